Background: an optimization exercise with open tools, aiming at small area. Do not read the settings as production practice. RTL that was checked went through simulation tests only; none was proved equivalent to the original. The runs stand in the order in which they began. Some may have run side by side, so a run need not build on the results above it, and the first need not be the original design. Not every run is shown, and edits may drop behaviour that the tests do not exercise. Only the layout flow was run in runs 4 and 5; the RTL was not checked for function there. No activity file was given, so power comes from the tool's default toggle rates.

<file path="design/flow/config.mk">
export PLATFORM = sky130hd
export DESIGN_NAME = pio_sm_top
export DESIGN_NICKNAME = pio_sm_top
export VERILOG_FILES = /design/flow/design.v
export SDC_FILE = /design/flow/constraint.sdc
export NUM_CORES = 4
export LEC_CHECK = 0
export CAP_MARGIN = 40
export CORE_MARGIN = 2
export CORE_UTILIZATION = 30
export PLACE_DENSITY = 0.5
export SLEW_MARGIN = 40
</file>
<file path="design/flow/constraint.sdc">
create_clock -name core_clock -period 12.0 [get_ports {clk}]
set_input_delay 2.4000 -clock core_clock [delete_from_list [all_inputs] [get_ports {clk}]]
set_output_delay 2.4000 -clock core_clock [all_outputs]
set_load 0.01 [all_outputs]
</file>
<file path="design/flow/design.v">
package pio_pkg;
  typedef union packed {
    struct packed {
      logic [2:0] op;
      logic [4:0] delay;
      logic [2:0] op1;           
      logic [4:0] op2;           
    } gen;
    struct packed {
      logic [2:0] op;
      logic [4:0] delay;
      logic [2:0] dest;
      logic [1:0] mov_op;        
      logic [2:0] mov_src;
    } mov;
  } instr_t;
endpackage
module sm_exec (
  input  logic                   clk,
  input  logic                   rst_n,
  input  logic                   en,
  input  logic [15:0]            instr,
  input  logic [32-1:0] input_pins,
  input  logic                   empty,
  input  logic                   full,
  input  logic                   jmp_pin,
  input  logic [4:0]             pins_in_base,
  input  logic [4:0]             osr_threshold,
  input  logic [32-1:0] din,
  output logic                   push,
  output logic                   pull,
  output logic [32-1:0] dout,
  input  logic [32-1:0]  bus_x,
  input  logic [32-1:0]  bus_y,
  input  logic [32-1:0]  bus_isr,
  input  logic [6-1:0] bus_isr_count,
  input  logic [32-1:0]  bus_osr,
  input  logic [6-1:0] bus_osr_count,
  input  logic [32-1:0]  bus_out_data,
  output logic [32-1:0]  bus_new_val,
  output logic [4:0]              bus_shift_n,
  output logic                    bus_wr_x,
  output logic                    bus_wr_y,
  output logic                    bus_dec_x,
  output logic                    bus_dec_y,
  output logic                    bus_wr_isr,
  output logic                    bus_shift_isr,
  output logic                    bus_wr_osr,
  output logic                    bus_shift_osr,
  output logic                    bus_wr_pc,
  output logic                    bus_advance,
  output logic                    bus_wr_out_pins,
  output logic                    bus_wr_out_dirs,
  output logic                    bus_wr_set_pins,
  output logic                    bus_wr_set_dirs
);
  pio_pkg::instr_t           iw;
  logic [4:0]                delay_cnt;
  logic                      waiting, fire, jmp_take;
  logic [4:0]                rel_pin;
  logic [2:0]                src_sel;
  logic [2*32-1:0]  pins_dbl;
  logic [32-1:0]    in_pins, src_val, mov_val, op2_ext;
  function automatic logic [32-1:0] bit_op(input logic [32-1:0] v,
                                                    input logic [1:0] op);
    logic [32-1:0] r;
    r = v;
    if (op == 2'd1) r = ~v;
    else if (op == 2'd2) begin
      for (int i = 0; i < 32; i++) begin
        r[i] = v[32-1-i];
      end
    end
    bit_op = r;
  endfunction
  assign iw       = instr;
  assign pins_dbl = {input_pins, input_pins} >> pins_in_base;
  assign in_pins  = pins_dbl[32-1:0];       
  assign rel_pin  = pins_in_base + iw.gen.op2;
  assign op2_ext  = {{(32-5){1'b0}}, iw.gen.op2};
  assign src_sel  = (iw.gen.op == 3'd5) ? iw.mov.mov_src : iw.gen.op1;
  assign mov_val  = bit_op(src_val, iw.mov.mov_op);
  assign fire     = en && (delay_cnt == '0) && !waiting;
  assign bus_shift_n = iw.gen.op2;
  assign bus_advance = fire && !bus_wr_pc;
  assign dout     = push ? bus_isr : '0;
  always_comb begin
    case (src_sel)
      3'd0: src_val = in_pins;
      3'd1:    src_val = bus_x;
      3'd2:    src_val = bus_y;
      3'd6:  src_val = bus_isr;
      3'd7:  src_val = bus_osr;
      default:   src_val = '0;                       
    endcase
  end
  always_comb begin
    case (iw.gen.op1)
      3'd0:    jmp_take = 1'b1;
      3'd1:    jmp_take = (bus_x == '0);
      3'd2:    jmp_take = (bus_x != '0);              
      3'd3:    jmp_take = (bus_y == '0);
      3'd4:    jmp_take = (bus_y != '0);              
      3'd5:    jmp_take = (bus_x != bus_y);
      3'd6:    jmp_take = jmp_pin;
      default: jmp_take = (bus_osr_count < {1'b0, osr_threshold});  
    endcase
  end
  always_comb begin
    waiting = 1'b0;
    if (iw.gen.op == 3'd1) begin
      if (iw.gen.op1[1:0] == 2'd0) waiting = (input_pins[iw.gen.op2] != iw.gen.op1[2]);
      else if (iw.gen.op1[1:0] == 2'd1) waiting = (input_pins[rel_pin] != iw.gen.op1[2]);
    end else if (iw.gen.op == 3'd4) begin
      waiting = iw.gen.op1[0] && (iw.gen.op1[2] ? empty : full);
    end
  end
  always_comb begin
    bus_new_val = '0;
    {bus_wr_x, bus_wr_y, bus_dec_x, bus_dec_y} = '0;
    {bus_wr_isr, bus_shift_isr, bus_wr_osr, bus_shift_osr, bus_wr_pc} = '0;
    {bus_wr_out_pins, bus_wr_out_dirs, bus_wr_set_pins, bus_wr_set_dirs} = '0;
    push = 1'b0;
    pull = 1'b0;
    if (fire) begin
      case (iw.gen.op)
        3'd0: begin
          bus_new_val = op2_ext;
          bus_wr_pc   = jmp_take;
          bus_dec_x   = (iw.gen.op1 == 3'd2) && (bus_x != '0);
          bus_dec_y   = (iw.gen.op1 == 3'd4) && (bus_y != '0);
        end
        3'd2: begin
          bus_new_val   = src_val;
          bus_shift_isr = (src_sel != 3'd4) && (src_sel != 3'd5);
        end
        3'd3: begin
          bus_new_val   = bus_out_data;
          bus_shift_osr = 1'b1;
          bus_wr_out_pins = (iw.gen.op1 == 3'd0);
          bus_wr_x        = (iw.gen.op1 == 3'd1);
          bus_wr_y        = (iw.gen.op1 == 3'd2);
          bus_wr_out_dirs = (iw.gen.op1 == 3'd4);
          bus_wr_pc       = (iw.gen.op1 == 3'd5);
          bus_wr_isr      = (iw.gen.op1 == 3'd6);
        end
        3'd4: begin
          if (!iw.gen.op1[2]) begin
            bus_wr_isr = 1'b1;                        
            push       = !full;
          end else begin
            bus_wr_osr  = 1'b1;
            pull        = !empty;
            bus_new_val = empty ? bus_x : din;        
          end
        end
        3'd5: begin
          bus_new_val     = mov_val;
          bus_wr_out_pins = (iw.mov.dest == 3'd0);
          bus_wr_x        = (iw.mov.dest == 3'd1);
          bus_wr_y        = (iw.mov.dest == 3'd2);
          bus_wr_pc       = (iw.mov.dest == 3'd5);
          bus_wr_isr      = (iw.mov.dest == 3'd6);
          bus_wr_osr      = (iw.mov.dest == 3'd7);
        end
        3'd7: begin
          bus_new_val     = op2_ext;
          bus_wr_set_pins = (iw.gen.op1 == 3'd0);
          bus_wr_x        = (iw.gen.op1 == 3'd1);
          bus_wr_y        = (iw.gen.op1 == 3'd2);
          bus_wr_set_dirs = (iw.gen.op1 == 3'd4);
        end
        default: ;                                    
      endcase
    end
  end
  always_ff @(posedge clk or negedge rst_n) begin
    if (!rst_n) begin
      delay_cnt <= '0;
    end else if (en) begin
      if (delay_cnt != '0) delay_cnt <= delay_cnt - 1'b1;
      else if (fire) delay_cnt <= iw.gen.delay;       
    end
  end
endmodule
module sm_pc (
  input  logic                   clk,
  input  logic                   rst_n,
  input  logic [4:0]             pend,
  input  logic [4:0]             wrap_target,
  input  logic [32-1:0]  bus_new_val,
  input  logic                    bus_wr_pc,
  input  logic                    bus_advance,
  output logic [5-1:0] pc
);
  always_ff @(posedge clk or negedge rst_n) begin
    if (!rst_n) begin
      pc <= '0;
    end else if (bus_wr_pc) begin
      pc <= bus_new_val[5-1:0];           
    end else if (bus_advance) begin
      pc <= (pc == pend) ? wrap_target : pc + 1'b1;
    end
  end
endmodule
module sm_scratch (
  input  logic       clk,
  input  logic       rst_n,
  input  logic [32-1:0]  bus_new_val,
  input  logic                    bus_wr_x,
  input  logic                    bus_wr_y,
  input  logic                    bus_dec_x,
  input  logic                    bus_dec_y,
  output logic [32-1:0]  bus_x,
  output logic [32-1:0]  bus_y
);
  logic [32-1:0] regs [2];                 
  logic [1:0]             wr, dec;
  assign wr  = {bus_wr_y, bus_wr_x};
  assign dec = {bus_dec_y, bus_dec_x};
  always_ff @(posedge clk or negedge rst_n) begin
    if (!rst_n) begin
      for (int i = 0; i < 2; i++) begin
        regs[i] <= '0;
      end
    end else begin
      for (int i = 0; i < 2; i++) begin
        if (wr[i]) regs[i] <= bus_new_val;
        else if (dec[i]) regs[i] <= regs[i] - 1'b1;
      end
    end
  end
  assign bus_x = regs[0];
  assign bus_y = regs[1];
endmodule
module sm_shift_in (
  input  logic        clk,
  input  logic        rst_n,
  input  logic        in_shift_dir,                 
  input  logic [32-1:0]  bus_new_val,
  input  logic [4:0]              bus_shift_n,
  input  logic                    bus_wr_isr,
  input  logic                    bus_shift_isr,
  output logic [32-1:0]  bus_isr,
  output logic [6-1:0] bus_isr_count
);
  logic [6-1:0]  n;
  logic [6:0]    sum;
  logic [2*32-1:0] left_cat, right_cat;
  assign n   = (bus_shift_n == '0) ? 6'(32) : {1'b0, bus_shift_n};
  assign sum = bus_isr_count + n;
  assign left_cat  = {bus_isr, bus_new_val << (32 - n)} << n;
  assign right_cat = {bus_new_val, bus_isr} >> n;
  always_ff @(posedge clk or negedge rst_n) begin
    if (!rst_n) begin
      bus_isr       <= '0;
      bus_isr_count <= '0;
    end else if (bus_wr_isr) begin
      bus_isr       <= bus_new_val;
      bus_isr_count <= '0;
    end else if (bus_shift_isr) begin
      bus_isr       <= in_shift_dir ? right_cat[32-1:0]
                                    : left_cat[2*32-1:32];
      bus_isr_count <= (sum > 32) ? 6'(32)
                                           : sum[6-1:0];
    end
  end
endmodule
module sm_shift_out (
  input  logic         clk,
  input  logic         rst_n,
  input  logic         out_shift_dir,               
  input  logic [32-1:0]  bus_new_val,
  input  logic [4:0]              bus_shift_n,
  input  logic                    bus_wr_osr,
  input  logic                    bus_shift_osr,
  output logic [32-1:0]  bus_osr,
  output logic [6-1:0] bus_osr_count,
  output logic [32-1:0]  bus_out_data
);
  logic [6-1:0]  n;
  logic [6:0]    sum;
  logic [2*32-1:0] shl, shr, mask_wide;
  assign n   = (bus_shift_n == '0) ? 6'(32) : {1'b0, bus_shift_n};
  assign sum = bus_osr_count + n;
  assign shl       = {{32{1'b0}}, bus_osr} << n;   
  assign shr       = {bus_osr, {32{1'b0}}} >> n;
  assign mask_wide = ({{(2*32-1){1'b0}}, 1'b1} << n) - 1'b1;
  assign bus_out_data = out_shift_dir ? (bus_osr & mask_wide[32-1:0])
                                      : shl[2*32-1:32];
  always_ff @(posedge clk or negedge rst_n) begin
    if (!rst_n) begin
      bus_osr       <= '0;
      bus_osr_count <= 6'(32);   
    end else if (bus_wr_osr) begin
      bus_osr       <= bus_new_val;
      bus_osr_count <= '0;
    end else if (bus_shift_osr) begin
      bus_osr       <= out_shift_dir ? shr[2*32-1:32]
                                     : shl[32-1:0];
      bus_osr_count <= (sum > 32) ? 6'(32)
                                           : sum[6-1:0];
    end
  end
endmodule
module sm_pins (
  input  logic                   clk,
  input  logic                   rst_n,
  input  logic [4:0]             pins_out_base,
  input  logic [5:0]             pins_out_count,
  input  logic [4:0]             pins_set_base,
  input  logic [2:0]             pins_set_count,
  input  logic [32-1:0]  bus_new_val,
  input  logic                    bus_wr_out_pins,
  input  logic                    bus_wr_out_dirs,
  input  logic                    bus_wr_set_pins,
  input  logic                    bus_wr_set_dirs,
  output logic [32-1:0] output_pins,
  output logic [32-1:0] pin_directions
);
  logic                     set_sel;
  logic [4:0]               base;
  logic [5:0]               count;
  logic [2*32-1:0] mask_wide, mask_rot, data_rot;
  logic [32-1:0]   wmask, wdata;
  assign set_sel   = bus_wr_set_pins || bus_wr_set_dirs;
  assign base      = set_sel ? pins_set_base : pins_out_base;
  assign count     = set_sel ? {3'b000, pins_set_count} : pins_out_count;
  assign mask_wide = ({{(2*32-1){1'b0}}, 1'b1} << count) - 1'b1;
  assign mask_rot  = {mask_wide[32-1:0], mask_wide[32-1:0]} << base;
  assign data_rot  = {bus_new_val, bus_new_val} << base;
  assign wmask     = mask_rot[2*32-1:32];
  assign wdata     = data_rot[2*32-1:32];
  always_ff @(posedge clk or negedge rst_n) begin
    if (!rst_n) begin
      output_pins    <= '0;
      pin_directions <= '0;
    end else begin
      if (bus_wr_out_pins || bus_wr_set_pins)
        output_pins <= (output_pins & ~wmask) | (wdata & wmask);
      if (bus_wr_out_dirs || bus_wr_set_dirs)
        pin_directions <= (pin_directions & ~wmask) | (wdata & wmask);
    end
  end
endmodule
module pio_sm_top (
  input  logic                   clk,
  input  logic                   rst_n,
  input  logic                   en,                
  input  logic [15:0]            instr,
  input  logic [32-1:0] input_pins,
  input  logic [32-1:0] din,               
  input  logic                   empty,
  input  logic                   full,
  input  logic                   jmp_pin,
  input  logic [4:0]             pend,
  input  logic [4:0]             wrap_target,
  input  logic [4:0]             pins_out_base,
  input  logic [5:0]             pins_out_count,
  input  logic [4:0]             pins_set_base,
  input  logic [2:0]             pins_set_count,
  input  logic [4:0]             pins_in_base,
  input  logic                   out_shift_dir,     
  input  logic                   in_shift_dir,      
  input  logic [4:0]             osr_threshold,
  output logic [5-1:0] pc,
  output logic                   push,
  output logic                   pull,
  output logic [32-1:0] dout,              
  output logic [32-1:0] output_pins,
  output logic [32-1:0] pin_directions
);
  logic [32-1:0]  bus_new_val;
  logic [4:0]              bus_shift_n;
  logic                    bus_wr_x;
  logic                    bus_wr_y;
  logic                    bus_dec_x;
  logic                    bus_dec_y;
  logic                    bus_wr_isr;
  logic                    bus_shift_isr;
  logic                    bus_wr_osr;
  logic                    bus_shift_osr;
  logic                    bus_wr_pc;
  logic                    bus_advance;
  logic                    bus_wr_out_pins;
  logic                    bus_wr_out_dirs;
  logic                    bus_wr_set_pins;
  logic                    bus_wr_set_dirs;
  logic [32-1:0]  bus_x;
  logic [32-1:0]  bus_y;
  logic [32-1:0]  bus_isr;
  logic [6-1:0] bus_isr_count;
  logic [32-1:0]  bus_osr;
  logic [6-1:0] bus_osr_count;
  logic [32-1:0]  bus_out_data;
  sm_exec u_exec (
    .clk           (clk),
    .rst_n         (rst_n),
    .en            (en),
    .instr         (instr),
    .input_pins    (input_pins),
    .empty         (empty),
    .full          (full),
    .jmp_pin       (jmp_pin),
    .pins_in_base  (pins_in_base),
    .osr_threshold (osr_threshold),
    .din           (din),
    .push          (push),
    .pull          (pull),
    .dout          (dout),
    .bus_new_val   (bus_new_val),
    .bus_shift_n   (bus_shift_n),
    .bus_wr_x      (bus_wr_x),
    .bus_wr_y      (bus_wr_y),
    .bus_dec_x     (bus_dec_x),
    .bus_dec_y     (bus_dec_y),
    .bus_wr_isr    (bus_wr_isr),
    .bus_shift_isr (bus_shift_isr),
    .bus_wr_osr    (bus_wr_osr),
    .bus_shift_osr (bus_shift_osr),
    .bus_wr_pc     (bus_wr_pc),
    .bus_advance   (bus_advance),
    .bus_wr_out_pins(bus_wr_out_pins),
    .bus_wr_out_dirs(bus_wr_out_dirs),
    .bus_wr_set_pins(bus_wr_set_pins),
    .bus_wr_set_dirs(bus_wr_set_dirs),
    .bus_x         (bus_x),
    .bus_y         (bus_y),
    .bus_isr       (bus_isr),
    .bus_isr_count (bus_isr_count),
    .bus_osr       (bus_osr),
    .bus_osr_count (bus_osr_count),
    .bus_out_data  (bus_out_data)
  );
  sm_pc u_pc (
    .clk         (clk),
    .rst_n       (rst_n),
    .pend        (pend),
    .wrap_target (wrap_target),
    .bus_new_val   (bus_new_val),
    .bus_wr_pc     (bus_wr_pc),
    .bus_advance   (bus_advance),
    .pc          (pc)
  );
  sm_scratch u_scratch (
    .clk          (clk),
    .rst_n        (rst_n),
    .bus_new_val   (bus_new_val),
    .bus_wr_x      (bus_wr_x),
    .bus_wr_y      (bus_wr_y),
    .bus_dec_x     (bus_dec_x),
    .bus_dec_y     (bus_dec_y),
    .bus_x         (bus_x),
    .bus_y         (bus_y)
  );
  sm_shift_in u_isr (
    .clk          (clk),
    .rst_n        (rst_n),
    .in_shift_dir (in_shift_dir),
    .bus_new_val   (bus_new_val),
    .bus_shift_n   (bus_shift_n),
    .bus_wr_isr    (bus_wr_isr),
    .bus_shift_isr (bus_shift_isr),
    .bus_isr       (bus_isr),
    .bus_isr_count (bus_isr_count)
  );
  sm_shift_out u_osr (
    .clk           (clk),
    .rst_n         (rst_n),
    .out_shift_dir (out_shift_dir),
    .bus_new_val   (bus_new_val),
    .bus_shift_n   (bus_shift_n),
    .bus_wr_osr    (bus_wr_osr),
    .bus_shift_osr (bus_shift_osr),
    .bus_osr       (bus_osr),
    .bus_osr_count (bus_osr_count),
    .bus_out_data  (bus_out_data)
  );
  sm_pins u_pins (
    .clk            (clk),
    .rst_n          (rst_n),
    .pins_out_base  (pins_out_base),
    .pins_out_count (pins_out_count),
    .pins_set_base  (pins_set_base),
    .pins_set_count (pins_set_count),
    .bus_new_val   (bus_new_val),
    .bus_wr_out_pins(bus_wr_out_pins),
    .bus_wr_out_dirs(bus_wr_out_dirs),
    .bus_wr_set_pins(bus_wr_set_pins),
    .bus_wr_set_dirs(bus_wr_set_dirs),
    .output_pins    (output_pins),
    .pin_directions (pin_directions)
  );
endmodule
</file>
<file path="design/flow/run.sh">
#!/bin/bash
# synth_recipe.tcl (not shown) runs the flow's synth.tcl, then flattens the netlist and writes it again
# the make line also repeats each setting of config.mk as NAME=value (left out here)
make -C /OpenROAD-flow-scripts/flow DESIGN_CONFIG=/design/flow/config.mk WORK_HOME=/design/flow/orfs CLKGATE_MAP_FILE= SYNTH_SCRIPT=/design/flow/synth_recipe.tcl finish
</file>
==> results of run 1 <==
## worst paths after layout
path / to / cells after the start / start / slack [ns]
min in group asynchronous: async pin / 1 / rst_n / 1.72
min reg2reg: u_osr.bus_osr_count[5] / 2 / u_osr.bus_osr_count[5] / 0.50
min: u_osr.bus_osr_count[5] / 2 / u_osr.bus_osr_count[5] / 0.50
max: dout[31] / 13 / pins_in_base[0] / 1.44
max in group asynchronous: u_osr.bus_osr[18] / 3 / rst_n / 8.49
max reg2reg: u_isr.bus_isr[17] / 20 / u_exec.delay_cnt[0] / 5.07
## layout by cell type (no fill, tap or decap), types with 90 or more instances in the layout
| cell | instances |
|---|---|
| a21oi_1 | 396 |
| o21ai_0 | 435 |
| and2_1 | 90 |
| nor3_1 | 137 |
| clkdlybuf4s50_1 | 219 |
| dfrtp_1 | 205 |
| nor2_1 | 561 |
| mux2i_1 | 399 |
| buf_4 | 208 |
| nand2_1 | 640 |
| mux2_2 | 131 |
| nand3_1 | 128 |
| o211ai_1 | 98 |
## per-layer routing
layer | global-route usage [%] | wire [um]
met3 | 14.1 | 37100
met1 | 52.3 | 111000
met4 | 30.5 | 26500
met2 | 59.2 | 115000
met5 | 0 | 167
## kinds of logic after synthesis
| kind of cell | synth area share [%] |
|---|---|
| adders and majority gates | 1.00 |
| DFF | 13.3 |
| AOI/OAI and AO/OA | 34.5 |
| xor gates and xnor gates | 2.66 |
| and+or+nand+nor | 23.5 |
| buffers and inverters | 6.63 |
| muxes | 18.4 |
## report_power, final
| group | leakage, uW | switching, uW | internal, uW |
|---|---|---|---|
| clock | 0.000487 | 401 | 596 |
| sequential | 0.00278 | 468 | 810 |
| combinational | 0.0138 | 1760 | 862 |
## worst max-delay path: stages
cell             delay [ns]
clkdlybuf4s50_1        0.76
ha_1                   0.41
fa_1                   0.78
mux4_2                 0.57
mux4_2                 0.46
mux2i_1                0.54
a211o_1                0.23
and3b_1                0.17
o21ai_2                0.09
nor4_2                 0.63
buf_4                  0.37
and2_1                 0.18
clkdlybuf4s50_1        0.54
## per-stage QoR
stage / util (%) / power, uW / cells / hold slack (ns)
5_1_grt: 34.3 / 4980 / 7206 / 0.523
2_1_floorplan: - / 2490 / 5496 / 0.468
6_report: 34.4 / 4900 / 7219 / 0.498
3_5_place_dp: 33.5 / 3710 / 7152 / 0.494
4_1_cts: 34.3 / 4710 / 7202 / 0.505
3_3_place_gp: 33.3 / 3720 / 7143 / 0.489
## cell type report
class                           instances  area, um^2
Antenna cell                           15        37.5
Clock buffer                           34         712
Clock inverter                         16         310
Fill cell                           14100       85000
Inverter                               62         246
Multi-Input combinational cell       4692       31800
Sequential cell                       208        5210
Tap cell                             1742        2180
Timing Repair Buffer                  450        4020
==> out/results.ini, run 1 <==
[power_and_ir_drop]
p_leak_uw = 0.0170
peakVddDrop_v = 0.000124
powerDensity_mw_per_mm2 = 110

[logic_synthesis]
syn_area_mm2 = 0.0392
yosysMostFrequentCell = nand2_1
synth-edff-count = 0
ys_warn_count = 7
yosys_register_bits = 208
yosys-top-cells-count = 649 x nand2_1, 582 x nor2_1, 439 x o21ai_0, 407 x mux2i_1, 399 x a21oi_1
ys_seq_area_share_pct = 13.3
synth.avg_cell_area_um2 = 7.13
yosysUniqueCellTypes = 141
async_flop_share_pct = 100
yosysTopAreaCell = dfrtp_1
synth_top_area_share_pct = 13.2
synth_ff_type = dfrtp_1
syn_nets = 5650
synthCells = 5496
yosys-top-cells-area = dfrtp_1 13%, mux2i_1 10%, nand2_1 6.2%

[sta]
finalHoldViolCount = 0
slew_headroom_pct = 31.5
setup_viol_count_final = 0
fin_crit_ns = 10.56
setup_slack_ns = 1.44
worst_slew_pin_slew_ns = 1.02
tns_ns = 0
rsz0062_at_grt = no
finalCritPeriodShare_pct = 88.0
max_clock_freq_ghz = 0.0947
finClkSkew_ns = 0.0291
final_max_slew_viol_count = 0

[placement]
gp_congestion = 1.15
place_hpwl_um = 219000
port_buffers = 229
place_ws_ns = 1.69
placed_area_mm2 = 0.0433

[setup_path]
cp-end-kind = primary output
critPathKind = in -> out
start_kind = input port
crit_path_max_fanout = 33
worstPathRequired_ns = 9.60
worstPathArrival_ns = 8.16

[clock_tree]
cts_buffer_depth = 3
cts.repair.resized = 0
clock-sinks = 208
clock-root-buffer = clkbuf_16
htree_levels = 1
clkLatencyLatePin_ns = 0.64
cts_buffers = 27
cts_hold_buffers = 0
postCtsSetupRepairBufs = 0
clk_pin_slew_ns = 0.07
cts_tree = built

[floorplan]
io_pins = 230
die_x_um = 365
die_h_um = 365
fp.coreArea_mm2 = 0.129
fp-row-count = 132
dieArea_mm2 = 0.133
initial_core_util_pct = 30.3

[run]
cap_violations = 0

[layout]
fin_area_mm2 = 0.0445
drive_gt1_share_pct = 13.2
area_delta_synth_final_pct = 13.5
nets = 5595

[detailed_routing]
dr.first_iter.drc_count = 8531
drt-total-wl_um = 290000
via_count = 51100
avgRoutedWirePerCell_um = 40.2
drc_errors = 0
dr.pass1.iters = 9
drtAntennaViolNets = 0
post_drt_via_cell_ratio = 7.08

[global_route]
grt_max_degree = 136
grt_pass1_vias = 46600
grt_usage_pct = 41.8
antenna_found_initial = 31
grt_overflow = 0
grt_pass1_wl_um = 394000

[status]
outcome = no timing/DRC/antenna violations

[min_path]
min_path_type = reg -> reg

==> run 2: changes to the inputs <==
==> design/flow/design.v (replaced) <==
package pio_pkg;
  typedef union packed {
    struct packed {
      logic [2:0] op;
      logic [4:0] delay;
      logic [2:0] op1;           
      logic [4:0] op2;           
    } gen;
    struct packed {
      logic [2:0] op;
      logic [4:0] delay;
      logic [2:0] dest;
      logic [1:0] mov_op;        
      logic [2:0] mov_src;
    } mov;
  } instr_t;
endpackage
module pio_sm_top (
  input  logic                   clk,
  input  logic                   rst_n,
  input  logic                   en,                
  input  logic [15:0]            instr,
  input  logic [32-1:0] input_pins,
  input  logic [32-1:0] din,               
  input  logic                   empty,
  input  logic                   full,
  input  logic                   jmp_pin,
  input  logic [4:0]             pend,
  input  logic [4:0]             wrap_target,
  input  logic [4:0]             pins_out_base,
  input  logic [5:0]             pins_out_count,
  input  logic [4:0]             pins_set_base,
  input  logic [2:0]             pins_set_count,
  input  logic [4:0]             pins_in_base,
  input  logic                   out_shift_dir,     
  input  logic                   in_shift_dir,      
  input  logic [4:0]             osr_threshold,
  output logic [5-1:0] pc,
  output logic                   push,
  output logic                   pull,
  output logic [32-1:0] dout,              
  output logic [32-1:0] output_pins,
  output logic [32-1:0] pin_directions
);
  logic [31:0] x, y, isr_q, osr_q;
  logic [4:0]  isr_ptr, osr_ptr;
  logic [5:0]  osr_cnt;
  logic [4:0]  dcnt;
  function automatic logic [31:0] therm(input logic [4:0] v);
    logic [31:0] t;
    t[0] = 1'b0;
    for (int k = 0; k < 5; k++) begin
      for (int j = 0; j < (1 << k); j++) begin
        t[j + (1 << k)] = v[k] & t[j];
        t[j]            = v[k] | t[j];
      end
    end
    therm = t;
  endfunction
  function automatic logic [31:0] window(input logic [4:0] start, input logic [5:0] cnt);
    logic [5:0]  e;
    logic [31:0] lo, hi;
    e  = {1'b0, start} + cnt;
    lo = therm(start);
    hi = therm(e[4:0]);
    window = cnt[5] ? 32'hffffffff : (e[5] ? (~lo | hi) : (~lo & hi));
  endfunction
  logic [2:0] op, op1, srcA;
  logic [4:0] op2, dly;
  logic [1:0] mov_op;
  assign op     = instr[15:13];
  assign dly    = instr[12:8];
  assign op1    = instr[7:5];
  assign op2    = instr[4:0];
  assign mov_op = instr[4:3];
  logic is_jmp, is_wait, is_in, is_out, is_pp, is_mov, is_set, is_push, is_pull, is_inmov;
  assign is_jmp   = (op == 3'd0);
  assign is_wait  = (op == 3'd1);
  assign is_in    = (op == 3'd2);
  assign is_out   = (op == 3'd3);
  assign is_pp    = (op == 3'd4);
  assign is_mov   = (op == 3'd5);
  assign is_set   = (op == 3'd7);
  assign is_push  = is_pp && !op1[2];
  assign is_pull  = is_pp && op1[2];
  assign is_inmov = is_in || is_mov;
  assign srcA     = is_mov ? instr[2:0] : op1;
  logic rev, inv;
  assign rev = is_mov && (mov_op == 2'd2);
  assign inv = is_mov && (mov_op == 2'd1);
  logic        sdir;
  logic [4:0]  sptr, sstart;
  logic [31:0] swin;
  assign sdir   = is_in ? in_shift_dir : out_shift_dir;
  assign sptr   = is_in ? isr_ptr : osr_ptr;
  assign sstart = sdir ? sptr : sptr - op2;
  assign swin   = window(sstart, {op2 == 5'd0, op2});
  logic sel_pins, sel_x, sel_y, sel_isr, sel_osr, sel_din, sel_op2;
  logic [31:0] raw, rev_raw, rs_in;
  assign sel_pins = (is_inmov && srcA == 3'd0) || is_wait;
  assign sel_x    = (is_inmov && srcA == 3'd1) || (is_jmp && (op1 == 3'd1 || op1 == 3'd2)) ||
                    (is_pull && empty);
  assign sel_y    = (is_inmov && srcA == 3'd2) || (is_jmp && (op1 == 3'd3 || op1 == 3'd4));
  assign sel_isr  = (is_inmov && srcA == 3'd6) || is_push;
  assign sel_osr  = (is_inmov && srcA == 3'd7) || is_out;
  assign sel_din  = is_pull && !empty;
  assign sel_op2  = is_set;
  assign raw      = ({32{sel_pins}} & input_pins) | ({32{sel_x}} & x) | ({32{sel_y}} & y) |
                    ({32{sel_isr}} & isr_q) | ({32{sel_osr}} & osr_q & (is_out ? swin : 32'hffffffff)) |
                    ({32{sel_din}} & din) | ({27'd0, {5{sel_op2}} & op2});
  always_comb for (int i = 0; i < 32; i++) rev_raw[i] = raw[31-i];
  assign rs_in    = (rev ? rev_raw : raw) ^ {32{inv}};
  logic pins_dest;
  logic [4:0] src_off, dst_off, rs_amt;
  assign pins_dest = ((is_out || is_set) && (op1 == 3'd0 || op1 == 3'd4)) ||
                     (is_mov && op1 == 3'd0);
  always_comb begin
    if (is_out)                                  src_off = sstart;
    else if (is_wait)                            src_off = op1[0] ? pins_in_base : 5'd0;
    else if (is_inmov && srcA == 3'd0)      src_off = pins_in_base;
    else if (sel_isr)                            src_off = isr_ptr;
    else if (is_inmov && srcA == 3'd7)       src_off = osr_ptr;
    else                                         src_off = 5'd0;
    if (is_in)                                   dst_off = sstart;
    else if (is_wait)                            dst_off = -op2;
    else if (pins_dest)                          dst_off = is_set ? pins_set_base : pins_out_base;
    else if ((is_out || is_mov) && op1 == 3'd6) dst_off = isr_ptr;
    else if (is_pull || (is_mov && op1 == 3'd7)) dst_off = osr_ptr;
    else                                         dst_off = 5'd0;
  end
  assign rs_amt = (rev ? -src_off : src_off) - dst_off;
  logic [31:0] rs_s0, rs_s1, rs_s2, rs_s3, rs_out;
  assign rs_s0  = rs_amt[0] ? {rs_in[0],     rs_in[31:1]}  : rs_in;
  assign rs_s1  = rs_amt[1] ? {rs_s0[1:0],   rs_s0[31:2]}  : rs_s0;
  assign rs_s2  = rs_amt[2] ? {rs_s1[3:0],   rs_s1[31:4]}  : rs_s1;
  assign rs_s3  = rs_amt[3] ? {rs_s2[7:0],   rs_s2[31:8]}  : rs_s2;
  assign rs_out = rs_amt[4] ? {rs_s3[15:0],  rs_s3[31:16]} : rs_s3;
  logic waiting, fire;
  always_comb begin
    waiting = 1'b0;
    if (is_wait) waiting = !op1[1] && (rs_out[0] != op1[2]);
    else if (is_pp) waiting = op1[0] && (op1[2] ? empty : full);
  end
  assign fire = en && (dcnt == 5'd0) && !waiting;
  logic src_zero, jmp_take;
  assign src_zero = (rs_out == 32'd0);
  always_comb begin
    case (op1)
      3'd0:    jmp_take = 1'b1;
      3'd1:    jmp_take = src_zero;
      3'd2:    jmp_take = !src_zero;
      3'd3:    jmp_take = src_zero;
      3'd4:    jmp_take = !src_zero;
      3'd5:    jmp_take = (x != y);
      3'd6:    jmp_take = jmp_pin;
      default: jmp_take = (osr_cnt < {1'b0, osr_threshold});
    endcase
  end
  logic wr_x, wr_y, sh_isr, ld_isr, ld_osr, wr_pins, wr_dirs, wr_pc, jmp_pc;
  logic dst_x, dst_y;
  assign dst_x   = ((is_out || is_mov || is_set) && op1 == 3'd1) ||
                   (is_jmp && op1 == 3'd2 && !src_zero);
  assign dst_y   = ((is_out || is_mov || is_set) && op1 == 3'd2) ||
                   (is_jmp && op1 == 3'd4 && !src_zero);
  assign wr_x    = fire && dst_x;
  assign wr_y    = fire && dst_y;
  assign sh_isr  = is_in && srcA != 3'd4 && srcA != 3'd5;
  assign ld_isr  = ((is_out || is_mov) && op1 == 3'd6) || is_push;
  assign ld_osr  = is_pull || (is_mov && op1 == 3'd7);
  assign wr_pins = fire && pins_dest && op1 == 3'd0;
  assign wr_dirs = fire && pins_dest && op1 == 3'd4;
  assign jmp_pc  = is_jmp && jmp_take;
  assign wr_pc   = fire && (jmp_pc || ((is_out || is_mov) && op1 == 3'd5));
  logic [31:0] xy_val;
  assign xy_val  = rs_out - {31'd0, is_jmp};
  logic [31:0] pwin;
  assign pwin = is_set ? window(pins_set_base, {3'd0, pins_set_count})
                       : window(pins_out_base, pins_out_count);
  logic [5:0] osr_sum;
  assign osr_sum = osr_cnt + ((op2 == 5'd0) ? 6'd32 : {1'b0, op2});
  always_ff @(posedge clk or negedge rst_n) begin
    if (!rst_n) begin
      x              <= '0;
      y              <= '0;
      isr_q          <= '0;
      isr_ptr        <= '0;
      osr_q          <= '0;
      osr_ptr        <= '0;
      osr_cnt        <= 6'd32;
      dcnt           <= '0;
      pc             <= '0;
      output_pins    <= '0;
      pin_directions <= '0;
    end else begin
      if (wr_x) x <= xy_val;
      if (wr_y) y <= xy_val;
      if (fire) begin
        for (int i = 0; i < 32; i++) begin
          if (ld_isr || (sh_isr && swin[i])) isr_q[i] <= rs_out[i] && !is_push;
          if (ld_osr || (is_out && swin[i])) osr_q[i] <= rs_out[i] && ld_osr;
        end
        if (sh_isr) isr_ptr <= in_shift_dir ? isr_ptr + op2 : isr_ptr - op2;
        if (is_out) osr_ptr <= out_shift_dir ? osr_ptr + op2 : osr_ptr - op2;
        if (ld_osr) osr_cnt <= 6'd0;
        else if (is_out) osr_cnt <= (osr_sum > 6'd32 || osr_sum < osr_cnt) ? 6'd32 : osr_sum;
      end
      if (en) begin
        if (dcnt != 5'd0) dcnt <= dcnt - 5'd1;
        else if (fire) dcnt <= dly;
      end
      if (wr_pc) pc <= jmp_pc ? op2 : rs_out[4:0];
      else if (fire) pc <= (pc == pend) ? wrap_target : pc + 5'd1;
      for (int i = 0; i < 32; i++) begin
        if (wr_pins && pwin[i]) output_pins[i] <= rs_out[i];
        if (wr_dirs && pwin[i]) pin_directions[i] <= rs_out[i];
      end
    end
  end
  assign push = fire && is_push && !full;
  assign pull = fire && is_pull && !empty;
  assign dout = push ? rs_out : 32'd0;
endmodule
--- a/design/flow/config.mk
+++ b/design/flow/config.mk
@@ -7,2 +7,3 @@
 export LEC_CHECK = 0
+export ABC_AREA = 1
 export CAP_MARGIN = 40
==> run 2 against run 1 <==
Compared with the run above: non-clock buffer count down 128; synthesized area down 49%; hold slack lost 0.011 ns; sequential power down about 20%; critical path type unchanged; via count is 53% lower; largest cell class unchanged; clock power down 3.2%; clock skew fell by 0.0097 ns; total power increased by 19%.
==> out/results.ini, run 2 <==
[sta]
finalCritPeriodShare_pct = 95.6
final_max_slew_viol_count = 0
worst_slew_pin_slew_ns = 0.865
finalHoldViolCount = 0
fin_crit_ns = 11.48
max_clock_freq_ghz = 0.0871
slew_headroom_pct = 42.1
finClkSkew_ns = 0.0194
setup_viol_count_final = 0

[clock_tree]
clk_pin_slew_ns = 0.06
cts_hold_buffers = 0
cts_tree = built
cts_buffers = 29
clock-sinks = 218
clock-root-buffer = clkbuf_16
cts_buffer_depth = 3
htree_levels = 1
clkLatencyLatePin_ns = 0.61

[setup_path]
start_kind = input port
worstPathArrival_ns = 9.08
max_stage_delay_ns = 0.63
slowest_stage = clkdlybuf4s50_1
critPathKind = in -> out
cp_common_cell = nand3_1
critPathCapture = dout[10]
crit_start = instr[15]
worstPathRequired_ns = 9.60
regToRegEndpoint = y[4]
reg2reg_from = osr_ptr[0]
r2r_setup_slack_ns = 3.84
cp-end-kind = primary output
ff2ff_path_depth = 45
crit_path_max_fanout = 10

[floorplan]
die_h_um = 263
fp.coreArea_mm2 = 0.0660
io_pins = 230
fp-row-count = 94
dieArea_mm2 = 0.0689
initial_core_util_pct = 30.4
die_x_um = 263

[detailed_routing]
drt-total-wl_um = 104000
post_drt_via_cell_ratio = 5.60
drtAntennaViolNets = 0
drc_errors = 0
dr.pass1.iters = 7
via_count = 23900
avgRoutedWirePerCell_um = 24.3
dr.first_iter.drc_count = 2844

[global_route]
use_met1_pct = 39.5
gr-max-usage-layer = met2
grt_overflow = 0
grt_pass1_wl_um = 152000
grt_pass1_vias = 22600
met2_usage_pct = 46.1
grt.met3_usage_pct = 4.72
antenna_found_initial = 2
grt_usage_pct = 29.2
grt_max_degree = 96

[logic_synthesis]
synth-edff-count = 0
yosys-top-cells-area = dfrtp_1 27%, nand2_1 17%, nand3_1 15%
synthCells = 3192
yosys-top-cells-count = 902 x nand2_1, 586 x nand3_1, 237 x nor2_1, 217 x dfrtp_1, 202 x inv_1
syn_area_mm2 = 0.0201
syn_nets = 3379
synth_top_area_share_pct = 27.1
yosysUniqueCellTypes = 60
synth_ff_type = dfrtp_1
yosys_register_bits = 218
synth.avg_cell_area_um2 = 6.28
ys_seq_area_share_pct = 27.2
yosysTopAreaCell = dfrtp_1
ys_warn_count = 1
async_flop_share_pct = 100
yosysMostFrequentCell = nand2_1

[layout]
n_antenna_cell = 0
fillCellCount = 7192
fin_cells = 4279
final_common_cell = nand2_1
drive_gt1_share_pct = 7.67
nets = 3579
area_delta_synth_final_pct = 23.3
ff_latch_area_mm2 = 0.00546
multi_input_area_mm2 = 0.0132
most-common-layout-cells = 897 x nand2_1, 586 x nand3_1, 233 x nor2_1, 217 x dfrtp_1, 203 x clkdlybuf4s50_1

[power_and_ir_drop]
powerDensity_mw_per_mm2 = 235
peakVddDrop_v = 0.000141
total_power_uw = 5810
p_leak_uw = 0.0115

[status]
outcome = no timing/DRC/antenna violations

[min_path]
min_path_type = reg -> reg

[placement]
placed_cells = 4221
gp_congestion = 1.03
place_hpwl_um = 80800
port_buffers = 229

[run]
cap_violations = 0

## run 2: changes by cell type after synthesis, moves of 212 or more
cell,change
nor2_1,-345
nand3_1,+457
o21ai_0,-263
nand2_1,+253
a21oi_1,-212
mux2i_1,-407
clkbuf_1,-267
## run 2: critical path, delay by kind of cell
family | cells | cell delay, ns
adders and majority gates | 4 | 1.47
and+or+nand+nor | 24 | 2.90
xor gates and xnor gates | 1 | 0.18
AOI/OAI and AO/OA | 3 | 0.31
buffers and inverters | 8 | 1.81
## run 2: worst min path at each step
stage | start | endpoint | slack (ns) | cells after the start
2_1_floorplan | isr_q[28] | isr_q[28] | 0.45 | 2
3_3_place_gp | isr_q[14] | isr_q[14] | 0.47 | 2
3_5_place_dp | output_pins[15] | output_pins[15] | 0.47 | 2
4_1_cts | isr_q[23] | isr_q[23] | 0.49 | 2
5_1_grt | output_pins[28] | output_pins[28] | 0.52 | 2
6_report | isr_q[23] | isr_q[23] | 0.49 | 2
## run 2: per-stage QoR
stage                     util [%]  area, um^2  worst slack, ns  setup TNS, ns  hold WS (ns)
final                         37.5       24700            0.525              0         0.487
after global routing          37.5       24700         -0.00360       -0.00360         0.518
after CTS                     37.2       24500           0.0489              0         0.491
after detailed placement      35.6       23500           0.0262              0         0.472
after global placement        35.5       23400            0.173              0         0.472
after floorplan                  -       20100             1.58              0         0.452
## run 2: logic make-up after synthesis
family                     count (synthesis)  share of synthesized area [%]
xor gates and xnor gates                  87                           3.84
muxes                                      3                          0.168
AOI/OAI and AO/OA                        571                           16.3
DFF                                      218                           27.2
buffers and inverters                    388                           8.00
and+or+nand+nor                         1864                           40.4
adders and majority gates                 61                           4.09
## run 2: cell type report
cell class / instances / share of cell area, %
Tap cell: 864 / 4.37
Timing Repair inverter: 1 / 0.0202
Timing Repair Buffer: 322 / 12.6
Clock buffer: 36 / 3.20
Inverter: 234 / 3.58
Clock inverter: 18 / 0.956
Multi-Input combinational cell: 2586 / 53.2
Sequential cell: 218 / 22.1
## run 2: metal layers
layer  routed length [um]  up-vias
met5                    0        -
met4                 5010        0
met3                 8160      185
met2                45900     1136
met1                44700    11400
li1                     -    11200
## run 2: timing repair
item / in CTS / in global routing
endpoints found under the setup margin: 4 / 34
setup buffers: 0 / 2
gates resized for setup: 1 / 43
gates cloned: 0 / 1
pin swaps: 0 / 1
## run 2: report_power, final
part	total [uW]	switching, uW	internal (uW)
Combinational	3820	2770	1060
Sequential	1030	135	892
Clock	965	404	561
==> run 3: changes to the inputs <==
==> design/flow/flow/run.sh (new file) <==
#!/bin/bash
# Layout with an area-only technology mapping: the standard synthesis script,
# with ABC's mapping script replaced by flow/area.abc, then the standard
# layout steps from floorplan to finish.
set -euo pipefail
W=$(pwd)
cat > "$W/area_synth.tcl" <<EOT
proc abc {args} {
  set out {}
  set skip 0
  foreach a \$args {
    if {\$skip} { lappend out {$W/flow/area.abc}; set skip 0; continue }
    if {\$a eq "-script"} { set skip 1 }
    lappend out \$a
  }
  yosys abc {*}\$out
}
source {$W/synth_recipe.tcl}
EOT
make -C "$FLOW_HOME" DESIGN_CONFIG="$W/config.mk" WORK_HOME="$W/orfs" CLKGATE_MAP_FILE= \
  SYNTH_SCRIPT="$W/area_synth.tcl" synth > "$W/synth.log" 2>&1
bash "$W/standard.sh" > "$W/layout.log" 2>&1
==> design/flow/flow/area.abc (new file) <==
strash
dch
amap
strash
dch
amap
topo
==> design/flow/standard.sh (new file) <==
#!/bin/bash
# synth_recipe.tcl (not shown) runs the flow's synth.tcl, then flattens the netlist and writes it again
# the make line also repeats each setting of config.mk as NAME=value (left out here)
make -C /OpenROAD-flow-scripts/flow DESIGN_CONFIG=/design/flow/config.mk WORK_HOME=/design/flow/orfs CLKGATE_MAP_FILE= SYNTH_SCRIPT=/design/flow/synth_recipe.tcl "${@:-finish}"
removed: design/flow/run.sh
==> run 3 against run 2 <==
Compared with the run above: clock-buffer cell count did not move; synthesized cell count fell by 27%; first-iteration DRC count fell by 19%; critical endpoint is now dout[15]; clock power fell by 2%; synthesized area fell by 15%; largest power group unchanged; still clean on timing, DRC and antenna; core utilization rose by 7.8 points; final area rose by 3.2%; sequential power rose by 16%; largest cell class unchanged.
==> out/results.ini, run 3 <==
[logic_synthesis]
yosys-top-cells-area = dfrtp_1 32%, nor2_1 9.7%, o22ai_1 8.4%
synthMuxAreaShare_pct = 0
synth.avg_cell_area_um2 = 7.35
yosys-top-cells-count = 443 x nor2_1, 291 x clkinv_1, 241 x a21oi_1, 230 x o22ai_1, 217 x dfrtp_1
yosys_register_bits = 218
synth_top_area_share_pct = 31.8
async_flop_share_pct = 100
synthAdderAreaFrac_pct = 4.75
synth-xor-area-share_pct = 0
synth_comb_area_leader = compound AO/OA/AOI/OAI gates
synth-edff-count = 0
yosysTopAreaCell = dfrtp_1
syn_area_mm2 = 0.0171
synthSimpleGateAreaFrac_pct = 16.1
synth_ff_type = dfrtp_1
synth-compound-area-share_pct = 40.8
yosysMostFrequentCell = nor2_1
ys_seq_area_share_pct = 31.9
yosysUniqueCellTypes = 51
synthCells = 2325
syn_nets = 2512
ys_warn_count = 1

[floorplan]
io_pins = 230
dieArea_mm2 = 0.0589
die_x_um = 243
fp-row-count = 87
fp.coreArea_mm2 = 0.0564
die_h_um = 243
initial_core_util_pct = 30.3

[status]
outcome = no timing/DRC/antenna violations

[layout]
nets = 3191
drive_gt1_share_pct = 21.6
most-common-layout-cells = 397 x nor2_1, 397 x buf_4, 278 x clkinv_1, 219 x a21oi_1, 217 x dfrtp_1
fin_cells = 3783
multi_input_area_mm2 = 0.0114
post-route-util_pct = 45.3
fillCellCount = 5775
area_delta_synth_final_pct = 49.4
ff_latch_area_mm2 = 0.00546

[clock_tree]
clkLatencyLatePin_ns = 0.59
cts_buffer_depth = 3
htree_levels = 1
cts_hold_buffers = 0
cts_buffers = 28
clock-sinks = 218
clk_pin_slew_ns = 0.06
clock-root-buffer = clkbuf_16
cts_tree = built

[setup_path]
crit_path_max_fanout = 8
cp_common_cell = buf_4
worstPathArrival_ns = 9.40
max_stage_delay_ns = 0.55
worstPathRequired_ns = 9.60
critPathKind = in -> out
start_kind = input port
cp-end-kind = primary output
slowest_stage = fa_2

[sta]
setup_viol_count_final = 0
max_clock_freq_ghz = 0.0847
finalHoldViolCount = 0
slew_headroom_pct = 38.2
fin_crit_ns = 11.80
finClkSkew_ns = 0.0225
worst_slew_pin_slew_ns = 0.917
setup_slack_ns = 0.199
final_max_slew_viol_count = 0
rsz0062_at_grt = yes
finalCritPeriodShare_pct = 98.3

[min_path]
min_path_type = reg -> reg

[power_and_ir_drop]
sw_frac_of_total_pct = 48.5
powerDensity_mw_per_mm2 = 289
p_clk_share_pct = 12.8
peakVddDrop_v = 0.000161
switchingPower_uw = 3580
p_seq_share_pct = 16.1
internal_power_uw = 3800
combPwrFrac_pct = 71.0
p_leak_uw = 0.0102

[detailed_routing]
drc_errors = 0
avgRoutedWirePerCell_um = 25.2
dr.first_iter.drc_count = 2299
dr.pass1.iters = 8
post_drt_via_cell_ratio = 5.84
drt-total-wl_um = 95200
via_count = 22100
drtAntennaViolNets = 0

[placement]
placed_cells = 3692
gp_congestion = 0.957
port_buffers = 229
place_hpwl_um = 72700
place_ws_ns = -1.04

[global_route]
use_met1_pct = 41.4
gr-max-usage-layer = met2
grt_usage_pct = 31.2
met2_usage_pct = 51.6
grt_max_degree = 84
grt_overflow = 0
grt_pass1_vias = 21400
antenna_found_initial = 5
grt.met3_usage_pct = 5.25
grt_pass1_wl_um = 140000

[run]
cap_violations = 0

[run 3: changes by cell type after synthesis, sizes merged, moves of 53 or more]
cell	before	now
clkinv	4	291
buf	81	0
o22a	0	117
xnor2	53	0
nor2	248	443
clkbuf	73	0
inv	230	0
nand2	926	149
o22ai	14	230
nand3	590	25
[run 3: critical path, delay by kind of cell]
kind / cells / cell delay (ns)
and+or+nand+nor: 8 / 1.10
adders and majority gates: 2 / 0.73
AOI/OAI and AO/OA: 14 / 2.22
buffers and inverters: 23 / 2.93
[run 3: area by class of cell]
class	instances	share of cell area, %
Multi-Input combinational cell	1816	44.5
Timing Repair Buffer	649	22.0
Clock buffer	36	3.14
Clock inverter	16	0.878
Tap cell	756	3.71
Antenna cell	1	0.00981
Sequential cell	218	21.4
Inverter	291	4.39
[run 3: final timing paths]
kind	startpoint	to	slack, ns	depth (start not counted)
setup reg to reg	osr_ptr[0]	y[30]	2.48	59
setup / recovery	instr[14]	dout[15]	0.20	47
hold / removal	isr_q[7]	isr_q[7]	0.49	1
max in group asynchronous	rst_n	x[14]	8.94	2
min in group asynchronous	rst_n	pin_directions[2]	1.80	1
hold reg to reg	isr_q[7]	isr_q[7]	0.49	1
[run 3: kinds of logic after synthesis]
family / after synthesis
adders and majority gates: 60
and+or+nand+nor: 689
DFF: 218
buffers and inverters: 291
AOI/OAI and AO/OA: 1067
[run 3: power by group through the flow]
stage / Sequential (uW) / Clock, uW / Combinational [uW]
2_1_floorplan: 1170 / 0 / 2140
3_3_place_gp: 1180 / 0 / 4820
3_5_place_dp: 1190 / 0 / 4830
4_1_cts: 1180 / 962 / 5070
5_1_grt: 1220 / 986 / 5560
6_report: 1190 / 949 / 5240
[run 3: stage by stage]
step | TNS, ns | total power, uW | hold WS [ns] | instance area, um^2
2_1_floorplan | -0.861 | 3310 | 0.447 | 17200
3_3_place_gp | -42.25 | 6000 | 0.476 | 23500
3_5_place_dp | -46.11 | 6020 | 0.479 | 23600
4_1_cts | 0 | 7210 | 0.492 | 25200
5_1_grt | -3.31 | 7760 | 0.501 | 25500
6_report | 0 | 7380 | 0.494 | 25500
[run 3: routing by layer]
layer / wire length (um) / vias up / part of all wire (%)
met2: 43900 / 961 / 46
met1: 40100 / 10800 / 42
met3: 7350 / 172 / 7.7
li1: - / 10200 / -
met4: 3810 / 8 / 4.0
met5: 51 / - / 0.054
[run 3: timing repair]
action                                  CTS  global route
endpoints found under the setup margin   42            42
cloned                                    3             0
setup buffers                            29             6
gates resized for setup                 221            99
pin swaps                                29            42
==> run 4: changes to the inputs <==
==> design/flow/design.v (replaced) <==
package pio_pkg;
  typedef union packed {
    struct packed {
      logic [2:0] op;
      logic [4:0] delay;
      logic [2:0] op1;           
      logic [4:0] op2;           
    } gen;
    struct packed {
      logic [2:0] op;
      logic [4:0] delay;
      logic [2:0] dest;
      logic [1:0] mov_op;        
      logic [2:0] mov_src;
    } mov;
  } instr_t;
endpackage
module pio_sm_top (
  input  logic                   clk,
  input  logic                   rst_n,
  input  logic                   en,                
  input  logic [15:0]            instr,
  input  logic [32-1:0] input_pins,
  input  logic [32-1:0] din,               
  input  logic                   empty,
  input  logic                   full,
  input  logic                   jmp_pin,
  input  logic [4:0]             pend,
  input  logic [4:0]             wrap_target,
  input  logic [4:0]             pins_out_base,
  input  logic [5:0]             pins_out_count,
  input  logic [4:0]             pins_set_base,
  input  logic [2:0]             pins_set_count,
  input  logic [4:0]             pins_in_base,
  input  logic                   out_shift_dir,     
  input  logic                   in_shift_dir,      
  input  logic [4:0]             osr_threshold,
  output logic [5-1:0] pc,
  output logic                   push,
  output logic                   pull,
  output logic [32-1:0] dout,              
  output logic [32-1:0] output_pins,
  output logic [32-1:0] pin_directions
);
  logic [31:0] x, y, isr_q, osr_q;
  logic [4:0]  isr_ptr, osr_ptr;
  logic [5:0]  osr_cnt;
  logic [4:0]  dcnt;
  function automatic logic [31:0] therm(input logic [4:0] v);
    logic [31:0] t;
    t[0] = 1'b0;
    for (int k = 0; k < 5; k++) begin
      for (int j = 0; j < (1 << k); j++) begin
        t[j + (1 << k)] = v[k] & t[j];
        t[j]            = v[k] | t[j];
      end
    end
    therm = t;
  endfunction
  function automatic logic [31:0] between(input logic [4:0] a, input logic [4:0] b,
                                          input logic wrap);
    between = therm(a) ^ therm(b) ^ {32{wrap}};
  endfunction
  logic [2:0] op, op1, srcA;
  logic [4:0] op2, dly;
  logic [1:0] mov_op;
  assign op     = instr[15:13];
  assign dly    = instr[12:8];
  assign op1    = instr[7:5];
  assign op2    = instr[4:0];
  assign mov_op = instr[4:3];
  logic is_jmp, is_wait, is_in, is_out, is_pp, is_mov, is_set, is_push, is_pull, is_inmov;
  assign is_jmp   = (op == 3'd0);
  assign is_wait  = (op == 3'd1);
  assign is_in    = (op == 3'd2);
  assign is_out   = (op == 3'd3);
  assign is_pp    = (op == 3'd4);
  assign is_mov   = (op == 3'd5);
  assign is_set   = (op == 3'd7);
  assign is_push  = is_pp && !op1[2];
  assign is_pull  = is_pp && op1[2];
  assign is_inmov = is_in || is_mov;
  assign srcA     = is_mov ? instr[2:0] : op1;
  logic rev, inv;
  assign rev = is_mov && (mov_op == 2'd2);
  assign inv = is_mov && (mov_op == 2'd1);
  logic pins_dest, isr_dest, osr_dest;
  assign pins_dest = ((is_out || is_set) && (op1 == 3'd0 || op1 == 3'd4)) ||
                     (is_mov && op1 == 3'd0);
  assign isr_dest  = (is_out || is_mov) && op1 == 3'd6;
  assign osr_dest  = is_mov && op1 == 3'd7;
  logic        sdir;
  logic [4:0]  sptr, snew;
  logic [5:0]  sptr_sum;
  logic [31:0] swin;
  assign sdir     = is_in ? in_shift_dir : out_shift_dir;
  assign sptr     = is_in ? isr_ptr : osr_ptr;
  assign sptr_sum = sdir ? {1'b0, sptr} + {op2 == 5'd0, op2} : {1'b0, sptr} - {op2 == 5'd0, op2};
  assign snew     = sptr_sum[4:0];
  assign swin     = between(sptr, snew, sptr_sum[5]);
  logic sel_pins, sel_x, sel_y, sel_isr, sel_osr, sel_din, sel_op2;
  logic [31:0] raw;
  assign sel_pins = (is_inmov && srcA == 3'd0) || is_wait;
  assign sel_x    = (is_inmov && srcA == 3'd1) || (is_jmp && (op1 == 3'd2 || op1 == 3'd5)) ||
                    (is_pull && empty);
  assign sel_y    = (is_inmov && srcA == 3'd2) || (is_jmp && op1 == 3'd4);
  assign sel_isr  = (is_inmov && srcA == 3'd6) || is_push;
  assign sel_osr  = (is_inmov && srcA == 3'd7) || is_out;
  assign sel_din  = is_pull && !empty;
  assign sel_op2  = is_set;
  assign raw      = ({32{sel_pins}} & input_pins) | ({32{sel_x}} & x) | ({32{sel_y}} & y) |
                    ({32{sel_isr}} & isr_q) | ({32{sel_osr}} & osr_q & (is_out ? swin : 32'hffffffff)) |
                    ({32{sel_din}} & din) | ({27'd0, {5{sel_op2}} & op2});
  logic [4:0] a_off, b_mag, c_mag, rs_amt;
  logic       b_neg, c_neg, c_en;
  always_comb begin
    if (is_wait)                                     a_off = op1[0] ? pins_in_base : 5'd0;
    else if (is_out)                                 a_off = osr_ptr;
    else if (is_inmov && srcA == 3'd0)          a_off = pins_in_base;
    else if (sel_isr)                                a_off = isr_ptr;
    else if (is_inmov && srcA == 3'd7)           a_off = osr_ptr;
    else                                             a_off = 5'd0;
    if (is_in)                                       b_mag = isr_ptr;
    else if (pins_dest)                              b_mag = is_set ? pins_set_base : pins_out_base;
    else if (isr_dest)                               b_mag = isr_ptr;
    else if (osr_dest || is_pull)                    b_mag = osr_ptr;
    else                                             b_mag = 5'd0;
  end
  assign b_neg  = !rev;
  assign c_en   = is_wait || ((is_in || is_out) && !sdir);
  assign c_neg  = is_out;
  assign c_mag  = c_en ? op2 : 5'd0;
  assign rs_amt = a_off + (b_neg ? ~b_mag : b_mag) + (c_neg ? ~c_mag : c_mag) + {3'd0, b_neg} + {3'd0, c_neg};
  logic [31:0] rs_s0, rs_s1, rs_s2, rs_s3, rs_out, rs_rev;
  assign rs_s0  = rs_amt[0] ? {raw[0],       raw[31:1]}    : raw;
  assign rs_s1  = rs_amt[1] ? {rs_s0[1:0],   rs_s0[31:2]}  : rs_s0;
  assign rs_s2  = rs_amt[2] ? {rs_s1[3:0],   rs_s1[31:4]}  : rs_s1;
  assign rs_s3  = rs_amt[3] ? {rs_s2[7:0],   rs_s2[31:8]}  : rs_s2;
  assign rs_out = rs_amt[4] ? {rs_s3[15:0],  rs_s3[31:16]} : rs_s3;
  always_comb for (int i = 0; i < 32; i++) rs_rev[i] = rev ? rs_out[31-i] : rs_out[i];
  logic        jmp_dec, jmp_xy;
  logic [31:0] zpre, xo_mask, rs_fin;
  assign jmp_dec = is_jmp && (op1 == 3'd2 || op1 == 3'd4);
  assign jmp_xy  = is_jmp && (op1 == 3'd5);
  always_comb begin
    zpre[0] = 1'b1;
    for (int i = 1; i < 32; i++) zpre[i] = zpre[i-1] && !rs_out[i-1];
  end
  assign xo_mask = {32{inv}} | ({32{jmp_dec}} & zpre) | ({32{jmp_xy}} & y);
  assign rs_fin  = rs_rev ^ xo_mask;
  logic waiting, fire, go;
  always_comb begin
    waiting = 1'b0;
    if (is_wait) waiting = !op1[1] && (rs_out[0] != op1[2]);
    else if (is_pp) waiting = op1[0] && (op1[2] ? empty : full);
  end
  assign go   = en && (dcnt == 5'd0);
  assign fire = go && !waiting;
  logic x_zero, y_zero, jmp_take;
  assign x_zero = (x == 32'd0);
  assign y_zero = (y == 32'd0);
  always_comb begin
    case (op1)
      3'd0:    jmp_take = 1'b1;
      3'd1:    jmp_take = x_zero;
      3'd2:    jmp_take = !x_zero;
      3'd3:    jmp_take = y_zero;
      3'd4:    jmp_take = !y_zero;
      3'd5:    jmp_take = (rs_fin != 32'd0);              
      3'd6:    jmp_take = jmp_pin;
      default: jmp_take = (osr_cnt < {1'b0, osr_threshold});
    endcase
  end
  logic wr_x, wr_y, sh_isr, ld_isr, ld_osr, wr_pins, wr_dirs, wr_pc, jmp_pc;
  assign wr_x    = fire && (((is_out || is_mov || is_set) && op1 == 3'd1) ||
                            (is_jmp && op1 == 3'd2 && !x_zero));
  assign wr_y    = fire && (((is_out || is_mov || is_set) && op1 == 3'd2) ||
                            (is_jmp && op1 == 3'd4 && !y_zero));
  assign sh_isr  = is_in && srcA != 3'd4 && srcA != 3'd5;
  assign ld_isr  = isr_dest || is_push;
  assign ld_osr  = is_pull || osr_dest;
  assign wr_pins = fire && pins_dest && op1 == 3'd0;
  assign wr_dirs = fire && pins_dest && op1 == 3'd4;
  assign jmp_pc  = is_jmp && jmp_take;
  assign wr_pc   = fire && (jmp_pc || ((is_out || is_mov) && op1 == 3'd5));
  logic [4:0]  pbase;
  logic [5:0]  pcnt, pend_sum;
  logic [31:0] pwin;
  assign pbase    = is_set ? pins_set_base : pins_out_base;
  assign pcnt     = is_set ? {3'd0, pins_set_count} : pins_out_count;
  assign pend_sum = {1'b0, pbase} + {1'b0, pcnt[4:0]};
  assign pwin     = pcnt[5] ? 32'hffffffff : between(pbase, pend_sum[4:0], pend_sum[5]);
  logic [5:0] osr_sum;
  assign osr_sum = osr_cnt + ((op2 == 5'd0) ? 6'd32 : {1'b0, op2});
  always_ff @(posedge clk or negedge rst_n) begin
    if (!rst_n) begin
      x              <= '0;
      y              <= '0;
      isr_q          <= '0;
      isr_ptr        <= '0;
      osr_q          <= '0;
      osr_ptr        <= '0;
      osr_cnt        <= 6'd32;
      dcnt           <= '0;
      pc             <= '0;
      output_pins    <= '0;
      pin_directions <= '0;
    end else begin
      if (wr_x) x <= rs_fin;
      if (wr_y) y <= rs_fin;
      if (fire) begin
        for (int i = 0; i < 32; i++) begin
          if (ld_isr || (sh_isr && swin[i])) isr_q[i] <= rs_fin[i] && !is_push;
          if (ld_osr || (is_out && swin[i])) osr_q[i] <= rs_fin[i] && ld_osr;
        end
        if (sh_isr) isr_ptr <= snew;
        if (is_out) osr_ptr <= snew;
        if (ld_osr) osr_cnt <= 6'd0;
        else if (is_out) osr_cnt <= (osr_sum > 6'd32 || osr_sum < osr_cnt) ? 6'd32 : osr_sum;
      end
      if (en) begin
        if (dcnt != 5'd0) dcnt <= dcnt - 5'd1;
        else if (fire) dcnt <= dly;
      end
      if (wr_pc) pc <= jmp_pc ? op2 : rs_fin[4:0];
      else if (fire) pc <= (pc == pend) ? wrap_target : pc + 5'd1;
      for (int i = 0; i < 32; i++) begin
        if (wr_pins && pwin[i]) output_pins[i] <= rs_fin[i];
        if (wr_dirs && pwin[i]) pin_directions[i] <= rs_fin[i];
      end
    end
  end
  assign push = go && is_push && !full;
  assign pull = go && is_pull && !empty;
  assign dout = push ? rs_out : 32'd0;
endmodule
--- a/design/flow/flow/run.sh
+++ b/design/flow/flow/run.sh
@@ -3,3 +3,4 @@
 # with ABC's mapping script replaced by flow/area.abc, then the standard
-# layout steps from floorplan to finish.
+# layout steps from floorplan to finish, with the smallest buffer on the ports
+# and a clock tree without dummy loads.
 set -euo pipefail
@@ -19,2 +20,4 @@
 EOT
+export BUFFER_PORTS_ARGS="-buffer_cell sky130_fd_sc_hd__buf_1"
+export CTS_ARGS="-sink_clustering_enable -repair_clock_nets -buf_list sky130_fd_sc_hd__clkbuf_4 -sink_clustering_size 20 -dont_use_dummy_load"
 make -C "$FLOW_HOME" DESIGN_CONFIG="$W/config.mk" WORK_HOME="$W/orfs" CLKGATE_MAP_FILE= \
--- a/design/flow/config.mk
+++ b/design/flow/config.mk
@@ -8,6 +8,8 @@
 export ABC_AREA = 1
-export CAP_MARGIN = 40
+export CAP_MARGIN = 15
 export CORE_MARGIN = 2
-export CORE_UTILIZATION = 30
-export PLACE_DENSITY = 0.5
-export SLEW_MARGIN = 40
+export CORE_UTILIZATION = 50
+export CTS_BUF_LIST = sky130_fd_sc_hd__clkbuf_4
+export CTS_CLUSTER_SIZE = 20
+export PLACE_DENSITY = 0.6
+export SLEW_MARGIN = 15
==> run 4 against run 3 <==
Compared with the run above: highest routed layer is now met4; wire length is 18% lower; final area fell by 12%; first-iteration DRC count rose by 30%; synthesized area fell by 5.8%; global-route usage grew 14 points; sequential power shrank 4%; still clean on timing, DRC and antenna.
==> out/results.ini, run 4 <==
[status]
outcome = no timing/DRC/antenna violations

[global_route]
antenna_found_initial = 1
grt_overflow = 0
grt_usage_pct = 45.1
grt_max_degree = 72
grt_pass1_wl_um = 115000
grt_pass1_vias = 20400

[placement]
port_buffers = 229
placed_area_mm2 = 0.0211
place_hpwl_um = 58800
gp_congestion = 1.09

[layout]
final_common_cell = buf_4
area_delta_synth_final_pct = 39.8
fillCellCount = 2719
most-common-layout-cells = 440 x buf_4, 437 x nor2_1, 241 x clkinv_1, 226 x buf_1
nets = 3138
fin_area_mm2 = 0.0225
drive_gt1_share_pct = 23.6

[sta]
holdWs_ns = 0.494
worst_slew_pin_slew_ns = 1.15
slew_headroom_pct = 22.9
max_clock_freq_ghz = 0.0851
finalCritPeriodShare_pct = 97.9
tns_ns = 0
fin_crit_ns = 11.75
final_max_slew_viol_count = 0
finalHoldViolCount = 0
finClkSkew_ns = 0.0952
setup_viol_count_final = 0

[floorplan]
initial_core_util_pct = 50.9
die_x_um = 183
io_pins = 230
dieArea_mm2 = 0.0336
fp.coreArea_mm2 = 0.0316
fp-row-count = 65
die_h_um = 183

[min_path]
worstHoldStart = isr_q[0]
min_to = isr_q[0]
min_path_type = reg -> reg
min_delay_path_depth = 1

[setup_path]
r2r_setup_slack_ns = 2.07
regToRegEndpoint = pc[2]
cp_common_cell = nor2b_4
worstPathArrival_ns = 12.45
crit_path_max_fanout = 7
cp-end-kind = flip-flop
slowest_stage = or4b_4
ff2ff_path_depth = 55
worstPathRequired_ns = 12.70
critPathKind = in -> reg
reg2reg_from = isr_ptr[0]
max_stage_delay_ns = 0.51
start_kind = input port

[logic_synthesis]
synth.avg_cell_area_um2 = 7.22
async_flop_share_pct = 100
syn_area_mm2 = 0.0161
synth_ff_type = dfrtp_1
yosysUniqueCellTypes = 41
ys_seq_area_share_pct = 33.9
yosysTopAreaCell = dfrtp_1
yosysMostFrequentCell = nor2_1
synth-edff-count = 0
yosys_register_bits = 218
synthCells = 2230
yosys-top-cells-count = 469 x nor2_1, 262 x clkinv_1, 250 x a21oi_1, 217 x dfrtp_1, 213 x o22ai_1
syn_nets = 2393
ys_warn_count = 1
synth_top_area_share_pct = 33.7
yosys-top-cells-area = dfrtp_1 34%, nor2_1 11%, o22ai_1 8.3%

[detailed_routing]
drc_errors = 0
avgRoutedWirePerCell_um = 23.2
via_count = 21900
dr.first_iter.drc_count = 2985
post_drt_via_cell_ratio = 6.48
drt-total-wl_um = 78400
dr.pass1.iters = 7
drtAntennaViolNets = 0

[clock_tree]
clock-sinks = 218
cts_buffers = 59
clkLatencyLatePin_ns = 0.83
clk_pin_slew_ns = 0.07
htree_levels = 2
cts_tree = built
cts_buffer_depth = 3
clock-root-buffer = clkbuf_4

[power_and_ir_drop]
peakVddDrop_v = 0.000149
total_power_uw = 6790
p_leak_uw = 0.00910
powerDensity_mw_per_mm2 = 302

[run]
cap_violations = 0

==> run 4: critical path: cells and delay by family <==
kind	cells	cell delay, ns
fa+ha+maj	2	0.84
compound gates	17	2.24
simple gates	29	5.22
buf+inv	15	1.75
==> run 4: layout make-up <==
| class | instances | area [um^2] | share of cell area (%) |
|---|---|---|---|
| Tap cell | 402 | 503 | 2.24 |
| Timing Repair Buffer | 684 | 4430 | 19.7 |
| Multi-Input combinational cell | 1750 | 10600 | 47.2 |
| Antenna cell | 2 | 5.00 | 0.0222 |
| Clock buffer | 59 | 443 | 1.97 |
| Sequential cell | 218 | 5460 | 24.3 |
| Inverter | 262 | 1040 | 4.62 |
==> run 4: per-layer routing <==
metal  track usage [%]  share of wire, %  vias to the layer above
met5                 0                 0                        -
met4              24.5               6.8                        0
met3              13.9                13                      359
met2              68.7                43                     1524
met1              57.3                37                    10200
li1                  -                 -                     9795
==> run 4: worst max path at each step <==
stage / start / end
detailed placement: instr[13] / pc[2]
global route: instr[15] / pc[2]
CTS: instr[15] / pc[2]
finish: instr[15] / pc[2]
global placement: instr[13] / pc[4]
floorplan: instr[13] / pc[3]
==> run 4: report_power, final <==
| group | switching, uW | total (uW) | internal, uW | leakage [uW] |
|---|---|---|---|---|
| Sequential | 166 | 1140 | 976 | 0.00261 |
| Combinational | 2980 | 5130 | 2150 | 0.00622 |
| Clock | 300 | 520 | 220 | 0.000271 |
| Total | 3440 | 6790 | 3350 | 0.00910 |
==> run 4: cells by family (layout without fill, tap and decap cells) <==
logic type      count (synthesis)  count (layout)  synth area share (%)
flops                         218             218                  33.9
simple gates                  757             757                  19.4
other cells                     0               2                     0
buf+inv                       262            1005                  6.11
fa+ha+maj                      36              36                  3.08
compound gates                954             954                  37.3
xor+xnor                        3               3                 0.163
==> run 4: repair_timing <==
| action | 4_1_cts | 5_1_grt |
|---|---|---|
| gates resized for setup | 14 | 199 |
| pin swaps | 0 | 52 |
| gates cloned | 0 | 0 |
| setup endpoints to repair | 5 | 10 |
| hold buffers | 0 | 0 |
| setup buffers | 0 | 20 |
==> run 4: metrics by stage <==
step,setup WS [ns],util [%],std cells
floorplan,-0.357,-,2230
global placement,-0.891,66.5,3296
detailed placement,-1.18,66.5,3296
CTS,0.0304,68.1,3355
global route,-0.182,71.1,3376
finish,0.247,71.1,3377
==> run 5: changes to the inputs <==
==> design/flow/flow/run.sh (replaced) <==
#!/bin/bash
# The standard synthesis and layout steps, with the smallest buffer on the ports
# and a clock tree without dummy loads.
set -euo pipefail
W=$(pwd)
export BUFFER_PORTS_ARGS="-buffer_cell sky130_fd_sc_hd__buf_1"
export CTS_ARGS="-sink_clustering_enable -repair_clock_nets -buf_list sky130_fd_sc_hd__clkbuf_4 -sink_clustering_size 20 -dont_use_dummy_load"
make -C "$FLOW_HOME" DESIGN_CONFIG="$W/config.mk" WORK_HOME="$W/orfs" CLKGATE_MAP_FILE= \
  SYNTH_SCRIPT="$W/synth_recipe.tcl" synth > "$W/synth.log" 2>&1
bash "$W/standard.sh" > "$W/layout.log" 2>&1
removed: design/flow/flow/area.abc
==> run 5 against run 4 <==
Compared with the run above: still clean on timing, DRC and antenna; non-clock buffer count decreased by 410; sequential power fell by 6%; register-to-register slack improved by 1.8 ns; highest routed layer is now met5.
==> out/results.ini, run 5 <==
[status]
outcome = no timing/DRC/antenna violations

[setup_path]
critPathKind = in -> out
crit_path_max_fanout = 33
max_stage_delay_ns = 0.80
worstPathCellList = buf_1, nor2_1, nand2_1, nor2_2, inv_2, nand2_1, inv_2, o221ai_1, a221oi_1, fa_1, fa_1, buf_4, inv_1, nand3_1, nand3_1, nand3_1, and2_1, o21ai_0, inv_1, nor2_1, buf_1
path_buf_inv = 7
cp_common_cell = nand3_1
worstPathRequired_ns = 9.60
cpLargestDelayFamily = buffers and inverters
start_kind = input port
slowest_stage = inv_1
worstPathArrival_ns = 8.76
cp-end-kind = primary output

[layout]
most-common-layout-cells = 740 x nand2_1, 516 x nand3_1, 321 x nor2_1, 299 x inv_1, 251 x o21ai_0
ff_latch_area_mm2 = 0.00546
final_common_cell = nand2_1
post-route-util_pct = 54.7
drive_gt1_share_pct = 6.53
area_delta_synth_final_pct = 8.32
multi_input_area_mm2 = 0.0121
fillCellCount = 4071
nets = 3455
fin_cells = 3810

[power_and_ir_drop]
peakVddDrop_v = 0.000181
combPwrFrac_pct = 75.3
powerDensity_mw_per_mm2 = 309
p_clk_share_pct = 8.2
p_seq_share_pct = 16.5
total_power_uw = 6520
p_leak_uw = 0.0102
sw_frac_of_total_pct = 64.1
internal_power_uw = 2340
switchingPower_uw = 4170

[logic_synthesis]
yosysUniqueCellTypes = 67
yosys_register_bits = 218
ys_warn_count = 1
yosys-top-cells-area = dfrtp_1 28%, nand2_1 14%, nand3_1 13%
synth_top_area_share_pct = 27.9
yosys-top-cells-count = 740 x nand2_1, 516 x nand3_1, 324 x nor2_1, 301 x inv_1, 251 x o21ai_0
ys_seq_area_share_pct = 28.0
synth_ff_type = dfrtp_1
yosysTopAreaCell = dfrtp_1
syn_area_mm2 = 0.0195
syn_nets = 3261
synth.avg_cell_area_um2 = 6.28
yosysMostFrequentCell = nand2_1
synthCells = 3098
synth-edff-count = 0
async_flop_share_pct = 100

[clock_tree]
cts_buffers = 60
cts_buffer_depth = 3
cts.repair.resized = 0
cts_tree = built
cts_hold_buffers = 0
postCtsSetupRepairBufs = 0
clock-sinks = 218
htree_levels = 2
clock-root-buffer = clkbuf_4
clkLatencyLatePin_ns = 0.83
clk_pin_slew_ns = 0.07

[detailed_routing]
avgRoutedWirePerCell_um = 23.0
post_drt_via_cell_ratio = 6.17
drtAntennaViolNets = 0
dr.first_iter.drc_count = 3287
drt-total-wl_um = 87700
dr.pass1.iters = 9
via_count = 23500
drc_errors = 0

[floorplan]
dieArea_mm2 = 0.0405
die_h_um = 201
die_x_um = 201
fp.coreArea_mm2 = 0.0386
io_pins = 230
initial_core_util_pct = 50.5
fp-row-count = 72

[global_route]
grt_pass1_wl_um = 132000
grt_max_degree = 68
grt_overflow = 0
antenna_found_initial = 4
grt_pass1_vias = 21800
grt_usage_pct = 42.6

[sta]
tns_ns = 0
fin_crit_ns = 11.16
max_clock_freq_ghz = 0.0896
finalHoldViolCount = 0
holdWs_ns = 0.495
finClkSkew_ns = 0.131
rsz0062_at_grt = no
setup_viol_count_final = 0
worst_slew_pin_slew_ns = 1.19
slew_headroom_pct = 20.7
finalCritPeriodShare_pct = 93.0
final_max_slew_viol_count = 0

[min_path]
min_path_type = reg -> reg

[placement]
port_buffers = 229
placed_cells = 3748
place_hpwl_um = 67700
gp_congestion = 1.03

[run]
cap_violations = 0

==> run 5: logic make-up after synthesis <==
kind of cell / count (synthesis) / synth area share (%)
buffers and inverters: 478 / 10.2
multiplexers: 3 / 0.174
AND/OR/NAND/NOR: 1723 / 38.9
XOR/XNOR: 78 / 3.64
AO/OA/AOI/OAI: 562 / 16.5
flip-flops: 218 / 28.0
adder cells (fa/ha/maj): 36 / 2.55
==> run 5: path summary, 6_finish.rpt <==
| path | slack, ns | start | cells after the start | to |
|---|---|---|---|---|
| max | 0.84 | instr[13] | 21 | dout[12] |
| min | 0.50 | isr_q[26] | 2 | isr_q[26] |
| max reg2reg | 3.84 | isr_ptr[4] | 50 | pc[3] |
| min reg2reg | 0.50 | isr_q[26] | 2 | isr_q[26] |
| max in group asynchronous | 8.28 | rst_n | 3 | osr_q[10] |
| min in group asynchronous | 1.64 | rst_n | 1 | pin_directions[31] |
==> run 5: power groups by stage <==
stage / Sequential [uW] / Clock [uW] / Combinational (uW)
global placement: 1070 / 0 / 4570
CTS: 1060 / 535 / 4640
global route: 1090 / 566 / 5190
floorplan: 1040 / 0 / 2960
detailed placement: 1070 / 0 / 4620
finish: 1070 / 532 / 4910
==> run 5: metrics by stage <==
step | setup slack (ns) | cell area, um^2
6_report | 0.842 | 21100
5_1_grt | 0.183 | 21100
4_1_cts | 1.13 | 21100
3_5_place_dp | 0.636 | 20600
3_3_place_gp | 0.721 | 20600
2_1_floorplan | 2.25 | 19500
==> run 5: tightest hold or removal path: stages, from the launching register on <==
cell     delay [ns]
dfrtp_1        0.35
nand2_1        0.06
o31ai_1        0.05
==> run 5: final cells by class <==
cell class / count / area share (%)
Tap cell: 518 / 3.07
Inverter: 336 / 5.99
Antenna cell: 2 / 0.0237
Sequential cell: 218 / 25.9
Timing Repair Buffer: 274 / 5.70
Multi-Input combinational cell: 2402 / 57.2
Clock buffer: 60 / 2.14
==> run 5: layer usage <==
metal  vias up  global-route usage, %  share of wire, %
li1      10700                      -                 -
met1     10900                   59.1                41
met2      1587                   62.4                41
met3       292                   9.31                12
met4         2                   22.1               6.2
met5         -                      0             0.018
==> run 6: changes to the inputs <==
--- a/design/flow/design.v
+++ b/design/flow/design.v
@@ -63,2 +63,14 @@
   endfunction
+  function automatic logic [4:0] add5(input logic [4:0] p, input logic [4:0] q, input logic ci);
+    logic [4:0] g, t, c;
+    g = p & q;
+    t = p ^ q;
+    c[0] = ci;
+    c[1] = g[0] | (t[0] & ci);
+    c[2] = g[1] | (t[1] & g[0]) | (t[1] & t[0] & ci);
+    c[3] = g[2] | (t[2] & g[1]) | (t[2] & t[1] & g[0]) | (t[2] & t[1] & t[0] & ci);
+    c[4] = g[3] | (t[3] & g[2]) | (t[3] & t[2] & g[1]) | (t[3] & t[2] & t[1] & g[0]) |
+           (t[3] & t[2] & t[1] & t[0] & ci);
+    add5 = t ^ c;
+  endfunction
   logic [2:0] op, op1, srcA;
@@ -97,3 +109,3 @@
   assign sptr     = is_in ? isr_ptr : osr_ptr;
-  assign sptr_sum = sdir ? {1'b0, sptr} + {op2 == 5'd0, op2} : {1'b0, sptr} - {op2 == 5'd0, op2};
+  assign sptr_sum = {1'b0, sptr} + ({op2 == 5'd0, op2} ^ {6{!sdir}}) + {5'd0, !sdir};
   assign snew     = sptr_sum[4:0];
@@ -103,3 +115,3 @@
   assign sel_pins = (is_inmov && srcA == 3'd0) || is_wait;
-  assign sel_x    = (is_inmov && srcA == 3'd1) || (is_jmp && (op1 == 3'd2 || op1 == 3'd5)) ||
+  assign sel_x    = (is_inmov && srcA == 3'd1) || (is_jmp && op1 == 3'd2) ||
                     (is_pull && empty);
@@ -113,17 +125,13 @@
                     ({32{sel_din}} & din) | ({27'd0, {5{sel_op2}} & op2});
-  logic [4:0] a_off, b_mag, c_mag, rs_amt;
+  logic       a_ib, a_pi, a_po, b_pi, b_ob, b_sb;
+  logic [4:0] a_off, b_mag, b_x, c_x, cs_s, cs_c, rs_amt;
   logic       b_neg, c_neg, c_en;
-  always_comb begin
-    if (is_wait)                                     a_off = op1[0] ? pins_in_base : 5'd0;
-    else if (is_out)                                 a_off = osr_ptr;
-    else if (is_inmov && srcA == 3'd0)          a_off = pins_in_base;
-    else if (sel_isr)                                a_off = isr_ptr;
-    else if (is_inmov && srcA == 3'd7)           a_off = osr_ptr;
-    else                                             a_off = 5'd0;
-    if (is_in)                                       b_mag = isr_ptr;
-    else if (pins_dest)                              b_mag = is_set ? pins_set_base : pins_out_base;
-    else if (isr_dest)                               b_mag = isr_ptr;
-    else if (osr_dest || is_pull)                    b_mag = osr_ptr;
-    else                                             b_mag = 5'd0;
-  end
+  assign a_ib   = (is_wait && op1[0]) || (is_inmov && srcA == 3'd0);
+  assign a_pi   = is_push || (is_inmov && srcA == 3'd6);
+  assign a_po   = is_out || (is_inmov && srcA == 3'd7);
+  assign b_pi   = is_in;
+  assign b_ob   = pins_dest && !is_set;
+  assign b_sb   = pins_dest && is_set;
+  assign a_off  = ({5{a_ib}} & pins_in_base) | ({5{a_pi}} & isr_ptr) | ({5{a_po}} & osr_ptr);
+  assign b_mag  = ({5{b_pi}} & isr_ptr) | ({5{b_ob}} & pins_out_base) | ({5{b_sb}} & pins_set_base);
   assign b_neg  = !rev;
@@ -131,4 +139,7 @@
   assign c_neg  = is_out;
-  assign c_mag  = c_en ? op2 : 5'd0;
-  assign rs_amt = a_off + (b_neg ? ~b_mag : b_mag) + (c_neg ? ~c_mag : c_mag) + {3'd0, b_neg} + {3'd0, c_neg};
+  assign b_x    = b_mag ^ {5{b_neg}};
+  assign c_x    = ({5{c_en}} & op2) ^ {5{c_neg}};
+  assign cs_s   = a_off ^ b_x ^ c_x;
+  assign cs_c   = (a_off & b_x) | (a_off & c_x) | (b_x & c_x);
+  assign rs_amt = add5(cs_s, {cs_c[3:0], b_neg}, c_neg);
   logic [31:0] rs_s0, rs_s1, rs_s2, rs_s3, rs_out, rs_rev;
@@ -140,11 +151,10 @@
   always_comb for (int i = 0; i < 32; i++) rs_rev[i] = rev ? rs_out[31-i] : rs_out[i];
-  logic        jmp_dec, jmp_xy;
+  logic        jmp_dec;
   logic [31:0] zpre, xo_mask, rs_fin;
   assign jmp_dec = is_jmp && (op1 == 3'd2 || op1 == 3'd4);
-  assign jmp_xy  = is_jmp && (op1 == 3'd5);
   always_comb begin
     zpre[0] = 1'b1;
-    for (int i = 1; i < 32; i++) zpre[i] = zpre[i-1] && !rs_out[i-1];
-  end
-  assign xo_mask = {32{inv}} | ({32{jmp_dec}} & zpre) | ({32{jmp_xy}} & y);
+    for (int i = 1; i < 32; i++) zpre[i] = zpre[i-1] && !raw[i-1];    
+  end
+  assign xo_mask = {32{inv}} | ({32{jmp_dec}} & zpre);
   assign rs_fin  = rs_rev ^ xo_mask;
@@ -168,3 +178,3 @@
       3'd4:    jmp_take = !y_zero;
-      3'd5:    jmp_take = (rs_fin != 32'd0);              
+      3'd5:    jmp_take = (x != y);
       3'd6:    jmp_take = jmp_pin;
@@ -192,4 +202,4 @@
   assign pwin     = pcnt[5] ? 32'hffffffff : between(pbase, pend_sum[4:0], pend_sum[5]);
-  logic [5:0] osr_sum;
-  assign osr_sum = osr_cnt + ((op2 == 5'd0) ? 6'd32 : {1'b0, op2});
+  logic [6:0] osr_sum;
+  assign osr_sum = {1'b0, osr_cnt} + {1'b0, op2 == 5'd0, op2};
   always_ff @(posedge clk or negedge rst_n) begin
@@ -215,6 +225,8 @@
         end
-        if (sh_isr) isr_ptr <= snew;
-        if (is_out) osr_ptr <= snew;
+        if (ld_isr) isr_ptr <= 5'd0;
+        else if (sh_isr) isr_ptr <= snew;
+        if (ld_osr) osr_ptr <= 5'd0;
+        else if (is_out) osr_ptr <= snew;
         if (ld_osr) osr_cnt <= 6'd0;
-        else if (is_out) osr_cnt <= (osr_sum > 6'd32 || osr_sum < osr_cnt) ? 6'd32 : osr_sum;
+        else if (is_out) osr_cnt <= (osr_sum > 7'd32) ? 6'd32 : osr_sum[5:0];
       end
==> design/flow/flow/run.sh (replaced) <==
#!/bin/bash
# Layout with an area-only technology mapping: the standard synthesis script,
# with ABC's mapping script replaced by flow/area.abc, then the standard
# layout steps from floorplan to finish, with the smallest buffer on the ports
# and a clock tree without dummy loads.
set -euo pipefail
W=$(pwd)
cat > "$W/area_synth.tcl" <<EOT
proc abc {args} {
  set out {}
  set skip 0
  foreach a \$args {
    if {\$skip} { lappend out {$W/flow/area.abc}; set skip 0; continue }
    if {\$a eq "-script"} { set skip 1 }
    lappend out \$a
  }
  yosys abc {*}\$out
}
source {$W/synth_recipe.tcl}
EOT
export BUFFER_PORTS_ARGS="-buffer_cell sky130_fd_sc_hd__buf_1"
export CTS_ARGS="-sink_clustering_enable -repair_clock_nets -buf_list sky130_fd_sc_hd__clkbuf_4 -sink_clustering_size 20 -dont_use_dummy_load"
make -C "$FLOW_HOME" DESIGN_CONFIG="$W/config.mk" WORK_HOME="$W/orfs" CLKGATE_MAP_FILE= \
  SYNTH_SCRIPT="$W/area_synth.tcl" synth > "$W/synth.log" 2>&1
bash "$W/standard.sh" > "$W/layout.log" 2>&1
==> design/flow/flow/area.abc (new file) <==
strash
dch
amap
strash
dch
amap
topo
buffer -c
upsize -c
dnsize -c
--- a/design/flow/config.mk
+++ b/design/flow/config.mk
@@ -13,2 +13,3 @@
 export CTS_CLUSTER_SIZE = 20
+export GPL_TIMING_DRIVEN = 0
 export PLACE_DENSITY = 0.6
==> run 6 against run 5 <==
Compared with the run above: first-iteration DRC count down 6.4%; critical path depth down 1; wire length shrank 15%; core utilization grew 2.4 points; largest cell class unchanged; sequential share of layout area increased by 2.6 points; clock skew down 0.018 ns; register-to-register slack got worse by 1.2 ns; hold slack got worse by 0.0095 ns; synthesized cell count fell by 24%; die area decreased by 12%; clock-buffer cell count grew 6; clock power up 3.9%.
==> out/results.ini, run 6 <==
[status]
outcome = no timing/DRC/antenna violations

[detailed_routing]
drtAntennaViolNets = 0
avgRoutedWirePerCell_um = 24.0
drc_errors = 0
post_drt_via_cell_ratio = 6.50
via_count = 20200
dr.pass1.iters = 7
drt-total-wl_um = 74500
dr.first_iter.drc_count = 3077

[sta]
final_max_slew_viol_count = 0
fin_crit_ns = 11.69
finalCritPeriodShare_pct = 97.4
max_clock_freq_ghz = 0.0855
finClkSkew_ns = 0.113
setup_viol_count_final = 0
slew_headroom_pct = 25.6
rsz0062_at_grt = no
worst_slew_pin_slew_ns = 1.09
finalHoldViolCount = 0

[clock_tree]
clock-sinks = 218
clkLatencyLatePin_ns = 0.74
clock-root-buffer = clkbuf_4
cts_tree = built
cts_hold_buffers = 0
cts_buffer_depth = 3
clk_pin_slew_ns = 0.06
htree_levels = 3
postCtsSetupRepairBufs = 0
cts_buffers = 66

[global_route]
grt_pass1_vias = 18500
grt_overflow = 0
grt_usage_pct = 40.8
grt_pass1_wl_um = 110000
antenna_found_initial = 4
grt_max_degree = 36

[logic_synthesis]
yosysMostFrequentCell = nor2_1
synthCells = 2348
syn_nets = 2507
synth_ff_type = dfrtp_1
async_flop_share_pct = 100
yosys-top-cells-count = 487 x nor2_1, 251 x inv_1, 245 x a21oi_1, 217 x dfrtp_1, 200 x o22ai_1
yosysTopAreaCell = dfrtp_1
syn_area_mm2 = 0.0170
yosys_register_bits = 218
yosysUniqueCellTypes = 72
synth_top_area_share_pct = 32.0
yosys-top-cells-area = dfrtp_1 32%, nor2_1 11%, o22ai_1 7.4%
synth-edff-count = 0
ys_warn_count = 1
synth.avg_cell_area_um2 = 7.23
ys_seq_area_share_pct = 32.1

[setup_path]
ff2ff_path_depth = 26
reg2reg_from = osr_ptr[4]
worstPathArrival_ns = 9.29
worstPathRequired_ns = 9.60
critPathKind = in -> out
regToRegEndpoint = osr_cnt[3]
start_kind = input port
cp-end-kind = primary output
r2r_setup_slack_ns = 2.61
crit_start = instr[14]
crit_path_max_fanout = 10

[run]
cap_violations = 0

[placement]
gp_congestion = 1.03
port_buffers = 228
placed_area_mm2 = 0.0186
placed_cells = 3035
place_hpwl_um = 59800

[min_path]
min_path_type = reg -> reg
min_delay_path_depth = 2
min_to = isr_q[22]
worstHoldStart = isr_q[22]

[layout]
multi_input_area_mm2 = 0.00998
fin_area_mm2 = 0.0192
fin_cells = 3103
fillCellCount = 3307
post-route-util_pct = 57.1
area_delta_synth_final_pct = 12.8
ff_latch_area_mm2 = 0.00546
nets = 2814
drive_gt1_share_pct = 7.16
final_common_cell = nor2_1
most-common-layout-cells = 487 x nor2_1, 251 x inv_1, 244 x a21oi_1, 237 x buf_1, 217 x dfrtp_1

[floorplan]
fp.coreArea_mm2 = 0.0335
fp-row-count = 67
initial_core_util_pct = 50.7
die_x_um = 188
dieArea_mm2 = 0.0355
io_pins = 230
die_h_um = 188

[power_and_ir_drop]
p_leak_uw = 0.00847
peakVddDrop_v = 0.000295
powerDensity_mw_per_mm2 = 307
total_power_uw = 5870

-- run 6: changes by cell type after synthesis, moves of 34 or more --
cell	before	now
o22a_1	0	98
o21ai_0	251	135
xor2_1	54	2
nor2_1	324	487
nand4_1	47	13
a21oi_1	165	245
inv_1	301	251
nand2_1	740	147
nand3_1	516	10
o22ai_1	11	200
-- run 6: cells by family (layout without fill, tap and decap cells) --
kind of cell	Yosys count	after routing	share of synthesized area [%]
xor gates and xnor gates	2	2	0.103
adders and majority gates	32	32	2.67
other	0	2	0
DFF	218	218	32.1
and+or+nand+nor	728	728	17.4
AOI/OAI and AO/OA	962	962	38.2
buffers and inverters	406	711	9.52
-- run 6: through the flow --
step	TNS (ns)	worst slack (ns)	hold slack, ns
final	0	0.308	0.486
after global routing	0	0.0480	0.514
after CTS	0	0.252	0.485
after detailed placement	-9.60	-0.552	0.472
after global placement	-546.07	-2.51	0.458
after floorplan	0	2.17	0.444
-- run 6: power breakdown --
group          internal, uW  switching (uW)  total, uW
Clock                   249             304        553
Sequential              981             165       1150
Combinational          1230            2940       4170
-- run 6: worst max-delay path by stage --
| stage | cells after the start | slack (ns) | to |
|---|---|---|---|
| final | 20 | 0.31 | dout[31] |
| after CTS | 26 | 0.25 | dout[0] |
| after global placement | 1 | -2.51 | output_pins[23] |
| after detailed placement | 31 | -0.55 | osr_cnt[3] |
| after global routing | 24 | 0.05 | dout[0] |
| after floorplan | 19 | 2.17 | dout[31] |
-- run 6: worst max-delay path: stages --
cell and delay (ns):
buf_1 0.33, nand2_1 0.18, nor2_1 0.26, buf_4 0.24, clkbuf_1 0.59, clkbuf_1 0.63
buf_2 0.43, o21ai_0 0.21, fa_1 0.73, fa_1 0.53, inv_1 0.17, clkbuf_1 0.35
clkbuf_1 0.40, o22ai_1 0.20, o22a_1 0.30, o22a_1 0.24, o22a_1 0.22, o22ai_1 0.58
nor2_1 0.13, buf_1 0.16
-- run 6: layout make-up --
type	count	area share (%)
flip-flops and latches	218	28.5
well taps	448	2.93
diodes	2	0.0261
inverters	277	5.45
repair buffers	239	5.43
clock buffers	66	2.59
multi-input cells	1724	52.1
plain buffers	129	2.99
-- run 6: routing by layer --
metal  global-route usage [%]  wire length (um)  vias up
li1                         -                 -     9121
met3                     9.98              9940      226
met1                     56.6             29900     9359
met5                        0                18        -
met2                     61.0             31400     1459
met4                     16.7              3260        2
-- run 6: timing repair --
item | 4_1_cts | 5_1_grt
hold endpoints to repair | 0 | 0
setup endpoints to repair | 32 | 30
gates resized for setup | 3 | 10
cloned | 0 | 0
==> run 7: changes to the inputs <==
--- a/design/flow/design.v
+++ b/design/flow/design.v
@@ -46,3 +46,3 @@
   logic [4:0]  isr_ptr, osr_ptr;
-  logic [5:0]  osr_cnt;
+  logic [4:0]  osr_rem;
   logic [4:0]  dcnt;
@@ -115,5 +115,5 @@
   assign sel_pins = (is_inmov && srcA == 3'd0) || is_wait;
-  assign sel_x    = (is_inmov && srcA == 3'd1) || (is_jmp && op1 == 3'd2) ||
+  assign sel_x    = (is_inmov && srcA == 3'd1) || (is_jmp && (op1 == 3'd1 || op1 == 3'd2)) ||
                     (is_pull && empty);
-  assign sel_y    = (is_inmov && srcA == 3'd2) || (is_jmp && op1 == 3'd4);
+  assign sel_y    = (is_inmov && srcA == 3'd2) || (is_jmp && (op1 == 3'd3 || op1 == 3'd4));
   assign sel_isr  = (is_inmov && srcA == 3'd6) || is_push;
@@ -168,5 +168,6 @@
   assign fire = go && !waiting;
-  logic x_zero, y_zero, jmp_take;
-  assign x_zero = (x == 32'd0);
-  assign y_zero = (y == 32'd0);
+  logic [5:0] osr_rem_thr;
+  assign osr_rem_thr = {1'b0, osr_rem} + {1'b0, osr_threshold};
+  logic src_zero, jmp_take;
+  assign src_zero = zpre[31] && !raw[31];
   always_comb begin
@@ -174,9 +175,9 @@
       3'd0:    jmp_take = 1'b1;
-      3'd1:    jmp_take = x_zero;
-      3'd2:    jmp_take = !x_zero;
-      3'd3:    jmp_take = y_zero;
-      3'd4:    jmp_take = !y_zero;
+      3'd1:    jmp_take = src_zero;
+      3'd2:    jmp_take = !src_zero;
+      3'd3:    jmp_take = src_zero;
+      3'd4:    jmp_take = !src_zero;
       3'd5:    jmp_take = (x != y);
       3'd6:    jmp_take = jmp_pin;
-      default: jmp_take = (osr_cnt < {1'b0, osr_threshold});
+      default: jmp_take = osr_rem_thr[5];                 
     endcase
@@ -185,5 +186,5 @@
   assign wr_x    = fire && (((is_out || is_mov || is_set) && op1 == 3'd1) ||
-                            (is_jmp && op1 == 3'd2 && !x_zero));
+                            (is_jmp && op1 == 3'd2 && !src_zero));
   assign wr_y    = fire && (((is_out || is_mov || is_set) && op1 == 3'd2) ||
-                            (is_jmp && op1 == 3'd4 && !y_zero));
+                            (is_jmp && op1 == 3'd4 && !src_zero));
   assign sh_isr  = is_in && srcA != 3'd4 && srcA != 3'd5;
@@ -202,4 +203,4 @@
   assign pwin     = pcnt[5] ? 32'hffffffff : between(pbase, pend_sum[4:0], pend_sum[5]);
-  logic [6:0] osr_sum;
-  assign osr_sum = {1'b0, osr_cnt} + {1'b0, op2 == 5'd0, op2};
+  logic [5:0] osr_rem_sub;
+  assign osr_rem_sub = {1'b0, osr_rem} - {op2 == 5'd0, op2};
   always_ff @(posedge clk or negedge rst_n) begin
@@ -212,3 +213,3 @@
       osr_ptr        <= '0;
-      osr_cnt        <= 6'd32;
+      osr_rem        <= 5'd0;
       dcnt           <= '0;
@@ -229,4 +230,4 @@
         else if (is_out) osr_ptr <= snew;
-        if (ld_osr) osr_cnt <= 6'd0;
-        else if (is_out) osr_cnt <= (osr_sum > 7'd32) ? 6'd32 : osr_sum[5:0];
+        if (ld_osr) osr_rem <= 5'd31;
+        else if (is_out) osr_rem <= osr_rem_sub[5] ? 5'd0 : osr_rem_sub[4:0];
       end
==> design/flow/flow/area.abc (replaced) <==
strash
&get -n
&st
&syn2
&synch2
&put
amap
strash
dch
amap
topo
buffer -c
upsize -c
dnsize -c
==> run 7 against run 6 <==
Compared with the run above: final area decreased by 2.6%; maximum frequency fell by 0.47%; non-clock buffer count grew 2; clock power decreased by 2%; setup slack lost 0.055 ns; critical path type unchanged; highest routed layer unchanged.
==> out/results.ini, run 7 <==
[setup_path]
cp-end-kind = primary output
worstPathRequired_ns = 9.60
start_kind = input port
max_stage_delay_ns = 0.66
cpLargestDelayFamily = compound AO/OA/AOI/OAI gates
path_buf_inv = 8
critPathKind = in -> out
slowest_stage = a222oi_1
worstPathCellList = buf_1, inv_1, nor2_1, inv_1, o22ai_1, or2_2, o21ai_1, clkbuf_2, a222oi_1, fa_1, fa_1, a21oi_2, inv_1, clkbuf_1, clkbuf_1, o22ai_1, o22ai_1, o22ai_2, o22ai_1, o22ai_1, nor2_1, buf_1
cp_common_cell = o22ai_1
worstPathArrival_ns = 9.35
crit_path_max_fanout = 10

[clock_tree]
cts_hold_buffers = 0
clock-sinks = 217
clkLatencyLatePin_ns = 0.86
cts_buffers = 61
clk_pin_slew_ns = 0.06
cts.repair.resized = 0
htree_levels = 2
clock-root-buffer = clkbuf_4
cts_tree = built
cts_buffer_depth = 3
postCtsSetupRepairBufs = 0

[logic_synthesis]
ys_warn_count = 1
synth_ff_type = dfrtp_1
yosys-top-cells-count = 470 x nor2_1, 332 x o22ai_1, 239 x inv_1, 217 x dfrtp_1, 215 x a21oi_1
syn_area_mm2 = 0.0165
synthSimpleGateAreaFrac_pct = 16.8
async_flop_share_pct = 100
synthCells = 2297
ys_seq_area_share_pct = 33.0
yosysUniqueCellTypes = 68
synth-compound-area-share_pct = 37.8
synth.avg_cell_area_um2 = 7.17
yosysMostFrequentCell = nor2_1
synthAdderAreaFrac_pct = 2.67
synth-edff-count = 0
yosys_register_bits = 217
synth-xor-area-share_pct = 0.266
synth_comb_area_leader = compound AO/OA/AOI/OAI gates
synth_top_area_share_pct = 33.0
yosysTopAreaCell = dfrtp_1
synthMuxAreaShare_pct = 0
yosys-top-cells-area = dfrtp_1 33%, o22ai_1 13%, nor2_1 11%
syn_nets = 2455

[min_path]
min_path_type = reg -> reg

[floorplan]
die_x_um = 186
dieArea_mm2 = 0.0344
fp-row-count = 66
io_pins = 230
fp.coreArea_mm2 = 0.0325
initial_core_util_pct = 50.8
die_h_um = 186

[layout]
most-common-layout-cells = 470 x nor2_1, 325 x o22ai_1, 239 x inv_1, 231 x buf_1, 217 x dfrtp_1
final_common_cell = nor2_1
nets = 2758
fin_cells = 3046
post-route-util_pct = 57.5
fillCellCount = 3113
area_delta_synth_final_pct = 13.3
drive_gt1_share_pct = 7.51

[detailed_routing]
avgRoutedWirePerCell_um = 26.9
drc_errors = 0
drtAntennaViolNets = 0
post_drt_via_cell_ratio = 6.72
dr.first_iter.drc_count = 3235
drt-total-wl_um = 82100
dr.pass1.iters = 9
via_count = 20500

[sta]
holdWs_ns = 0.512
setup_viol_count_final = 0
max_clock_freq_ghz = 0.0851
slew_headroom_pct = 12.7
fin_crit_ns = 11.75
rsz0062_at_grt = no
finClkSkew_ns = 0.107
finalHoldViolCount = 0
finalCritPeriodShare_pct = 97.9
worst_slew_pin_slew_ns = 1.31
final_max_slew_viol_count = 0
tns_ns = 0

[global_route]
grt_overflow = 0
grt_max_degree = 36
antenna_found_initial = 5
grt_usage_pct = 47.5
grt_pass1_wl_um = 119000
grt_pass1_vias = 19000

[power_and_ir_drop]
peakVddDrop_v = 0.000182
powerDensity_mw_per_mm2 = 358
p_leak_uw = 0.00812

[placement]
place_hpwl_um = 63800
placed_cells = 2979
port_buffers = 227
gp_congestion = 1.18

[status]
outcome = no timing/DRC/antenna violations

[run]
cap_violations = 0

-- run 7: kinds of logic (layout without fill, tap and decap cells) --
| kind of cell | count (synthesis) | after routing |
|---|---|---|
| compound gates | 970 | 970 |
| xor+xnor | 5 | 5 |
| fa+ha+maj | 31 | 31 |
| buf+inv | 392 | 693 |
| flops | 217 | 217 |
| other cells | 0 | 6 |
| simple gates | 682 | 682 |
-- run 7: where the power goes --
group / switching (uW) / internal (uW)
Sequential: 173 / 988
Clock: 312 / 228
Combinational: 3690 / 1280
Total: 4180 / 2500
-- run 7: layout make-up --
cell class	count	area [um^2]	share of cell area, %
Antenna cell	6	15.0	0.0804
Buffer	130	578	3.10
Clock buffer	61	458	2.45
Inverter	262	983	5.27
Multi-Input combinational cell	1688	9580	51.3
Sequential cell	217	5430	29.1
Tap cell	442	553	2.96
Timing Repair Buffer	240	1070	5.72
-- run 7: stage by stage --
stage | cell area [um^2] | worst slack (ns) | total power [uW]
after floorplan | 16500 | 2.51 | 3890
after global placement | 17900 | -2.23 | 5600
after detailed placement | 18100 | 0.0616 | 5680
after CTS | 18600 | 0.0440 | 6230
after global routing | 18700 | 0.125 | 6900
final | 18700 | 0.253 | 6670
-- run 7: worst paths after layout --
kind / slack [ns] / start / end / cells after the start
setup / recovery: 0.25 / instr[13] / dout[17] / 22
hold / removal: 0.51 / isr_q[14] / isr_q[14] / 1
setup reg to reg: 4.19 / isr_ptr[3] / x[8] / 26
hold reg to reg: 0.51 / isr_q[14] / isr_q[14] / 1
max in group asynchronous: 9.24 / rst_n / output_pins[19] / 6
min in group asynchronous: 1.47 / rst_n / pc[4] / 1
-- run 7: metal layers --
| metal | track usage (%) | part of all wire, % | up-vias | routed length, um |
|---|---|---|---|---|
| met5 | 0 | 0.038 | - | 31 |
| met4 | 36.3 | 9.6 | 4 | 7890 |
| met3 | 17.7 | 14 | 490 | 11100 |
| met2 | 72.3 | 43 | 1632 | 35000 |
| met1 | 54.2 | 34 | 9379 | 28000 |
| li1 | - | - | 8950 | - |
==> run 8: changes to the inputs <==
--- a/design/flow/flow/run.sh
+++ b/design/flow/flow/run.sh
@@ -2,5 +2,6 @@
 # Layout with an area-only technology mapping: the standard synthesis script,
-# with ABC's mapping script replaced by flow/area.abc, then the standard
-# layout steps from floorplan to finish, with the smallest buffer on the ports
-# and a clock tree without dummy loads.
+# with ABC's mapping script replaced by flow/area.abc and the adders left to ABC
+# (no full-adder cells, no Kogge-Stone carry map), then the standard layout
+# steps from floorplan to finish, with the smallest buffer on the ports and a
+# clock tree without dummy loads.
 set -euo pipefail
@@ -23,3 +24,3 @@
 make -C "$FLOW_HOME" DESIGN_CONFIG="$W/config.mk" WORK_HOME="$W/orfs" CLKGATE_MAP_FILE= \
-  SYNTH_SCRIPT="$W/area_synth.tcl" synth > "$W/synth.log" 2>&1
+  SYNTH_SCRIPT="$W/area_synth.tcl" ADDER_MAP_FILE= SYNTH_OPERATIONS_ARGS="-top pio_sm_top" synth > "$W/synth.log" 2>&1
 bash "$W/standard.sh" > "$W/layout.log" 2>&1
==> run 8 against run 7 <==
Compared with the run above: still clean on timing, DRC and antenna; sequential share of layout area rose by 0.99 points; clock-buffer cell count decreased by 2; non-clock buffer count shrank 4; synthesized cell count is 1.9% lower; wire length shrank 8.1%; setup slack gained 0.20 ns; register-to-register slack worse by 0.12 ns; critical path type unchanged; largest power group unchanged.
==> out/results.ini, run 8 <==
[status]
outcome = no timing/DRC/antenna violations

[detailed_routing]
drc_errors = 0
dr.first_iter.drc_count = 3051
avgRoutedWirePerCell_um = 25.6
via_count = 20000
dr.pass1.iters = 10
drt-total-wl_um = 75500
post_drt_via_cell_ratio = 6.78
drtAntennaViolNets = 0

[logic_synthesis]
yosys-top-cells-area = dfrtp_1 34%, o22ai_1 13%, nor2_1 9.8%
ys_seq_area_share_pct = 33.7
synthCells = 2253
async_flop_share_pct = 100
synth.avg_cell_area_um2 = 7.14
syn_nets = 2380
yosysMostFrequentCell = nor2_1
synth_ff_type = dfrtp_1
ys_warn_count = 1
synth_top_area_share_pct = 33.7
yosysUniqueCellTypes = 74
yosysTopAreaCell = dfrtp_1
syn_area_mm2 = 0.0161
yosys_register_bits = 217
synth-edff-count = 0
yosys-top-cells-count = 421 x nor2_1, 335 x o22ai_1, 224 x inv_1, 217 x dfrtp_1, 195 x a21oi_1

[sta]
finalCritPeriodShare_pct = 96.2
slew_headroom_pct = 7.08
fin_crit_ns = 11.54
finClkSkew_ns = 0.0667
max_clock_freq_ghz = 0.0866
setup_slack_ns = 0.457
rsz0062_at_grt = no
finalHoldViolCount = 0
setup_viol_count_final = 0
worst_slew_pin_slew_ns = 1.38
final_max_slew_viol_count = 0
tns_ns = 0

[floorplan]
die_h_um = 183
initial_core_util_pct = 50.9
fp.coreArea_mm2 = 0.0316
io_pins = 230
die_x_um = 183
dieArea_mm2 = 0.0336
fp-row-count = 65

[layout]
area_delta_synth_final_pct = 12.2
final_common_cell = nor2_1
fillCellCount = 3105
most-common-layout-cells = 421 x nor2_1, 335 x o22ai_1, 241 x buf_1, 224 x inv_1, 217 x dfrtp_1
nets = 2676
drive_gt1_share_pct = 6.32
fin_cells = 2952

[global_route]
antenna_found_initial = 2
grt_pass1_wl_um = 111000
grt_usage_pct = 44.0
grt_max_degree = 37
grt_pass1_vias = 18400
grt_overflow = 0

[setup_path]
critPathKind = in -> out
cp-end-kind = primary output
crit_path_max_fanout = 10
worstPathArrival_ns = 9.14
start_kind = input port
worstPathRequired_ns = 9.60

[power_and_ir_drop]
powerDensity_mw_per_mm2 = 313
peakVddDrop_v = 0.000190
total_power_uw = 5650
p_leak_uw = 0.00768

[clock_tree]
cts_buffers = 59
cts_tree = built
htree_levels = 2
clkLatencyLatePin_ns = 0.81
clock-sinks = 217
clock-root-buffer = clkbuf_4
cts_buffer_depth = 3
cts_hold_buffers = 0
clk_pin_slew_ns = 0.05

[placement]
place_ws_ns = 0.625
place_hpwl_um = 59700
port_buffers = 228
placed_cells = 2890
gp_congestion = 1.07

[min_path]
min_path_type = reg -> reg

[run]
cap_violations = 0

-- run 8: kinds of logic (layout without fill, tap and decap cells) --
family	count (synthesis)	in the layout	share of synthesized area, %
buffers and inverters	378	672	9.03
xor gates and xnor gates	6	6	0.327
DFF	217	217	33.7
AOI/OAI and AO/OA	976	976	39.1
and+or+nand+nor	676	676	17.8
other	0	3	0
-- run 8: critical path, stage by stage --
cell and delay (ns):
buf_1 0.16, inv_2 0.09, nand2_2 0.13, nor2_8 0.08, inv_2 0.13, buf_2 0.27
o22ai_1 0.14, a31oi_1 0.68, inv_1 0.46, a222oi_1 0.47, inv_1 0.11, o22ai_1 0.20
a21oi_1 0.07, a21oi_1 0.15, nand2_1 0.08, o21ai_0 0.17, nor2_1 0.11, a21oi_2 0.37
buf_2 0.30, buf_1 0.36, buf_1 0.42, nor2_1 0.10, o32ai_1 0.57, o22ai_1 0.19
o22ai_1 0.25, o22ai_1 0.24, nor2_1 0.25, buf_1 0.18
-- run 8: worst paths after layout --
| check | from | endpoint | slack, ns | cells after the start |
|---|---|---|---|---|
| min in group asynchronous | rst_n | osr_ptr[1] | 1.45 | 1 |
| worst max-delay path | instr[15] | dout[31] | 0.46 | 28 |
| worst max register to register | isr_ptr[2] | osr_q[4] | 4.07 | 28 |
| worst min register to register | isr_q[10] | isr_q[10] | 0.48 | 2 |
| worst min-delay path | isr_q[10] | isr_q[10] | 0.48 | 2 |
| max in group asynchronous | rst_n | output_pins[11] | 9.40 | 5 |
-- run 8: stage by stage --
stage	instance area [um^2]	utilization (%)	hold WS, ns
final	18000	57.0	0.480
after global placement	17400	55.2	0.461
after CTS	18000	57.0	0.477
after global routing	18000	57.0	0.495
after floorplan	16100	-	0.447
after detailed placement	17600	55.6	0.467
-- run 8: power by group --
group,leakage (uW),internal [uW],switching (uW)
Combinational,0.00488,1050,2880
Sequential,0.00253,1020,194
Clock,0.000271,221,296
-- run 8: layer usage --
metal  part of all wire (%)  GRT usage, %  wire length (um)  vias up
met5                      0             0                 0        -
met1                     37          54.5             27700     9263
met4                    8.9          32.8              6700        0
li1                       -             -                 -     8882
met3                     12          11.6              9070      351
met2                     42          65.8             31900     1516
-- run 8: what timing repair did --
action	CTS	global route
setup buffers	0	0
gates resized for setup	0	1
setup endpoints to repair	0	1
-- run 8: final cells by class --
cell class                 count  area (um^2)  share of cell area (%)
sequential                   217         5430                    30.1
multi-input combinational   1658         9220                    51.1
inverter                     247          927                    5.14
tap                          402          503                    2.79
buffer                       131          526                    2.91
antenna                        3         7.51                  0.0416
timing repair buffer         235          997                    5.53
clock buffer                  59          443                    2.45
==> run 9: changes to the inputs <==
--- a/design/flow/design.v
+++ b/design/flow/design.v
@@ -61,3 +61,6 @@
                                           input logic wrap);
-    between = therm(a) ^ therm(b) ^ {32{wrap}};
+    logic [31:0] ta, tb;
+    ta = therm(a);
+    tb = therm(b);
+    between = (~ta & tb) | ({32{wrap}} & (~ta | tb));
   endfunction
@@ -104,3 +107,3 @@
   logic        sdir;
-  logic [4:0]  sptr, snew;
+  logic [4:0]  sptr, snew, slo, shi;
   logic [5:0]  sptr_sum;
@@ -111,3 +114,5 @@
   assign snew     = sptr_sum[4:0];
-  assign swin     = between(sptr, snew, sptr_sum[5]);
+  assign slo      = sdir ? sptr : snew;
+  assign shi      = sdir ? snew : sptr;
+  assign swin     = between(slo, shi, sptr_sum[5]);
   logic sel_pins, sel_x, sel_y, sel_isr, sel_osr, sel_din, sel_op2;
@@ -150,3 +155,5 @@
   assign rs_out = rs_amt[4] ? {rs_s3[15:0],  rs_s3[31:16]} : rs_s3;
-  always_comb for (int i = 0; i < 32; i++) rs_rev[i] = rev ? rs_out[31-i] : rs_out[i];
+  logic fwd;
+  assign fwd = !rev && !is_push;
+  always_comb for (int i = 0; i < 32; i++) rs_rev[i] = (rev && rs_out[31-i]) || (fwd && rs_out[i]);
   logic        jmp_dec;
@@ -201,4 +208,4 @@
   assign pcnt     = is_set ? {3'd0, pins_set_count} : pins_out_count;
-  assign pend_sum = {1'b0, pbase} + {1'b0, pcnt[4:0]};
-  assign pwin     = pcnt[5] ? 32'hffffffff : between(pbase, pend_sum[4:0], pend_sum[5]);
+  assign pend_sum = {1'b0, pbase} + {1'b0, pcnt[4:0] & {5{!pcnt[5]}}};
+  assign pwin     = between(pbase, pend_sum[4:0], pend_sum[5] || pcnt[5]);
   logic [5:0] osr_rem_sub;
@@ -223,3 +230,3 @@
         for (int i = 0; i < 32; i++) begin
-          if (ld_isr || (sh_isr && swin[i])) isr_q[i] <= rs_fin[i] && !is_push;
+          if (ld_isr || (sh_isr && swin[i])) isr_q[i] <= rs_fin[i];
           if (ld_osr || (is_out && swin[i])) osr_q[i] <= rs_fin[i] && ld_osr;
==> run 9 against run 8 <==
Compared with the run above: still clean on timing, DRC and antenna; via count decreased by 0.37%; synthesized cell count decreased by 3.9%; maximum frequency decreased by 1.0%; total power decreased by 8.8%; combinational power decreased by 11%; global-route usage decreased by 0.054 points; critical path depth increased by 3; clock-buffer cell count unchanged; sequential share of layout area increased by 0.79 points; setup slack got worse by 0.12 ns; critical path type unchanged; largest power group unchanged; highest routed layer is now met5.
==> out/results.ini, run 9 <==
[logic_synthesis]
synth-edff-count = 0
async_flop_share_pct = 100
yosysMostFrequentCell = nor2_1
syn_area_mm2 = 0.0156
yosysUniqueCellTypes = 70
yosysTopAreaCell = dfrtp_1
ys_seq_area_share_pct = 34.8
yosys_register_bits = 217
ys_warn_count = 1
synthCells = 2165
synth_top_area_share_pct = 34.8
syn_nets = 2292
synth_ff_type = dfrtp_1
yosys-top-cells-count = 346 x nor2_1, 336 x o22ai_1, 217 x dfrtp_1, 207 x inv_1, 205 x o21ai_0
yosys-top-cells-area = dfrtp_1 35%, o22ai_1 13%, nor2_1 8.3%
synth.avg_cell_area_um2 = 7.20

[floorplan]
die_x_um = 181
initial_core_util_pct = 50.8
dieArea_mm2 = 0.0326
fp-row-count = 64
fp.coreArea_mm2 = 0.0307
io_pins = 230
die_h_um = 181

[detailed_routing]
drt-total-wl_um = 74200
dr.pass1.iters = 9
dr.first_iter.drc_count = 3083
via_count = 19900
drc_errors = 0
avgRoutedWirePerCell_um = 26.0
drtAntennaViolNets = 0
post_drt_via_cell_ratio = 6.98

[clock_tree]
clk_pin_slew_ns = 0.06
clock-root-buffer = clkbuf_4
postCtsSetupRepairBufs = 0
clock-sinks = 217
cts_buffers = 59
clkLatencyLatePin_ns = 0.86
cts_buffer_depth = 3
htree_levels = 2
cts_tree = built

[sta]
finalCritPeriodShare_pct = 97.2
worst_slew_pin_slew_ns = 1.34
finClkSkew_ns = 0.143
finalHoldViolCount = 0
fin_crit_ns = 11.66
setup_viol_count_final = 0
max_clock_freq_ghz = 0.0857
rsz0062_at_grt = no
tns_ns = 0
setup_slack_ns = 0.336
slew_headroom_pct = 9.84
final_max_slew_viol_count = 0

[setup_path]
crit_path_max_fanout = 10
cpLargestDelayFamily = compound AO/OA/AOI/OAI gates
path_buf_inv = 7
max_stage_delay_ns = 0.53
worstPathRequired_ns = 9.60
ff2ff_path_depth = 33
cp-end-kind = primary output
cp_num_cells = 31
r2r_setup_slack_ns = 2.29
critPathKind = in -> out
start_kind = input port
slowest_stage = o22ai_1
worstPathArrival_ns = 9.26
cp_common_cell = o22ai_1

[layout]
drive_gt1_share_pct = 5.61
post-route-util_pct = 57.3
ff_latch_area_mm2 = 0.00543
final_common_cell = nor2_1
area_delta_synth_final_pct = 12.8
most-common-layout-cells = 346 x nor2_1, 335 x o22ai_1, 235 x buf_1, 217 x dfrtp_1, 207 x inv_1
nets = 2588
fillCellCount = 2944
multi_input_area_mm2 = 0.00883
fin_cells = 2857

[status]
outcome = no timing/DRC/antenna violations

[global_route]
antenna_found_initial = 3
grt_pass1_vias = 17900
grt_usage_pct = 43.9
grt_max_degree = 37
grt_pass1_wl_um = 109000
grt_overflow = 0

[min_path]
min_path_type = reg -> reg
min_delay_path_depth = 2

[power_and_ir_drop]
p_seq_share_pct = 21.8
combPwrFrac_pct = 68.0
sw_frac_of_total_pct = 59.3
switchingPower_uw = 3060
internal_power_uw = 2100
p_leak_uw = 0.00730
peakVddDrop_v = 0.000184
powerDensity_mw_per_mm2 = 293
p_clk_share_pct = 10.2

[run]
cap_violations = 0

[placement]
port_buffers = 225
place_ws_ns = 0.219
place_hpwl_um = 56600
placed_cells = 2795
gp_congestion = 1.05

[run 9: area by class of cell]
cell class | instances | share of cell area (%)
Antenna cell | 2 | 0.0285
Buffer | 133 | 2.92
Clock buffer | 59 | 2.52
Inverter | 229 | 4.90
Multi-Input combinational cell | 1586 | 50.2
Sequential cell | 217 | 30.9
Tap cell | 396 | 2.82
Timing Repair Buffer | 235 | 5.74
[run 9: power groups by stage]
| stage | Clock, uW | Combinational [uW] | Sequential [uW] |
|---|---|---|---|
| final | 527 | 3500 | 1120 |
| after global routing | 558 | 3630 | 1140 |
| after CTS | 527 | 3270 | 1110 |
| after detailed placement | 0 | 3260 | 1120 |
| after global placement | 0 | 3230 | 1110 |
| after floorplan | 0 | 2000 | 1090 |
[run 9: logic make-up (layout without fill, tap and decap cells)]
kind of cell           count (synthesis)  count (layout)  share of synthesized area (%)
AO/OA/AOI/OAI                       1000            1000                           40.8
AND/OR/NAND/NOR                      585             585                           15.5
buffers and inverters                362             656                           8.82
flip-flops                           217             217                           34.8
XOR/XNOR                               1               1                         0.0562
other                                  0               2                              0
[run 9: worst reg2reg max path, delay by kind of cell, from the launching register on]
kind / cells / cell delay [ns]
buffers and inverters: 9 / 2.02
AO/OA/AOI/OAI: 19 / 5.14
flip-flops: 1 / 0.38
AND/OR/NAND/NOR: 5 / 1.99
[run 9: timing repair]
| item | 4_1_cts | 5_1_grt |
|---|---|---|
| resized for setup | 0 | 3 |
| hold buffers | 0 | 0 |
| setup endpoints to repair | 0 | 43 |
[run 9: final timing paths]
kind | from | to
min | isr_q[3] | isr_q[3]
min in group asynchronous | rst_n | osr_rem[2]
max | instr[14] | dout[19]
max reg2reg | osr_ptr[0] | y[23]
min reg2reg | isr_q[3] | isr_q[3]
max in group asynchronous | rst_n | pin_directions[16]
[run 9: routing by layer]
layer / share of wire (%) / GRT usage [%] / vias to the layer above
met3: 16 / 15.9 / 313
met4: 7.1 / 26.3 / 2
met2: 40 / 61.8 / 1674
met1: 37 / 57.6 / 9283
met5: 0.018 / 0 / -
li1: - / - / 8665
[run 9: per-stage QoR]
step / cell area, um^2 / power [uW] / hold slack, ns
global route: 17600 / 5320 / 0.511
finish: 17600 / 5150 / 0.485
detailed placement: 17100 / 4380 / 0.472
CTS: 17600 / 4910 / 0.485
global placement: 16900 / 4340 / 0.463
floorplan: 15600 / 3080 / 0.447
==> run 10: changes to the inputs <==
--- a/design/flow/flow/run.sh
+++ b/design/flow/flow/run.sh
@@ -22,3 +22,3 @@
 export BUFFER_PORTS_ARGS="-buffer_cell sky130_fd_sc_hd__buf_1"
-export CTS_ARGS="-sink_clustering_enable -repair_clock_nets -buf_list sky130_fd_sc_hd__clkbuf_4 -sink_clustering_size 20 -dont_use_dummy_load"
+export CTS_ARGS="-sink_clustering_enable -repair_clock_nets -buf_list sky130_fd_sc_hd__clkbuf_2 -sink_clustering_size 10 -dont_use_dummy_load"
 make -C "$FLOW_HOME" DESIGN_CONFIG="$W/config.mk" WORK_HOME="$W/orfs" CLKGATE_MAP_FILE= \
--- a/design/flow/config.mk
+++ b/design/flow/config.mk
@@ -11,3 +11,3 @@
 export CORE_UTILIZATION = 50
-export CTS_BUF_LIST = sky130_fd_sc_hd__clkbuf_4
+export CTS_BUF_LIST = sky130_fd_sc_hd__clkbuf_2
 export CTS_CLUSTER_SIZE = 20
==> run 10 against run 9 <==
Compared with the run above: still clean; first-iteration DRC count is 2.1% higher; setup slack worse by 0.040 ns; largest power group unchanged; critical endpoint is now dout[27]; die area stayed put; wire length is 0.27% higher.
==> out/results.ini, run 10 <==
[detailed_routing]
post_drt_via_cell_ratio = 6.96
drt-total-wl_um = 74400
dr.pass1.iters = 8
dr.first_iter.drc_count = 3149
drtAntennaViolNets = 0
drc_errors = 0
avgRoutedWirePerCell_um = 26.0
via_count = 19900

[logic_synthesis]
synthCells = 2165
async_flop_share_pct = 100
synth_top_area_share_pct = 34.8
syn_nets = 2292
yosys-top-cells-count = 346 x nor2_1, 336 x o22ai_1, 217 x dfrtp_1, 207 x inv_1, 205 x o21ai_0
synth_ff_type = dfrtp_1
yosys-top-cells-area = dfrtp_1 35%, o22ai_1 13%, nor2_1 8.3%
yosysTopAreaCell = dfrtp_1
syn_area_mm2 = 0.0156
synth-edff-count = 0
yosysMostFrequentCell = nor2_1
ys_warn_count = 1
ys_seq_area_share_pct = 34.8
synth.avg_cell_area_um2 = 7.20
yosys_register_bits = 217
yosysUniqueCellTypes = 70

[layout]
fin_cells = 2856
most-common-layout-cells = 346 x nor2_1, 335 x o22ai_1, 235 x buf_1, 217 x dfrtp_1, 207 x inv_1
final_common_cell = nor2_1
nets = 2588
fin_area_mm2 = 0.0174
drive_gt1_share_pct = 5.61
fillCellCount = 2968
post-route-util_pct = 56.9
area_delta_synth_final_pct = 11.9

[global_route]
grt_pass1_vias = 17800
grt_max_degree = 37
grt_usage_pct = 43.9
antenna_found_initial = 3
grt_overflow = 0
grt_pass1_wl_um = 109000

[setup_path]
crit_path_max_fanout = 10
ff2ff_path_depth = 31
critPathCapture = dout[27]
crit_start = instr[14]
start_kind = input port
reg2reg_from = isr_ptr[0]
critPathKind = in -> out
regToRegEndpoint = x[28]
worstPathArrival_ns = 9.30
cp-end-kind = primary output
worstPathRequired_ns = 9.60
r2r_setup_slack_ns = 2.43

[status]
outcome = no timing/DRC/antenna violations

[sta]
finClkSkew_ns = 0.265
worst_slew_pin_slew_ns = 1.36
rsz0062_at_grt = no
holdWs_ns = 0.488
final_max_slew_viol_count = 0
slew_headroom_pct = 8.62
finalHoldViolCount = 0
fin_crit_ns = 11.70
setup_viol_count_final = 0
max_clock_freq_ghz = 0.0854
finalCritPeriodShare_pct = 97.5

[power_and_ir_drop]
total_power_uw = 5060
peakVddDrop_v = 0.000182
p_leak_uw = 0.00728
powerDensity_mw_per_mm2 = 290

[clock_tree]
cts_tree = built
cts.repair.resized = 0
cts_hold_buffers = 0
postCtsSetupRepairBufs = 0
htree_levels = 2
clock-root-buffer = clkbuf_2
cts_buffers = 58
clock-sinks = 217
clkLatencyLatePin_ns = 1.19
clk_pin_slew_ns = 0.07
cts_buffer_depth = 3

[min_path]
min_path_type = reg -> reg

[floorplan]
fp.coreArea_mm2 = 0.0307
die_x_um = 181
die_h_um = 181
dieArea_mm2 = 0.0326
initial_core_util_pct = 50.8
fp-row-count = 64
io_pins = 230

[placement]
placed_cells = 2795
gp_congestion = 1.05
port_buffers = 225
place_hpwl_um = 56600
placed_area_mm2 = 0.0171

[run]
cap_violations = 0

==> run 10: cell counts after synthesis <==
No cell type changed its count.
==> run 10: per-layer routing <==
layer  vias to the layer above  GRT usage (%)  part of all wire, %
met5                         -              0               0.0094
met4                         2           26.2                  6.9
met3                       331           15.9                   15
met2                      1631           61.9                   41
met1                      9284           57.5                   37
li1                       8640              -                    -
==> run 10: worst max-delay path: stages <==
cell and delay, ns:
buf_1 0.26, nand2_2 0.15, nor2_8 0.21, inv_4 0.08, o22ai_2 0.25, buf_4 0.26
nor2_1 0.08, nor2_1 0.18, a21oi_1 0.15, a221oi_2 0.39, inv_2 0.08, o22ai_1 0.24
a21oi_2 0.16, o22ai_2 0.23, clkbuf_1 0.43, nor2_1 0.19, a221oi_1 0.59, o21ai_0 0.20
o21ai_0 1.08, o22ai_1 0.32, o22ai_1 0.34, o22ai_1 0.18, o22ai_1 0.26, o22ai_1 0.25
nor2_1 0.16, buf_1 0.17
==> run 10: how the worst min path moves through the flow <==
| stage | startpoint | to | slack (ns) | cells after the start |
|---|---|---|---|---|
| after floorplan | isr_q[24] | isr_q[24] | 0.45 | 2 |
| after global placement | isr_q[14] | isr_q[14] | 0.46 | 2 |
| after detailed placement | isr_q[3] | isr_q[3] | 0.47 | 2 |
| after CTS | isr_q[3] | isr_q[3] | 0.49 | 2 |
| after global routing | isr_q[3] | isr_q[3] | 0.51 | 2 |
| final | isr_q[3] | isr_q[3] | 0.49 | 2 |
==> run 10: cell type report <==
type / count / area (um^2) / area share [%]
sequential: 217 / 5430 / 31.1
multi-input combinational: 1586 / 8830 / 50.6
inverter: 229 / 862 / 4.94
buffer: 133 / 513 / 2.94
timing repair buffer: 236 / 1020 / 5.83
clock buffer: 58 / 290 / 1.66
antenna: 1 / 2.50 / 0.0144
tap: 396 / 495 / 2.84
==> run 10: cells by family after synthesis <==
family,count (synthesis),share of synthesized area (%)
AOI/OAI and AO/OA,1000,40.8
and+or+nand+nor,585,15.5
buffers and inverters,362,8.82
DFF,217,34.8
xor gates and xnor gates,1,0.0562
==> run 10: report_power, final <==
group          total [uW]  internal (uW)  leakage [uW]  switching [uW]
Combinational        3500            911       0.00448            2590
Clock                 439            126      0.000241             313
Sequential           1120            962       0.00256             156
==> run 10: per-stage QoR <==
stage                     setup TNS [ns]  worst slack, ns
after floorplan                        0             2.81
after global placement           -491.19            -2.30
after detailed placement               0            0.219
after CTS                              0            0.730
after global routing                   0           0.0987
final                                  0            0.296

-- static timing again, ports no longer ideal --
No port has a modelled driver above. Below, the same layouts with a new extraction and two added sets of constraints. Step 1: set_driving_cell puts a clkbuf_16 on clk and a buf_2 on each other input, an assumption about the parent block. Step 2 times the ports against the registers' clock, not the clock port: input delays grow and output delays shrink by t, the midpoint of the rising clock arrivals with the driver on. Slacks: ideal ports / drivers / drivers and shift; pairs: ideal ports / drivers.
| run | t, ns | slack for setup (ns) | hold WS [ns] | worst register clock-pin slew, ns | cell pins on the clock port's net |
|---|---|---|---|---|---|
| run 1 | 0.696 | 1.445 / 1.420 / 1.420 | 0.498 / 0.498 / 0.498 | 0.08 / 0.08 | 1 |
| run 2 | 0.665 | 0.525 / 0.499 / 0.499 | 0.487 / 0.487 / 0.487 | 0.07 / 0.07 | 1 |
| run 3 | 0.644 | 0.199 / 0.146 / 0.059 | 0.494 / 0.494 / 0.494 | 0.07 / 0.07 | 1 |
| run 4 | 0.834 | 0.247 / 0.250 / -0.584 | 0.494 / 0.494 / 0.494 | 0.07 / 0.07 | 1 |
| run 5 | 0.821 | 0.842 / 0.820 / 0.317 | 0.495 / 0.495 / 0.495 | 0.07 / 0.07 | 1 |
| run 6 | 0.737 | 0.308 / 0.278 / -0.032 | 0.486 / 0.486 / 0.486 | 0.07 / 0.07 | 1 |
| run 7 | 0.858 | 0.253 / 0.231 / 0.231 | 0.512 / 0.512 / 0.512 | 0.07 / 0.07 | 1 |
| run 8 | 0.832 | 0.457 / 0.415 / 0.415 | 0.480 / 0.480 / 0.480 | 0.07 / 0.07 | 1 |
| run 9 | 0.840 | 0.336 / 0.310 / -0.359 | 0.485 / 0.485 / 0.485 | 0.07 / 0.07 | 1 |
| run 10 | 1.106 | 0.296 / 0.268 / -0.307 | 0.488 / 0.488 / 0.488 | 0.11 / 0.11 | 1 |
With both steps, setup timing fails in run 4, run 6, run 9 and run 10, where it was met with ideal ports. For run 4, which loses most, drivers alone change the setup slack by +0.003 ns; drivers and shift together by -0.831 ns.
